Context: an optimization exercise on an open-source flow, tuned for small area. The choices shown serve that exercise and are no tape-out recipe.
RTL that was checked went through simulation tests only; none was proved equivalent to the original.
Runs are listed by start time; runs that overlapped did not see each other's results, and the first one shown may already differ from the original design.
Some runs may be left out. An edit can pass the tests and still lose a function that they never use.
No functional check of the RTL was part of runs 1 and 5 to 7.
The flow treats the clock pin as an ideal source, which a real chip does not have.

--- design.v ---
package calsoc_pkg;
	typedef logic [31:0] wb_addr_t;
	typedef logic [31:0] wb_data_t;
	typedef logic [3:0]  wb_sel_t;
	typedef logic [15:0] dac_word_t;
	typedef logic [9:0]  delay_code_t;
	typedef logic [7:0]  mu_offset_t;
	localparam wb_addr_t RAM_BASE = 32'h0000_0000;
	localparam wb_addr_t RAM_MASK = 32'hFF00_0000;
	localparam wb_addr_t MU_BASE  = 32'h0500_0000;
	localparam wb_addr_t MU_MASK  = 32'hFF00_0000;
	localparam int RAM_WORDS = 256;
	localparam int DAC_SPI_CLK_DIV    = 10;
	localparam int DAC_DIV_W          = $clog2(DAC_SPI_CLK_DIV);
	localparam int DAC_SETTLE_CYCLES  = 3;
	localparam int STROBE_HOLD_CYCLES = 5;
	localparam mu_offset_t MU_CTRL       = 8'h00;
	localparam mu_offset_t MU_STATUS     = 8'h04;
	localparam mu_offset_t MU_THR_START  = 8'h08;
	localparam mu_offset_t MU_THR_DELTA  = 8'h0C;
	localparam mu_offset_t MU_STEP_LIMIT = 8'h10;
	localparam mu_offset_t MU_DELAY_CODE = 8'h14;
	localparam mu_offset_t MU_RESULT     = 8'h18;
endpackage
`timescale 1ns/1ps
module dac_spi (
	input  logic                  wb_clk_i,
	input  logic                  rst_n_i,
	input  logic                  start_i,
	input  calsoc_pkg::dac_word_t word_i,
	output logic                  busy_o,
	output logic                  done_o,
	output logic                  dac_sync_o,
	output logic                  dac_sclk_o,
	output logic                  dac_sdi_o
);
	logic [calsoc_pkg::DAC_DIV_W-1:0] div_cnt_q;
	logic [3:0]                       bit_cnt_q;
	calsoc_pkg::dac_word_t            shift_q;
	logic                             active_q;
	logic                             sclk_q;
	logic                             done_q;
	logic                             tick;
	assign tick = active_q &&
		(div_cnt_q == calsoc_pkg::DAC_DIV_W'(calsoc_pkg::DAC_SPI_CLK_DIV - 1));
	always_ff @(posedge wb_clk_i or negedge rst_n_i) begin
		if (!rst_n_i) begin
			div_cnt_q <= '0;
			bit_cnt_q <= '0;
			shift_q   <= '0;
			active_q  <= 1'b0;
			sclk_q    <= 1'b0;
			done_q    <= 1'b0;
		end else begin
			done_q <= 1'b0;
			if (!active_q) begin
				if (start_i) begin
					active_q  <= 1'b1;
					shift_q   <= word_i;
					div_cnt_q <= '0;
					bit_cnt_q <= '0;
					sclk_q    <= 1'b0;
				end
			end else if (tick) begin
				div_cnt_q <= '0;
				sclk_q    <= !sclk_q;
				if (sclk_q) begin
					shift_q   <= shift_q << 1;
					bit_cnt_q <= bit_cnt_q + 4'd1;
					if (bit_cnt_q == 4'd15) begin
						active_q <= 1'b0;
						done_q   <= 1'b1;
					end
				end
			end else begin
				div_cnt_q <= div_cnt_q + 1'b1;
			end
		end
	end
	assign busy_o     = active_q;
	assign done_o     = done_q;
	assign dac_sync_o = !active_q;
	assign dac_sclk_o = sclk_q;
	assign dac_sdi_o  = shift_q[15];
endmodule
`timescale 1ns/1ps
module measure_unit (
	input  logic                    wb_clk_i,
	input  logic                    rst_n_i,
	input  logic                    cmp_out_i,
	input  logic                    bus_cyc,
	input  logic                    bus_stb,
	input  logic                    bus_we,
	input  calsoc_pkg::wb_addr_t    bus_adr,
	input  calsoc_pkg::wb_data_t    bus_dat_w,
	input  calsoc_pkg::wb_sel_t     bus_sel,
	output calsoc_pkg::wb_data_t    bus_dat_r,
	output logic                    bus_ack,
	output logic                    dac_sync_o,
	output logic                    dac_sclk_o,
	output logic                    dac_sdi_o,
	output calsoc_pkg::delay_code_t delay_code_o,
	output logic                    delay_stb_o
);
	typedef enum logic [2:0] {IDLE, LOAD, SETTLE, STROBE, NEXT} sweep_state_e;
	sweep_state_e            state_q;
	calsoc_pkg::dac_word_t   thr_start_q, thr_delta_q, thr_q, result_q;
	logic [15:0]             limit_q, step_q;
	calsoc_pkg::delay_code_t delay_code_q;
	logic [7:0]              wait_q;
	logic                    found_q, done_q, ack_q, spi_start_q;
	logic                    spi_busy, spi_done, busy;
	logic                    access, bus_wr, start_req;
	calsoc_pkg::mu_offset_t  offset;
	calsoc_pkg::wb_data_t    rd_data, dat_r_q;
	assign offset    = bus_adr[7:0];
	assign access    = bus_cyc && bus_stb && !ack_q;
	assign bus_wr    = access && bus_we;
	assign start_req = bus_wr && (offset == calsoc_pkg::MU_CTRL) && bus_dat_w[0];
	assign busy      = (state_q != IDLE) || spi_busy;
	always_ff @(posedge wb_clk_i or negedge rst_n_i) begin
		if (!rst_n_i) begin
			thr_start_q  <= '0;
			thr_delta_q  <= '0;
			limit_q      <= '0;
			delay_code_q <= '0;
			ack_q        <= 1'b0;
		end else begin
			ack_q <= access;
			if (bus_wr) begin
				case (offset)
					calsoc_pkg::MU_THR_START:  thr_start_q  <= bus_dat_w[15:0];
					calsoc_pkg::MU_THR_DELTA:  thr_delta_q  <= bus_dat_w[15:0];
					calsoc_pkg::MU_STEP_LIMIT: limit_q      <= bus_dat_w[15:0];
					calsoc_pkg::MU_DELAY_CODE: delay_code_q <= bus_dat_w[9:0];
					default: ;
				endcase
			end
		end
	end
	always_comb begin
		case (offset)
			calsoc_pkg::MU_STATUS:     rd_data = {29'd0, done_q, found_q, busy};
			calsoc_pkg::MU_THR_START:  rd_data = {16'd0, thr_start_q};
			calsoc_pkg::MU_THR_DELTA:  rd_data = {16'd0, thr_delta_q};
			calsoc_pkg::MU_STEP_LIMIT: rd_data = {16'd0, limit_q};
			calsoc_pkg::MU_DELAY_CODE: rd_data = {22'd0, delay_code_q};
			calsoc_pkg::MU_RESULT:     rd_data = {16'd0, result_q};
			default:                   rd_data = '0;
		endcase
	end
	always_ff @(posedge wb_clk_i) begin
		if (access) begin
			dat_r_q <= rd_data;
		end
	end
	assign bus_ack   = ack_q;
	assign bus_dat_r = dat_r_q;
	always_ff @(posedge wb_clk_i or negedge rst_n_i) begin
		if (!rst_n_i) begin
			state_q     <= IDLE;
			thr_q       <= '0;
			step_q      <= '0;
			wait_q      <= '0;
			result_q    <= '0;
			found_q     <= 1'b0;
			done_q      <= 1'b0;
			spi_start_q <= 1'b0;
		end else begin
			spi_start_q <= 1'b0;
			case (state_q)
				IDLE: begin
					if (start_req) begin
						found_q <= 1'b0;
						if (limit_q == '0) begin
							done_q <= 1'b1;
						end else begin
							done_q      <= 1'b0;
							thr_q       <= thr_start_q;
							step_q      <= '0;
							spi_start_q <= 1'b1;
							state_q     <= LOAD;
						end
					end
				end
				LOAD: begin
					if (spi_done) begin
						wait_q  <= '0;
						state_q <= SETTLE;
					end
				end
				SETTLE: begin
					if (wait_q == 8'(calsoc_pkg::DAC_SETTLE_CYCLES - 1)) begin
						wait_q  <= '0;
						state_q <= STROBE;
					end else begin
						wait_q <= wait_q + 8'd1;
					end
				end
				STROBE: begin
					if (wait_q == 8'(calsoc_pkg::STROBE_HOLD_CYCLES - 1)) begin
						result_q <= thr_q;
						if (cmp_out_i) begin
							found_q <= 1'b1;
							done_q  <= 1'b1;
							state_q <= IDLE;
						end else begin
							state_q <= NEXT;
						end
					end else begin
						wait_q <= wait_q + 8'd1;
					end
				end
				NEXT: begin
					if (step_q == limit_q - 16'd1) begin
						done_q  <= 1'b1;
						state_q <= IDLE;
					end else begin
						step_q      <= step_q + 16'd1;
						thr_q       <= thr_q + thr_delta_q;
						spi_start_q <= 1'b1;
						state_q     <= LOAD;
					end
				end
				default: state_q <= IDLE;
			endcase
		end
	end
	assign delay_stb_o  = (state_q == STROBE);
	assign delay_code_o = delay_code_q;
	dac_spi u_dac_spi (
		.wb_clk_i   (wb_clk_i),
		.rst_n_i    (rst_n_i),
		.start_i    (spi_start_q),
		.word_i     (thr_q),
		.busy_o     (spi_busy),
		.done_o     (spi_done),
		.dac_sync_o (dac_sync_o),
		.dac_sclk_o (dac_sclk_o),
		.dac_sdi_o  (dac_sdi_o)
	);
endmodule
--- constraint.sdc ---
create_clock -name core_clock -period 10.0 [get_ports {wb_clk_i}]
set_input_delay 2.0000 -clock core_clock [delete_from_list [all_inputs] [get_ports {wb_clk_i}]]
set_output_delay 2.0000 -clock core_clock [all_outputs]
set_load 0.01 [all_outputs]
--- run.sh ---
#!/bin/bash
# synth_recipe.tcl (not shown) runs the flow's synth.tcl, then flattens the netlist and writes it again
# the make line also repeats each setting of config.mk as NAME=value (left out here)
make -C /OpenROAD-flow-scripts/flow DESIGN_CONFIG=/design/flow/config.mk WORK_HOME=/design/flow/orfs CLKGATE_MAP_FILE= SYNTH_SCRIPT=/design/flow/synth_recipe.tcl finish
--- config.mk ---
export PLATFORM = sky130hd
export DESIGN_NAME = measure_unit
export DESIGN_NICKNAME = measure_unit
export VERILOG_FILES = /design/flow/design.v
export SDC_FILE = /design/flow/constraint.sdc
export NUM_CORES = 4
export LEC_CHECK = 0
export CAP_MARGIN = 20
export CORE_MARGIN = 2
export CORE_UTILIZATION = 40
export SLEW_MARGIN = 20
==> results of run 1 <==
-- cells in the mapped netlist (17+ instances only) --
library cell,instances
a22oi_1,17
ha_1,23
a21oi_1,38
xnor2_1,31
nor2_1,84
dfrtp_1,148
o21ai_0,37
nand3_1,19
nand2_1,82
clkbuf_1,28
buf_4,17
inv_1,23
nor3_1,26
mux2_2,71
-- cell families after synthesis --
group,after synthesis
flops,164
other cells,1
xor+xnor,44
buf+inv,74
simple gates,284
compound gates,168
fa+ha+maj,24
mux,83
-- worst max-delay path, delay by kind of cell --
family,cells,cell delay [ns]
buffers and inverters,3,1.16
AOI/OAI and AO/OA,3,0.42
and+or+nand+nor,6,1.14
-- path summary, 6_finish.rpt --
kind	end	slack, ns	depth (start not counted)
setup / recovery	thr_q[15]	5.58	12
max in group asynchronous	state_q[0]	7.28	2
hold reg to reg	wait_q[7]	0.49	1
min in group asynchronous	limit_q[10]	1.57	1
hold / removal	wait_q[7]	0.49	1
setup reg to reg	step_q[9]	6.06	9
-- state kept, by name (all words and copies together) (netlist names), 3 cells and up --
signal / flops
u_dac_spi.div_cnt_q: 4
state_q: 3
u_dac_spi.bit_cnt_q: 4
delay_code_q: 10
thr_delta_q: 16
step_q: 16
dat_r_q: 16
result_q: 16
thr_start_q: 16
limit_q: 16
wait_q: 8
u_dac_spi.shift_q: 16
thr_q: 16
-- per-stage QoR --
step / worst slack (ns) / util / std cells / area (µm²) / hold slack [ns]
5_1_grt: 5.29 / 0.475 / 1182 / 10000 / 0.527
2_1_floorplan: 5.79 / - / 857 / 8670 / 0.442
3_3_place_gp: 5.12 / 0.447 / 1150 / 9430 / 0.466
4_1_cts: 5.58 / 0.474 / 1182 / 10000 / 0.489
3_5_place_dp: 5.13 / 0.447 / 1150 / 9430 / 0.477
6_report: 5.58 / 0.475 / 1182 / 10000 / 0.487
-- placed cells by master, fill, tap and decap left out, types with 7 or more instances in the layout --
| cell | n |
|---|---|
| inv_1 | 23 |
| ha_1 | 23 |
| nand3_1 | 19 |
| edfxtp_1 | 16 |
| o21ai_0 | 37 |
| and3_1 | 8 |
| nor2b_1 | 7 |
| xnor2_1 | 31 |
| a21oi_1 | 37 |
| nor3_1 | 24 |
| nand4_1 | 12 |
| conb_1 | 16 |
| a21o_1 | 7 |
| xor2_1 | 13 |
| mux2_2 | 71 |
| clkdlybuf4s50_1 | 59 |
| nor2_1 | 83 |
| nor4_1 | 7 |
| o21a_1 | 7 |
| and2_1 | 7 |
| a222oi_1 | 10 |
| dfrtp_1 | 148 |
| a31oi_1 | 15 |
| clkbuf_16 | 17 |
| a22oi_1 | 17 |
| nand2_1 | 82 |
| mux2i_1 | 12 |
| buf_4 | 8 |
-- area by class of cell --
type | instances | area [µm²] | share of cell area
clock buffer | 17 | 425 | 0.0425
inverter | 23 | 86.3 | 0.00863
timing repair buffer | 69 | 673 | 0.0673
clock inverter | 15 | 146 | 0.0146
multi-input combinational | 619 | 4150 | 0.415
tap | 275 | 344 | 0.0344
sequential | 164 | 4180 | 0.418
-- metal layers --
layer,up-vias,routed length [µm],GRT usage,part of all wire
met1,3173,10200,0.288,0.49
met3,20,902,0.0309,0.043
met2,142,9540,0.295,0.46
met5,-,0,0,0
li1,3108,-,-,-
met4,0,275,0.0500,0.013
==> results.ini, run 1 <==
[synthesis]
synth_edf_count = 16
synth_comb_area_leader = simple AND/OR/NAND/NOR gates
syn_inst = 842
ys_types = 60
synth.area.mux_share = 0.107
ys_seq_area_frac = 0.486
syn_area_per_cell_um2 = 10.2
synth_area_leader_cell = dfrtp_1
synth_compound_area_frac = 0.127
synthTopCellsByArea = dfrtp_1 (43%), mux2_2 (9.3%), edfxtp_1 (5.6%)
synthAdderAreaFrac = 0.0357
synth_ff_type = dfrtp_1
synth_area_mm2 = 0.00861
synth-simple-area-share = 0.158
async_flop_share = 0.902
ys_ff_latch = 164
synth-xor-area-share = 0.0447
ys_warn_count = 2
synth_top_area_frac = 0.430

[worst_hold_path]
hold_start = wait_q[7]
hold_path_class = reg -> reg

[clock_network]
clk_path_buf_depth = 2
numCtsBuffers = 17
clk_pin_slew_ns = 0.07
htreeDepth = 4
hold_buffers = 0
clock_sinks = 164
clk_latency_ns = 0.43
cts_tree = built
ctsResizeCount = 0
cts_root_buffer = clkbuf_16
cts_setup_buffers = 0

[sta]
maxSlewHeadroom = 0.347
drv_slew = 0
post-route-period-util = 0.442
fmax_mhz = 226
rsz0062_at_grt = no
setup_viol = 0
hold_viol_final = 0
timing.final.crit_period_ns = 4.42
fin_tns_setup_ns = 0
skew_ns = 0.00846
worst_slew_pin_slew_ns = 0.980

[worst_setup_path]
worstPathRequired_ns = 10.32
cp-end-kind = register
cp.arrival_ns = 4.74
crit_fanout = 34
cp_slowest_stage_delay_ns = 0.46
startpoint = bus_cyc
worstSetupPathType = in -> reg
slowest_stage = clkdlybuf4s50_1
critPathLaunchType = primary input
timing.rr.start = limit_q[2]
critical_path.cell_chain = clkdlybuf4s50_1 -> nand2_1 -> nor2_2 -> buf_4 -> and2_0 -> and4_1 -> nand2_1 -> o21ai_2 -> buf_4 -> a31oi_1 -> or3_1 -> o211a_1

[detailed_routing]
drtAntennaViolNets = 0
via_per_inst = 5.45
wire_per_inst_um = 17.7
drt-initial-drc-count = 575
drc_errors = 0
dr.pass1.iters = 8
num_vias = 6443
wl_um = 20900

[finish]
finalNetCount = 992
n_antenna_cell = 0
drive_gt1_frac = 0.141
nFillCells = 1979
syn2layout_area_growth_pct = 16.2

[placement]
dpl.hpwl_um = 14700
globalplace.congestion = 0.830
portBuffers = 60

[global_route]
grt_max_degree = 81
track_usage = 0.194
grt_overflow = 0
grt_first_pass_wirelength_um = 33800
grt_pass1_vias = 6180
antenna_found_initial = 0

[floorplan]
core_area_mm2 = 0.0211
initial_utilization = 0.408
die_x_um = 151
die_height_um = 151
die-area_mm2 = 0.0227
ios = 121
rows = 53

[outcome]
status = complete, no violations

[run]
maxCapViolCount = 0

Power of run 1 is not shown: the default activity estimate is doubtful for this run.
==> run 2: changes to the inputs <==
==> design.v (replaced) <==
package calsoc_pkg;
	typedef logic [31:0] wb_addr_t;
	typedef logic [31:0] wb_data_t;
	typedef logic [3:0]  wb_sel_t;
	typedef logic [15:0] dac_word_t;
	typedef logic [9:0]  delay_code_t;
	typedef logic [7:0]  mu_offset_t;
	localparam wb_addr_t RAM_BASE = 32'h0000_0000;
	localparam wb_addr_t RAM_MASK = 32'hFF00_0000;
	localparam wb_addr_t MU_BASE  = 32'h0500_0000;
	localparam wb_addr_t MU_MASK  = 32'hFF00_0000;
	localparam int RAM_WORDS = 256;
	localparam int DAC_SPI_CLK_DIV    = 10;
	localparam int DAC_DIV_W          = $clog2(DAC_SPI_CLK_DIV);
	localparam int DAC_SETTLE_CYCLES  = 3;
	localparam int STROBE_HOLD_CYCLES = 5;
	localparam mu_offset_t MU_CTRL       = 8'h00;
	localparam mu_offset_t MU_STATUS     = 8'h04;
	localparam mu_offset_t MU_THR_START  = 8'h08;
	localparam mu_offset_t MU_THR_DELTA  = 8'h0C;
	localparam mu_offset_t MU_STEP_LIMIT = 8'h10;
	localparam mu_offset_t MU_DELAY_CODE = 8'h14;
	localparam mu_offset_t MU_RESULT     = 8'h18;
endpackage
`timescale 1ns/1ps
module dac_spi (
	input  calsoc_pkg::dac_word_t word_i,
	input  logic [3:0]            bit_i,
	output logic                  dac_sdi_o
);
	assign dac_sdi_o = word_i[~bit_i];
endmodule
`timescale 1ns/1ps
module measure_unit (
	input  logic                    wb_clk_i,
	input  logic                    rst_n_i,
	input  logic                    cmp_out_i,
	input  logic                    bus_cyc,
	input  logic                    bus_stb,
	input  logic                    bus_we,
	input  calsoc_pkg::wb_addr_t    bus_adr,
	input  calsoc_pkg::wb_data_t    bus_dat_w,
	input  calsoc_pkg::wb_sel_t     bus_sel,
	output calsoc_pkg::wb_data_t    bus_dat_r,
	output logic                    bus_ack,
	output logic                    dac_sync_o,
	output logic                    dac_sclk_o,
	output logic                    dac_sdi_o,
	output calsoc_pkg::delay_code_t delay_code_o,
	output logic                    delay_stb_o
);
	calsoc_pkg::dac_word_t   thr_start_q, thr_delta_q, thr_q, result_q;
	logic [15:0]             limit_q, step_q;
	calsoc_pkg::delay_code_t delay_code_q;
	logic                    found_q, done_q, ack_q;
	logic                    shift_q, post_q, strobed_q;
	logic [3:0]              cnt_q;
	logic [4:0]              hp_q;
	logic [2:0]              rsel_q, stat_q;
	logic                    access, bus_wr, start_req, busy, last_step;
	calsoc_pkg::mu_offset_t  offset;
	assign offset    = bus_adr[7:0];
	assign access    = bus_cyc && bus_stb && !ack_q;
	assign bus_wr    = access && bus_we;
	assign start_req = bus_wr && (offset == calsoc_pkg::MU_CTRL) && bus_dat_w[0];
	assign busy      = shift_q || post_q;
	always_ff @(posedge wb_clk_i or negedge rst_n_i) begin
		if (!rst_n_i) begin
			thr_start_q  <= '0;
			thr_delta_q  <= '0;
			limit_q      <= '0;
			delay_code_q <= '0;
			ack_q        <= 1'b0;
		end else begin
			ack_q <= access;
			if (bus_wr) begin
				case (offset)
					calsoc_pkg::MU_THR_START:  thr_start_q  <= bus_dat_w[15:0];
					calsoc_pkg::MU_THR_DELTA:  thr_delta_q  <= bus_dat_w[15:0];
					calsoc_pkg::MU_STEP_LIMIT: limit_q      <= bus_dat_w[15:0];
					calsoc_pkg::MU_DELAY_CODE: delay_code_q <= bus_dat_w[9:0];
					default: ;
				endcase
			end
		end
	end
	always_ff @(posedge wb_clk_i) begin
		case (offset)
			calsoc_pkg::MU_THR_START:  rsel_q <= 3'd1;
			calsoc_pkg::MU_THR_DELTA:  rsel_q <= 3'd2;
			calsoc_pkg::MU_STEP_LIMIT: rsel_q <= 3'd3;
			calsoc_pkg::MU_DELAY_CODE: rsel_q <= 3'd4;
			calsoc_pkg::MU_RESULT:     rsel_q <= 3'd5;
			default:                   rsel_q <= 3'd0;
		endcase
		stat_q <= (offset == calsoc_pkg::MU_STATUS) ? {done_q, found_q, busy} : 3'd0;
	end
	always_comb begin
		case (rsel_q)
			3'd1:    bus_dat_r = {16'd0, thr_start_q};
			3'd2:    bus_dat_r = {16'd0, thr_delta_q};
			3'd3:    bus_dat_r = {16'd0, limit_q};
			3'd4:    bus_dat_r = {22'd0, delay_code_q};
			3'd5:    bus_dat_r = {16'd0, result_q};
			default: bus_dat_r = '0;
		endcase
		bus_dat_r[2:0] = bus_dat_r[2:0] | stat_q;
	end
	assign bus_ack = ack_q;
	assign last_step = (step_q == limit_q);
	always_ff @(posedge wb_clk_i or negedge rst_n_i) begin
		if (!rst_n_i) begin
			shift_q   <= 1'b0;
			post_q    <= 1'b0;
			hp_q      <= '0;
			found_q   <= 1'b0;
			done_q    <= 1'b0;
			strobed_q <= 1'b0;
			result_q  <= '0;
		end else begin
			strobed_q <= post_q && (cnt_q == 4'd8);
			if (strobed_q)
				result_q <= thr_q;
			if (shift_q) begin
				if (cnt_q == 4'd9) begin
					hp_q <= hp_q + 5'd1;
					if (hp_q == 5'd31) begin
						shift_q <= 1'b0;
						post_q  <= 1'b1;
					end
				end
			end else if (post_q) begin
				if (cnt_q == 4'd8 && cmp_out_i) begin
					found_q <= 1'b1;
					done_q  <= 1'b1;
					post_q  <= 1'b0;
				end
				if (cnt_q == 4'd9 && last_step) begin
					done_q <= 1'b1;
					post_q <= 1'b0;
				end
				if (cnt_q == 4'd10) begin
					post_q  <= 1'b0;
					shift_q <= 1'b1;
				end
			end else if (start_req) begin
				found_q <= 1'b0;
				done_q  <= (limit_q == '0);
				post_q  <= (limit_q != '0);
			end
		end
	end
	always_ff @(posedge wb_clk_i) begin
		if (!busy) begin
			cnt_q  <= 4'd10;
			thr_q  <= thr_start_q;
			step_q <= 16'd1;
		end else if ((shift_q && cnt_q == 4'd9) || cnt_q == 4'd10) begin
			cnt_q <= 4'd0;
		end else begin
			cnt_q <= cnt_q + 4'd1;
			if (post_q && cnt_q == 4'd9) begin
				thr_q  <= thr_q + thr_delta_q;
				step_q <= step_q + 16'd1;
			end
		end
	end
	assign dac_sync_o   = !shift_q;
	assign dac_sclk_o   = hp_q[0];
	assign delay_stb_o  = post_q && (cnt_q >= 4'd4) && (cnt_q <= 4'd8);
	assign delay_code_o = delay_code_q;
	dac_spi u_dac_spi (
		.word_i    (thr_q),
		.bit_i     (hp_q[4:1]),
		.dac_sdi_o (dac_sdi_o)
	);
endmodule
==> results.ini, run 2 <==
[outcome]
status = complete, no violations

[synthesis]
ys_seq_area_frac = 0.455
synth_top_area_frac = 0.309
syn_area_per_cell_um2 = 11.2
synth_area_leader_cell = dfrtp_1
synthTopCellsByArea = dfrtp_1 (31%), mux2_2 (14%), dfxtp_1 (7.6%)
ys_types = 65
synth_area_mm2 = 0.00687
ys_ff_latch = 127
ys_warn_count = 1
syn_inst = 615
async_flop_share = 0.669
synth_edf_count = 16
yosys-top-cells-count = dfrtp_1 (85), mux2_2 (84), nand2_1 (44), nor2_1 (33), o21ai_0 (33)
synth_most_common_cell = dfrtp_1
synth_ff_type = dfrtp_1

[global_route]
met2_usage = 0.340
grt_first_pass_wirelength_um = 28400
met1_usage = 0.277
grtUsageMet3 = 0.0439
grt_max_degree = 56
grt_overflow = 0
grt_pass1_vias = 5188
grt.busiest_layer = met2
antenna_found_initial = 0
track_usage = 0.207

[clock_network]
ctsResizeCount = 0
clock_sinks = 127
cts_root_buffer = clkbuf_16
cts_tree = built
clk_path_buf_depth = 2
cts_setup_buffers = 0
hold_buffers = 0
clk_latency_ns = 0.42
htreeDepth = 4
numCtsBuffers = 17
clk_pin_slew_ns = 0.05

[floorplan]
die_height_um = 135
initial_utilization = 0.412
die_x_um = 135
die-area_mm2 = 0.0182
rows = 47
core_area_mm2 = 0.0167
ios = 121

[worst_setup_path]
timing.rr.start = thr_q[0]
critPathLaunchType = register
critical_path.cell_chain = nor2b_1 -> buf_4 -> a22oi_1 -> o22ai_1 -> clkdlybuf4s50_1
r2r-end = thr_q[12]
reg2reg_depth = 8
worstPathRequired_ns = 8.00
slowest_stage = dfxtp_1
cp_slowest_stage_delay_ns = 1.05
startpoint = rsel_q[1]
cp-end-kind = output pin
r2r_slack_ns = 7.18
cp.arrival_ns = 3.00
worstSetupPathType = reg -> out
worst-path-buf-inv = 2
cp_top_family = flip-flops
crit_fanout = 20

[sta]
post-route-period-util = 0.500
rsz0062_at_grt = no
maxSlewHeadroom = 0.253
worst_slew_pin_slew_ns = 1.12
timing.final.crit_period_ns = 5.00
fmax_mhz = 200
fin_tns_setup_ns = 0
drv_slew = 0
skew_ns = 0.00608
holdWs_ns = 0.492
hold_viol_final = 0
setup_viol = 0

[finish]
syn2layout_area_growth_pct = 18.5
n_antenna_cell = 0
final_common_cell = dfrtp_1
mostFrequentLayoutCells = dfrtp_1 (85), mux2_2 (84), clkdlybuf4s50_1 (59)
finalNetCount = 770
drive_gt1_frac = 0.211
final_area_mm2 = 0.00814

[detailed_routing]
drc_errors = 0
wl_um = 17900
via_per_inst = 5.55
drt-initial-drc-count = 384
drtAntennaViolNets = 0
dr.pass1.iters = 5
wire_per_inst_um = 19.8
num_vias = 5031

[worst_hold_path]
min_to = cnt_q[0]
hold_path_class = reg -> reg
hold_start = cnt_q[0]
whs_path_depth = 1

[placement]
globalplace.congestion = 0.865
dpl.hpwl_um = 12600
place_area_mm2 = 0.00761
portBuffers = 60

[run]
maxCapViolCount = 0

[run 2: per-stage QoR]
step,std cells,worst slack (ns),utilization
final,906,5.00,0.488
after global routing,906,4.93,0.488
after CTS,906,5.03,0.488
after detailed placement,874,5.40,0.455
after global placement,874,5.47,0.455
after floorplan,630,6.21,-
[run 2: area by class of cell]
type	count	area (µm²)
fillers	1503	8560
repair buffers	66	643
multi-input cells	454	3530
well taps	220	275
flip-flops and latches	127	3130
inverters	7	26.3
clock inverters	8	65.1
clock buffers	24	472
[run 2: worst max-delay path by stage]
stage          cells after the start               to  slack (ns)
6_report                           5     bus_dat_r[5]        5.00
5_1_grt                            5     bus_dat_r[5]        4.93
4_1_cts                            5     bus_dat_r[5]        5.03
3_5_place_dp                       5       limit_q[9]        5.40
3_3_place_gp                       5      limit_q[15]        5.47
2_1_floorplan                      6  thr_delta_q[10]        6.21
[run 2: cell families (layout without fill, tap and decap cells)]
kind of cell	Yosys count	count (layout)	synth area share
xor+xnor	45	45	0.0573
simple gates	154	154	0.119
mux	107	107	0.187
other cells	1	16	0.000546
compound gates	109	109	0.0985
buf+inv	49	105	0.0393
flops	127	127	0.455
fa+ha+maj	23	23	0.0430
[run 2: metal layers]
metal  vias to the layer above  part of all wire
met5                         -                 0
met4                         0             0.013
met3                        18             0.049
met2                       145              0.48
met1                      2539              0.46
li1                       2329                 -
[run 2: worst register-to-register path: cells and delay by family (launching register included)]
| family | cells | cell delay (ns) |
|---|---|---|
| AOI/OAI and AO/OA | 4 | 1.14 |
| adders and majority gates | 2 | 0.68 |
| xor gates and xnor gates | 1 | 0.19 |
| DFF | 1 | 0.43 |
| and+or+nand+nor | 1 | 0.11 |
Power of run 2 is not shown: the default activity estimate is doubtful for this run.
==> run 3: changes to the inputs <==
--- a/config.mk
+++ b/config.mk
@@ -8,4 +8,7 @@
 export CAP_MARGIN = 20
 export CORE_MARGIN = 2
 export CORE_UTILIZATION = 40
+export CTS_BUF_LIST = sky130_fd_sc_hd__clkbuf_8
+export CTS_CLUSTER_DIAMETER = 60
+export CTS_CLUSTER_SIZE = 30
 export SLEW_MARGIN = 20
==> results.ini, run 3 <==
[global_route]
grt_max_degree = 56
grtUsageMet3 = 0.0473
grt_pass1_vias = 5186
grt_first_pass_wirelength_um = 28400
grt.busiest_layer = met2
met2_usage = 0.336
track_usage = 0.206
grt_overflow = 0
antenna_found_initial = 0
met1_usage = 0.276

[worst_setup_path]
cp-end-kind = output pin
worstSetupPathType = reg -> out
worstPathRequired_ns = 8.00
reg2reg_depth = 8
worst-path-buf-inv = 2
slowest_stage = dfxtp_1
cp_slowest_stage_delay_ns = 1.04
cp_top_family = flip-flops
cp.arrival_ns = 2.99
worst-path-stages = 5
timing.rr.start = thr_q[0]
critical_path.cell_chain = nor2b_1 -> buf_4 -> a22oi_1 -> o22ai_1 -> clkdlybuf4s50_1
crit_fanout = 20
critPathLaunchType = register
startpoint = rsel_q[1]

[clock_network]
htreeDepth = 4
clock_sinks = 127
clk_pin_slew_ns = 0.07
clk_path_buf_depth = 2
ctsResizeCount = 0
hold_buffers = 0
clk_latency_ns = 0.45
cts_root_buffer = clkbuf_8
numCtsBuffers = 17
cts_setup_buffers = 0
cts_tree = built

[synthesis]
yosys-top-cells-count = dfrtp_1 (85), mux2_2 (84), nand2_1 (44), nor2_1 (33), o21ai_0 (33)
synth_top_area_frac = 0.309
ys_types = 65
synth_area_mm2 = 0.00687
ys_seq_area_frac = 0.455
synth_edf_count = 16
syn_inst = 615
ys_warn_count = 1
syn_area_per_cell_um2 = 11.2
synth_area_leader_cell = dfrtp_1
synth_ff_type = dfrtp_1
ys_ff_latch = 127
async_flop_share = 0.669
synth_most_common_cell = dfrtp_1
synthTopCellsByArea = dfrtp_1 (31%), mux2_2 (14%), dfxtp_1 (7.6%)

[floorplan]
die_x_um = 135
rows = 47
initial_utilization = 0.412
die-area_mm2 = 0.0182
ios = 121
die_height_um = 135
core_area_mm2 = 0.0167

[finish]
multi_input_area_mm2 = 0.00353
finalNetCount = 770
n_antenna_cell = 0
final_area_mm2 = 0.00795
nFillCells = 1521
syn2layout_area_growth_pct = 15.7
mostFrequentLayoutCells = dfrtp_1 (85), mux2_2 (84), clkdlybuf4s50_1 (59)
final_util = 0.476
regArea_mm2 = 0.00313
final_common_cell = dfrtp_1
drive_gt1_frac = 0.211

[sta]
maxSlewHeadroom = 0.269
rsz0062_at_grt = no
timing.final.crit_period_ns = 4.99
fmax_mhz = 200
hold_viol_final = 0
setup_viol = 0
post-route-period-util = 0.499
skew_ns = 0.0103
drv_slew = 0
fin_tns_setup_ns = 0
worst_slew_pin_slew_ns = 1.09

[worst_hold_path]
hold_path_class = reg -> reg
whs_path_depth = 1
hold_start = cnt_q[0]

[detailed_routing]
drtAntennaViolNets = 0
dr.pass1.iters = 5
num_vias = 5059
drc_errors = 0
wire_per_inst_um = 19.6
via_per_inst = 5.58
wl_um = 17800
drt-initial-drc-count = 355

[placement]
place_area_mm2 = 0.00761
portBuffers = 60
globalplace.congestion = 0.865
dpl.hpwl_um = 12600

[run]
maxCapViolCount = 0

[outcome]
status = complete, no violations

[run 3: cell count changes in the layout (fill, tap and decap cells not counted)]
cell | before | now
clkbuf_16 | 17 | 0
clkbuf_8 | 2 | 19
clkbuf_1 | 5 | 0
inv_1 | 7 | 12
[run 3: path summary, 6_finish.rpt]
path                       slack [ns]              end
min                              0.50         cnt_q[0]
max in group asynchronous        7.48  delay_code_q[2]
min in group asynchronous        1.48     result_q[14]
max reg2reg                      7.21        thr_q[12]
min reg2reg                      0.50         cnt_q[0]
max                              5.01     bus_dat_r[5]
[run 3: per-layer routing]
metal	part of all wire	vias up	wire length [µm]
li1	-	2328	-
met4	0.014	0	246
met3	0.057	19	1010
met2	0.48	179	8490
met1	0.45	2533	8040
met5	0	-	0
[run 3: logic make-up (layout without fill, tap and decap cells)]
logic type                 Yosys count  after routing  synth area share
DFF                                127            127             0.455
muxes                              107            107             0.187
other                                1             16          0.000546
and+or+nand+nor                    154            154             0.119
buffers and inverters               49            105            0.0393
AOI/OAI and AO/OA                  109            109            0.0985
adders and majority gates           23             23            0.0430
xor gates and xnor gates            45             45            0.0573
[run 3: metrics by stage]
stage / cells / hold slack (ns) / setup slack, ns
after floorplan: 630 / 0.445 / 6.21
after global placement: 874 / 0.460 / 5.47
after detailed placement: 874 / 0.483 / 5.40
after CTS: 906 / 0.499 / 5.00
after global routing: 906 / 0.521 / 4.88
final: 906 / 0.497 / 5.01
[run 3: cell type report]
| type | count | area share |
|---|---|---|
| tap | 220 | 0.0346 |
| multi-input combinational | 454 | 0.444 |
| timing repair buffer | 66 | 0.0809 |
| clock buffer | 19 | 0.0329 |
| inverter | 7 | 0.00330 |
| sequential | 127 | 0.393 |
| clock inverter | 13 | 0.0105 |
Power of run 3 is not shown: the default activity estimate is doubtful for this run.
==> run 4: changes to the inputs <==
--- a/config.mk
+++ b/config.mk
@@ -7,8 +7,9 @@
 export LEC_CHECK = 0
 export CAP_MARGIN = 20
 export CORE_MARGIN = 2
-export CORE_UTILIZATION = 40
-export CTS_BUF_LIST = sky130_fd_sc_hd__clkbuf_8
+export CORE_UTILIZATION = 65
+export CTS_BUF_LIST = sky130_fd_sc_hd__clkbuf_4 sky130_fd_sc_hd__clkbuf_8
 export CTS_CLUSTER_DIAMETER = 60
 export CTS_CLUSTER_SIZE = 30
+export PLACE_DENSITY = 0.75
 export SLEW_MARGIN = 20
==> results.ini, run 4 <==
[outcome]
status = complete, no violations

[synthesis]
synth_top_area_frac = 0.309
ys_warn_count = 1
synth_ff_type = dfrtp_1
synth_edf_count = 16
synth_most_common_cell = dfrtp_1
synthTopCellsByArea = dfrtp_1 (31%), mux2_2 (14%), dfxtp_1 (7.6%)
ys_ff_latch = 127
ys_types = 65
synth_area_leader_cell = dfrtp_1
syn_area_per_cell_um2 = 11.2
syn_inst = 615
yosys-top-cells-count = dfrtp_1 (85), mux2_2 (84), nand2_1 (44), nor2_1 (33), o21ai_0 (33)
synth_area_mm2 = 0.00687
ys_seq_area_frac = 0.455
async_flop_share = 0.669

[finish]
n_antenna_cell = 0
final_area_mm2 = 0.00790
syn2layout_area_growth_pct = 14.9
final_common_cell = dfrtp_1
drive_gt1_frac = 0.218
mostFrequentLayoutCells = dfrtp_1 (85), mux2_2 (84), clkdlybuf4s50_1 (59)
final_util = 0.768
finalNetCount = 769
nFillCells = 711

[clock_network]
ctsResizeCount = 0
clk_path_buf_depth = 2
clock_sinks = 127
clk_latency_ns = 0.45
numCtsBuffers = 17
clk_pin_slew_ns = 0.07
cts_setup_buffers = 0
hold_buffers = 0
htreeDepth = 4
cts_tree = built
cts_root_buffer = clkbuf_8

[placement]
place_area_mm2 = 0.00749
globalplace.congestion = 0.867
dp_slack_ns = 5.37
portBuffers = 60
dpl.hpwl_um = 11700

[sta]
setup_viol = 0
drv_slew = 0
setup_slack_ns = 5.08
hold_viol_final = 0
rsz0062_at_grt = no
fin_tns_setup_ns = 0
maxSlewHeadroom = 0.247
skew_ns = 0.0112
timing.final.crit_period_ns = 4.92
fmax_mhz = 203
worst_slew_pin_slew_ns = 1.13
post-route-period-util = 0.492

[detailed_routing]
drc_errors = 0
drt-initial-drc-count = 393
wl_um = 16900
via_per_inst = 6.24
wire_per_inst_um = 20.6
num_vias = 5126
dr.pass1.iters = 6
drtAntennaViolNets = 0

[worst_setup_path]
worstSetupPathType = reg -> out
worst-path-buf-inv = 2
critical_path.cell_chain = nor2b_1 -> buf_4 -> a22oi_1 -> o22ai_1 -> clkdlybuf4s50_1
startpoint = rsel_q[1]
cp-end-kind = output pin
critPathLaunchType = register
cp.arrival_ns = 2.92
worstPathRequired_ns = 8.00
cp_top_family = flip-flops
timing.rr.start = thr_q[0]
cp_slowest_stage_delay_ns = 1.04
slowest_stage = dfxtp_1
crit_fanout = 20

[floorplan]
rows = 37
initial_utilization = 0.669
die-area_mm2 = 0.0114
die_x_um = 107
ios = 121
die_height_um = 107
core_area_mm2 = 0.0103

[worst_hold_path]
hold_start = found_q
hold_path_class = reg -> reg

[global_route]
grt_first_pass_wirelength_um = 27400
grt_pass1_vias = 5245
track_usage = 0.322
antenna_found_initial = 0
grt_overflow = 0
grt_max_degree = 86

[run]
maxCapViolCount = 0

[run 4: stage by stage]
step,std cells,hold WS [ns]
floorplan,630,0.445
global placement,789,0.470
detailed placement,789,0.487
CTS,821,0.506
global route,821,0.525
finish,821,0.496
[run 4: path summary, 6_finish.rpt]
kind | to | slack, ns | cells after the start
max in group asynchronous | delay_code_q[5] | 7.86 | 1
max reg2reg | thr_q[12] | 6.96 | 8
max | bus_dat_r[5] | 5.08 | 5
min in group asynchronous | limit_q[14] | 1.61 | 1
min | stat_q[1] | 0.50 | 1
min reg2reg | stat_q[1] | 0.50 | 1
[run 4: worst reg2reg max path: cells and delay by family, from the launching register on]
kind            cells  cell delay [ns]
fa+ha+maj           2             0.69
xor+xnor            1             0.22
flops               1             0.43
compound gates      4             1.29
simple gates        1             0.15
[run 4: kinds of logic after synthesis]
family,count (synthesis),synth area share
flops,127,0.455
fa+ha+maj,23,0.0430
mux,107,0.187
simple gates,154,0.119
xor+xnor,45,0.0573
buf+inv,49,0.0393
compound gates,109,0.0985
other cells,1,0.000546
[run 4: layout make-up]
type	instances	area [µm²]	area share
Clock inverter	7	85.1	0.0108
Multi-Input combinational cell	454	3530	0.448
Tap cell	136	170	0.0215
Sequential cell	127	3130	0.396
Inverter	7	26.3	0.00333
Clock buffer	25	313	0.0396
Timing Repair Buffer	65	639	0.0810
[run 4: metal layers]
metal / track usage / routed length [µm] / vias up / share of wire
li1: - / - / 2341 / -
met2: 0.523 / 8040 / 241 / 0.48
met3: 0.0790 / 1260 / 34 / 0.074
met4: 0.126 / 457 / 0 / 0.027
met1: 0.417 / 7160 / 2510 / 0.42
met5: 0 / 0 / - / 0
Power of run 4 is not shown: the default activity estimate is doubtful for this run.
==> run 5: changes to the inputs <==
--- a/design.v
+++ b/design.v
@@ -56,7 +56,7 @@
 	logic                    shift_q, post_q, strobed_q;
 	logic [3:0]              cnt_q;
 	logic [4:0]              hp_q;
-	logic [2:0]              rsel_q, stat_q;
+	logic [2:0]              stat_q;
 	logic                    access, bus_wr, start_req, busy, last_step;
 	calsoc_pkg::mu_offset_t  offset;
 	assign offset    = bus_adr[7:0];
@@ -84,27 +84,23 @@
 			end
 		end
 	end
+	logic sel_start_q, sel_delta_q, sel_limit_q, sel_code_q, sel_result_q;
 	always_ff @(posedge wb_clk_i) begin
-		case (offset)
-			calsoc_pkg::MU_THR_START:  rsel_q <= 3'd1;
-			calsoc_pkg::MU_THR_DELTA:  rsel_q <= 3'd2;
-			calsoc_pkg::MU_STEP_LIMIT: rsel_q <= 3'd3;
-			calsoc_pkg::MU_DELAY_CODE: rsel_q <= 3'd4;
-			calsoc_pkg::MU_RESULT:     rsel_q <= 3'd5;
-			default:                   rsel_q <= 3'd0;
-		endcase
+		sel_start_q  <= (offset == calsoc_pkg::MU_THR_START);
+		sel_delta_q  <= (offset == calsoc_pkg::MU_THR_DELTA);
+		sel_limit_q  <= (offset == calsoc_pkg::MU_STEP_LIMIT);
+		sel_code_q   <= (offset == calsoc_pkg::MU_DELAY_CODE);
+		sel_result_q <= (offset == calsoc_pkg::MU_RESULT);
 		stat_q <= (offset == calsoc_pkg::MU_STATUS) ? {done_q, found_q, busy} : 3'd0;
 	end
 	always_comb begin
-		case (rsel_q)
-			3'd1:    bus_dat_r = {16'd0, thr_start_q};
-			3'd2:    bus_dat_r = {16'd0, thr_delta_q};
-			3'd3:    bus_dat_r = {16'd0, limit_q};
-			3'd4:    bus_dat_r = {22'd0, delay_code_q};
-			3'd5:    bus_dat_r = {16'd0, result_q};
-			default: bus_dat_r = '0;
-		endcase
-		bus_dat_r[2:0] = bus_dat_r[2:0] | stat_q;
+		bus_dat_r = {16'd0,
+			({16{sel_start_q}}  & thr_start_q) |
+			({16{sel_delta_q}}  & thr_delta_q) |
+			({16{sel_limit_q}}  & limit_q) |
+			({16{sel_result_q}} & result_q) |
+			{6'd0, {10{sel_code_q}} & delay_code_q} |
+			{13'd0, stat_q}};
 	end
 	assign bus_ack = ack_q;
 	assign last_step = (step_q == limit_q);
==> flow/run.sh (new file) <==
#!/bin/bash
# Standard ORFS flow (standard.sh, unchanged synthesis) with smaller
# port buffers, one shared tie cell per constant and a lighter clock tree.
set -euo pipefail
bash standard.sh \
  BUFFER_PORTS_ARGS="-buffer_cell sky130_fd_sc_hd__buf_1" \
  SKIP_REPAIR_TIE_FANOUT=1 \
  CTS_ARGS="-sink_clustering_enable -sink_clustering_size 40 -sink_clustering_max_diameter 100 -buf_list sky130_fd_sc_hd__clkbuf_8 -root_buf sky130_fd_sc_hd__clkbuf_16 -dont_use_dummy_load -repair_clock_nets" \
  finish > standard.log 2>&1
==> standard.sh (new file) <==
#!/bin/bash
# synth_recipe.tcl (not shown) runs the flow's synth.tcl, then flattens the netlist and writes it again
# the make line also repeats each setting of config.mk as NAME=value (left out here)
make -C /OpenROAD-flow-scripts/flow DESIGN_CONFIG=/design/flow/config.mk WORK_HOME=/design/flow/orfs CLKGATE_MAP_FILE= SYNTH_SCRIPT=/design/flow/synth_recipe.tcl "${@:-finish}"
==> config.mk (replaced) <==
export PLATFORM = sky130hd
export DESIGN_NAME = measure_unit
export DESIGN_NICKNAME = measure_unit
export VERILOG_FILES = /design/flow/design.v
export SDC_FILE = /design/flow/constraint.sdc
export NUM_CORES = 4
export LEC_CHECK = 0
export CAP_MARGIN = 20
export CORE_MARGIN = 2
export CORE_UTILIZATION = 40
export SLEW_MARGIN = 20
removed: run.sh
==> results.ini, run 5 <==
[detailed_routing]
drtAntennaViolNets = 0
via_per_inst = 5.48
dr.pass1.iters = 5
num_vias = 4666
drc_errors = 0
wl_um = 15900
drt-initial-drc-count = 207
wire_per_inst_um = 18.7

[synthesis]
ys_warn_count = 1
synth_ff_type = dfrtp_1
synth_area_mm2 = 0.00662
synth_area_leader_cell = dfrtp_1
syn_inst = 591
synth_most_common_cell = dfrtp_1
synth_edf_count = 16
ys_types = 58
yosys-top-cells-count = dfrtp_1 (85), mux2_2 (76), nand2_1 (44), nor2_1 (42), xor2_1 (31)
ys_seq_area_frac = 0.478
synthTopCellsByArea = dfrtp_1 (32%), mux2_2 (13%), dfxtp_1 (8.5%)
synth_top_area_frac = 0.321
syn_area_per_cell_um2 = 11.2
async_flop_share = 0.659
ys_ff_latch = 129

[floorplan]
die_x_um = 133
rows = 47
core_area_mm2 = 0.0164
die_height_um = 133
die-area_mm2 = 0.0176
initial_utilization = 0.404
ios = 121

[finish]
nFillCells = 1546
mostFrequentLayoutCells = dfrtp_1 (85), mux2_2 (76), buf_1 (59)
finalNetCount = 730
final_common_cell = dfrtp_1
drive_gt1_frac = 0.189
final_area_mm2 = 0.00715
syn2layout_area_growth_pct = 7.99
multi_input_area_mm2 = 0.00319
n_antenna_cell = 0
regArea_mm2 = 0.00317

[worst_hold_path]
min_to = ack_q
hold_path_class = reg -> reg
hold_start = ack_q
whs_path_depth = 1

[worst_setup_path]
cp.arrival_ns = 2.13
crit_fanout = 7
reg2reg_depth = 8
timing.rr.start = thr_q[0]
cp-end-kind = output pin
r2r-end = thr_q[14]
critPathLaunchType = register
worstSetupPathType = reg -> out
worstPathRequired_ns = 8.00
r2r_slack_ns = 7.18

[sta]
hold_viol_final = 0
post-route-period-util = 0.413
fmax_mhz = 242
worst_slew_pin_slew_ns = 0.907
timing.final.crit_period_ns = 4.13
skew_ns = 0.0167
fin_tns_setup_ns = 0
drv_slew = 0
rsz0062_at_grt = no
maxSlewHeadroom = 0.394
setup_viol = 0

[clock_network]
cts_setup_buffers = 0
cts_tree = built
ctsResizeCount = 0
clk_latency_ns = 0.37
htreeDepth = 4
clk_pin_slew_ns = 0.06
numCtsBuffers = 17
hold_buffers = 0
clk_path_buf_depth = 2
cts_root_buffer = clkbuf_16
clock_sinks = 129

[placement]
portBuffers = 60
dpl.hpwl_um = 11000
place_area_mm2 = 0.00690
globalplace.congestion = 0.849

[global_route]
track_usage = 0.189
grt_max_degree = 86
grt_overflow = 0
grt_pass1_vias = 4772
grt_first_pass_wirelength_um = 25700
antenna_found_initial = 0

[outcome]
status = complete, no violations

[run]
maxCapViolCount = 0

==> run 5: cell types whose count changed after synthesis, moves of 5 or more <==
| cell | change |
|---|---|
| o22ai_1 | -7 |
| nor2_1 | +9 |
| a21oi_1 | +6 |
| mux2_2 | -8 |
| a222oi_1 | +7 |
| a22oi_1 | +11 |
| xnor2_1 | -13 |
| xor2_1 | +15 |
| nand3_1 | +5 |
| o21ai_0 | -16 |
| mux2_4 | -10 |
| mux2i_1 | -8 |
==> run 5: area by class of cell <==
cell class                 instances  share of cell area
sequential                       129               0.443
multi-input combinational        416               0.446
inverter                           7             0.00367
clock buffer                      17              0.0343
tap                              220              0.0385
timing repair buffer              62              0.0346
==> run 5: cells by family (layout without fill, tap and decap cells) <==
family / count (synthesis) / in the layout / share of synthesized area
compound gates: 102 / 102 / 0.105
xor+xnor: 47 / 47 / 0.0621
buf+inv: 46 / 86 / 0.0400
fa+ha+maj: 23 / 23 / 0.0446
simple gates: 162 / 162 / 0.123
other cells: 1 / 1 / 0.000566
flops: 129 / 129 / 0.478
mux: 81 / 81 / 0.146
==> run 5: metrics by stage <==
stage               instances  setup WS, ns   util  hold slack, ns
detailed placement        834          6.21  0.421           0.436
CTS                       851          5.81  0.436           0.452
global route              851          5.76  0.436           0.458
global placement          834          6.21  0.421           0.427
floorplan                 591          6.36      -           0.445
finish                    851          5.87  0.436           0.447
==> run 5: worst max-delay path by stage <==
stage	depth (start not counted)	start	slack, ns	end
after detailed placement	3	hp_q[1]	6.21	dac_sdi_o
after CTS	3	hp_q[1]	5.81	dac_sdi_o
after global routing	3	hp_q[1]	5.76	dac_sdi_o
after global placement	3	hp_q[1]	6.21	dac_sdi_o
final	3	hp_q[1]	5.87	dac_sdi_o
after floorplan	3	hp_q[1]	6.36	dac_sdi_o
==> run 5: critical path: stages (launching register included) <==
cell,delay [ns]
dfrtp_1,0.54
mux4_2,0.55
mux4_2,0.52
buf_1,0.15
==> run 5: routing by layer <==
layer	wire length [µm]	GRT usage
met1	7370	0.251
met2	7490	0.302
met3	806	0.0502
met4	276	0.0615
met5	0	0
Power of run 5 is not shown: the default activity estimate is doubtful for this run.
==> run 6: changes to the inputs <==
--- a/config.mk
+++ b/config.mk
@@ -7,5 +7,6 @@
 export LEC_CHECK = 0
 export CAP_MARGIN = 20
 export CORE_MARGIN = 2
-export CORE_UTILIZATION = 40
+export CORE_UTILIZATION = 65
+export PLACE_DENSITY = 0.75
 export SLEW_MARGIN = 20
==> results.ini, run 6 <==
[finish]
mostFrequentLayoutCells = dfrtp_1 (85), mux2_2 (76), buf_1 (59)
nFillCells = 765
drive_gt1_frac = 0.189
syn2layout_area_growth_pct = 6.35
n_antenna_cell = 0
finalNetCount = 730
final_common_cell = dfrtp_1

[global_route]
grt_overflow = 0
grt_max_degree = 86
track_usage = 0.297
antenna_found_initial = 0
grt_first_pass_wirelength_um = 25000
grt_pass1_vias = 4850

[synthesis]
synth_top_area_frac = 0.321
ys_types = 58
async_flop_share = 0.659
synth_most_common_cell = dfrtp_1
synth_area_leader_cell = dfrtp_1
ys_seq_area_frac = 0.478
syn_inst = 591
synthTopCellsByArea = dfrtp_1 (32%), mux2_2 (13%), dfxtp_1 (8.5%)
synth_area_mm2 = 0.00662
synth_ff_type = dfrtp_1
ys_warn_count = 1
syn_area_per_cell_um2 = 11.2
yosys-top-cells-count = dfrtp_1 (85), mux2_2 (76), nand2_1 (44), nor2_1 (42), xor2_1 (31)
synth_edf_count = 16
ys_ff_latch = 129

[sta]
hold_viol_final = 0
drv_slew = 0
rsz0062_at_grt = no
worst_slew_pin_slew_ns = 0.883
fmax_mhz = 241
fin_tns_setup_ns = 0
setup_viol = 0
post-route-period-util = 0.415
maxSlewHeadroom = 0.410
timing.final.crit_period_ns = 4.15
skew_ns = 0.0228

[detailed_routing]
dr.pass1.iters = 7
wire_per_inst_um = 20.0
drt-initial-drc-count = 360
wl_met2_um = 7370
m1WireLength_um = 6360
via_per_inst = 6.24
wl_met3_um = 1220
drc_errors = 0
drtAntennaViolNets = 0
top_layer = met4
wl_um = 15300
num_vias = 4765

[clock_network]
clk_pin_slew_ns = 0.07
clk_latency_ns = 0.37
cts_tree = built
htreeDepth = 4
ctsResizeCount = 0
cts_setup_buffers = 0
cts_root_buffer = clkbuf_16
numCtsBuffers = 17
clk_path_buf_depth = 2
hold_buffers = 0
clock_sinks = 129

[floorplan]
core_area_mm2 = 0.00982
die-area_mm2 = 0.0110
rows = 36
die_x_um = 105
ios = 121
die_height_um = 105
initial_utilization = 0.675

[placement]
portBuffers = 60
dpl.hpwl_um = 10700
globalplace.congestion = 0.900

[worst_setup_path]
cp-end-kind = output pin
worstPathRequired_ns = 8.00
critPathLaunchType = register
worstSetupPathType = reg -> out
startpoint = hp_q[1]
crit_fanout = 7
timing.rr.start = thr_q[0]
cp.arrival_ns = 2.15
r2r_slack_ns = 7.26

[outcome]
status = complete, no violations

[worst_hold_path]
hold_path_class = reg -> reg
hold_start = ack_q

[run]
maxCapViolCount = 0

run 6: cell counts after synthesis:
No cell type changed its count.
run 6: layer usage:
metal  GRT usage  up-vias
met5           0        -
met4       0.108        0
met3      0.0861       23
met2       0.474      173
met1       0.386     2366
li1            -     2203
run 6: cell families after synthesis:
family	synth area share
and+or+nand+nor	0.123
xor gates and xnor gates	0.0621
adders and majority gates	0.0446
buffers and inverters	0.0400
AOI/OAI and AO/OA	0.105
muxes	0.146
DFF	0.478
other	0.000566
run 6: area by class of cell:
cell class              instances  area, µm²  area share
well taps                     133        166      0.0236
flip-flops and latches        129       3170       0.450
multi-input cells             416       3190       0.453
clock buffers                  17        245      0.0348
inverters                       7       26.3     0.00373
repair buffers                 62        248      0.0352
run 6: path summary, 6_finish.rpt:
check                      depth (start not counted)              end
hold / removal                                     1            ack_q
min in group asynchronous                          2  thr_delta_q[15]
setup reg to reg                                   8        thr_q[12]
hold reg to reg                                    1            ack_q
max in group asynchronous                          2      result_q[7]
setup / recovery                                   3        dac_sdi_o
run 6: metrics by stage:
step	cells	instance area (µm²)	worst slack, ns	utilization	hold WS [ns]
CTS	764	7040	5.83	0.717	0.452
detailed placement	747	6800	6.22	0.692	0.438
global route	764	7040	5.77	0.717	0.484
global placement	747	6800	6.23	0.692	0.421
floorplan	591	6620	6.36	-	0.445
finish	764	7040	5.85	0.717	0.452
run 6: critical path: stages (launching register included):
cell and delay (ns):
dfrtp_1 0.57, mux4_2 0.57, mux4_2 0.51, buf_1 0.15
Power of run 6 is not shown: the default activity estimate is doubtful for this run.
==> run 7: changes to the inputs <==
--- a/design.v
+++ b/design.v
@@ -52,43 +52,49 @@
 	calsoc_pkg::dac_word_t   thr_start_q, thr_delta_q, thr_q, result_q;
 	logic [15:0]             limit_q, step_q;
 	calsoc_pkg::delay_code_t delay_code_q;
+	logic                    start_vld_q, delta_vld_q, limit_vld_q, result_vld_q;
 	logic                    found_q, done_q, ack_q;
 	logic                    shift_q, post_q, strobed_q;
 	logic [3:0]              cnt_q;
 	logic [4:0]              hp_q;
 	logic [2:0]              stat_q;
-	logic                    access, bus_wr, start_req, busy, last_step;
+	logic                    sel_start_q, sel_delta_q, sel_limit_q, sel_code_q, sel_result_q;
+	logic                    access, bus_wr, start_req, busy, last_step, next_step, limit_zero;
+	logic                    wr_start, wr_delta, wr_limit;
 	calsoc_pkg::mu_offset_t  offset;
 	assign offset    = bus_adr[7:0];
 	assign access    = bus_cyc && bus_stb && !ack_q;
 	assign bus_wr    = access && bus_we;
 	assign start_req = bus_wr && (offset == calsoc_pkg::MU_CTRL) && bus_dat_w[0];
 	assign busy      = shift_q || post_q;
+	assign wr_start = bus_wr && (offset == calsoc_pkg::MU_THR_START);
+	assign wr_delta = bus_wr && (offset == calsoc_pkg::MU_THR_DELTA);
+	assign wr_limit = bus_wr && (offset == calsoc_pkg::MU_STEP_LIMIT);
 	always_ff @(posedge wb_clk_i or negedge rst_n_i) begin
 		if (!rst_n_i) begin
-			thr_start_q  <= '0;
-			thr_delta_q  <= '0;
-			limit_q      <= '0;
 			delay_code_q <= '0;
 			ack_q        <= 1'b0;
+			start_vld_q  <= 1'b0;
+			delta_vld_q  <= 1'b0;
+			limit_vld_q  <= 1'b0;
 		end else begin
 			ack_q <= access;
-			if (bus_wr) begin
-				case (offset)
-					calsoc_pkg::MU_THR_START:  thr_start_q  <= bus_dat_w[15:0];
-					calsoc_pkg::MU_THR_DELTA:  thr_delta_q  <= bus_dat_w[15:0];
-					calsoc_pkg::MU_STEP_LIMIT: limit_q      <= bus_dat_w[15:0];
-					calsoc_pkg::MU_DELAY_CODE: delay_code_q <= bus_dat_w[9:0];
-					default: ;
-				endcase
-			end
+			if (bus_wr && offset == calsoc_pkg::MU_DELAY_CODE)
+				delay_code_q <= bus_dat_w[9:0];
+			if (wr_start) start_vld_q <= 1'b1;
+			if (wr_delta) delta_vld_q <= 1'b1;
+			if (wr_limit) limit_vld_q <= 1'b1;
 		end
 	end
-	logic sel_start_q, sel_delta_q, sel_limit_q, sel_code_q, sel_result_q;
 	always_ff @(posedge wb_clk_i) begin
-		sel_start_q  <= (offset == calsoc_pkg::MU_THR_START);
-		sel_delta_q  <= (offset == calsoc_pkg::MU_THR_DELTA);
-		sel_limit_q  <= (offset == calsoc_pkg::MU_STEP_LIMIT);
+		if (wr_start) thr_start_q <= bus_dat_w[15:0];
+		if (wr_delta) thr_delta_q <= bus_dat_w[15:0];
+		if (wr_limit) limit_q     <= bus_dat_w[15:0];
+	end
+	always_ff @(posedge wb_clk_i) begin
+		sel_start_q  <= (offset == calsoc_pkg::MU_THR_START) && start_vld_q;
+		sel_delta_q  <= (offset == calsoc_pkg::MU_THR_DELTA) && delta_vld_q;
+		sel_limit_q  <= (offset == calsoc_pkg::MU_STEP_LIMIT) && limit_vld_q;
 		sel_code_q   <= (offset == calsoc_pkg::MU_DELAY_CODE);
 		sel_result_q <= (offset == calsoc_pkg::MU_RESULT);
 		stat_q <= (offset == calsoc_pkg::MU_STATUS) ? {done_q, found_q, busy} : 3'd0;
@@ -98,25 +104,27 @@
 			({16{sel_start_q}}  & thr_start_q) |
 			({16{sel_delta_q}}  & thr_delta_q) |
 			({16{sel_limit_q}}  & limit_q) |
-			({16{sel_result_q}} & result_q) |
+			({16{sel_result_q && result_vld_q}} & result_q) |
 			{6'd0, {10{sel_code_q}} & delay_code_q} |
 			{13'd0, stat_q}};
 	end
 	assign bus_ack = ack_q;
-	assign last_step = (step_q == limit_q);
+	assign last_step  = (step_q == limit_q);
+	assign limit_zero = !limit_vld_q || (limit_q == '0);
+	assign next_step  = post_q && (cnt_q == 4'd9);
 	always_ff @(posedge wb_clk_i or negedge rst_n_i) begin
 		if (!rst_n_i) begin
-			shift_q   <= 1'b0;
-			post_q    <= 1'b0;
-			hp_q      <= '0;
-			found_q   <= 1'b0;
-			done_q    <= 1'b0;
-			strobed_q <= 1'b0;
-			result_q  <= '0;
+			shift_q      <= 1'b0;
+			post_q       <= 1'b0;
+			hp_q         <= '0;
+			found_q      <= 1'b0;
+			done_q       <= 1'b0;
+			strobed_q    <= 1'b0;
+			result_vld_q <= 1'b0;
 		end else begin
 			strobed_q <= post_q && (cnt_q == 4'd8);
 			if (strobed_q)
-				result_q <= thr_q;
+				result_vld_q <= 1'b1;
 			if (shift_q) begin
 				if (cnt_q == 4'd9) begin
 					hp_q <= hp_q + 5'd1;
@@ -141,25 +149,22 @@
 				end
 			end else if (start_req) begin
 				found_q <= 1'b0;
-				done_q  <= (limit_q == '0);
-				post_q  <= (limit_q != '0);
+				done_q  <= limit_zero;
+				post_q  <= !limit_zero;
 			end
 		end
 	end
 	always_ff @(posedge wb_clk_i) begin
-		if (!busy) begin
-			cnt_q  <= 4'd10;
-			thr_q  <= thr_start_q;
-			step_q <= 16'd1;
-		end else if ((shift_q && cnt_q == 4'd9) || cnt_q == 4'd10) begin
-			cnt_q <= 4'd0;
-		end else begin
+		if (strobed_q)
+			result_q <= thr_q;
+		if (!busy || cnt_q == 4'd10 || (shift_q && cnt_q == 4'd9))
+			cnt_q <= busy ? 4'd0 : 4'd10;
+		else
 			cnt_q <= cnt_q + 4'd1;
-			if (post_q && cnt_q == 4'd9) begin
-				thr_q  <= thr_q + thr_delta_q;
-				step_q <= step_q + 16'd1;
-			end
-		end
+		thr_q  <= (busy ? thr_q : 16'd0) +
+			(busy ? ((next_step && delta_vld_q) ? thr_delta_q : 16'd0)
+			      : (start_vld_q ? thr_start_q : 16'd0));
+		step_q <= busy ? step_q + {15'd0, next_step} : 16'd1;
 	end
 	assign dac_sync_o   = !shift_q;
 	assign dac_sclk_o   = hp_q[0];
==> flow/run.sh (replaced) <==
#!/bin/bash
# Standard ORFS flow (standard.sh, unchanged synthesis) with smaller
# port buffers, one shared tie cell per constant and a lighter clock tree.
set -euo pipefail
bash standard.sh \
  BUFFER_PORTS_ARGS="-buffer_cell sky130_fd_sc_hd__buf_1" \
  SKIP_REPAIR_TIE_FANOUT=1 \
  CTS_ARGS="-sink_clustering_enable -sink_clustering_size 40 -sink_clustering_max_diameter 100 -buf_list sky130_fd_sc_hd__clkbuf_4 -root_buf sky130_fd_sc_hd__clkbuf_8 -dont_use_dummy_load -repair_clock_nets" \
  finish > standard.log 2>&1
--- a/config.mk
+++ b/config.mk
@@ -7,6 +7,5 @@
 export LEC_CHECK = 0
 export CAP_MARGIN = 20
 export CORE_MARGIN = 2
-export CORE_UTILIZATION = 65
-export PLACE_DENSITY = 0.75
+export CORE_UTILIZATION = 40
 export SLEW_MARGIN = 20
==> results.ini, run 7 <==
[placement]
dp_slack_ns = 5.78
globalplace.congestion = 0.817
dpl.hpwl_um = 10900
portBuffers = 60
place_area_mm2 = 0.00661

[synthesis]
ys_warn_count = 1
ys_ff_latch = 133
ys_types = 55
synth_comb_area_leader = simple AND/OR/NAND/NOR gates
syn_area_per_cell_um2 = 11.5
synth_top_area_frac = 0.305
yosys-top-cells-count = edfxtp_1 (64), nand2_1 (50), dfxtp_1 (44), nor2_1 (31)
syn_inst = 550
synth_ff_type = edfxtp_1
synthTopCellsByArea = edfxtp_1 (31%), dfxtp_1 (14%), dfrtp_1 (9.9%)
ys_seq_area_frac = 0.544
async_flop_share = 0.188
synth_area_leader_cell = edfxtp_1
synth.area.mux_share = 0.0358
synthAdderAreaFrac = 0.0489
synth-xor-area-share = 0.0612
synth-simple-area-share = 0.150
synth_edf_count = 64
synth_area_mm2 = 0.00630
synth_most_common_cell = edfxtp_1
synth_compound_area_frac = 0.120

[worst_hold_path]
hold_path_class = reg -> reg
min_to = result_q[6]
whs_path_depth = 0
hold_start = thr_q[6]

[worst_setup_path]
critPathLaunchType = register
reg2reg_depth = 12
r2r_slack_ns = 6.05
timing.rr.start = cnt_q[3]
cp-end-kind = output pin
worstPathRequired_ns = 8.00
r2r-end = thr_q[14]
cp.arrival_ns = 2.26
crit_fanout = 7
worstSetupPathType = reg -> out

[finish]
finalNetCount = 692
n_antenna_cell = 0
nFillCells = 1490
multi_input_area_mm2 = 0.00263
regArea_mm2 = 0.00343
syn2layout_area_growth_pct = 7.07
final_area_mm2 = 0.00674
mostFrequentLayoutCells = edfxtp_1 (64), buf_1 (60), nand2_1 (50)
drive_gt1_frac = 0.0794
final_common_cell = edfxtp_1

[outcome]
status = complete, no violations

[run]
maxCapViolCount = 0

[clock_network]
clock_sinks = 133
clk_pin_slew_ns = 0.12
cts_root_buffer = clkbuf_8
htreeDepth = 4
hold_buffers = 0
ctsResizeCount = 0
cts_setup_buffers = 0
numCtsBuffers = 17
clk_path_buf_depth = 2
cts_tree = built
clk_latency_ns = 0.43

[floorplan]
die-area_mm2 = 0.0168
initial_utilization = 0.411
ios = 121
die_height_um = 129
rows = 45
die_x_um = 129
core_area_mm2 = 0.0153

[detailed_routing]
dr.pass1.iters = 5
wl_um = 15500
drc_errors = 0
wire_per_inst_um = 19.3
drt-initial-drc-count = 395
via_per_inst = 5.49
num_vias = 4411
drtAntennaViolNets = 0

[global_route]
grt_pass1_vias = 4373
grt_overflow = 0
met1_usage = 0.266
antenna_found_initial = 0
grt.busiest_layer = met2
grt_max_degree = 35
track_usage = 0.193
grt_first_pass_wirelength_um = 24000
grtUsageMet3 = 0.0574
met2_usage = 0.299

[sta]
worst_slew_pin_slew_ns = 1.11
fmax_mhz = 235
timing.final.crit_period_ns = 4.26
maxSlewHeadroom = 0.262
setup_viol = 0
hold_viol_final = 0
fin_tns_setup_ns = 0
drv_slew = 0
post-route-period-util = 0.426
rsz0062_at_grt = no
skew_ns = 0.0362
setup_slack_ns = 5.74

-- run 7: changes by cell type in the layout (fill, tap and decap cells not counted), moves of 14 or more --
cell,before,now
a21oi_1,29,15
a22o_1,0,15
clkbuf_4,1,16
clkbuf_8,16,1
dfrtp_1,85,25
dfxtp_1,28,44
edfxtp_1,16,64
mux2_2,76,10
nor2b_1,4,24
-- run 7: logic make-up after synthesis --
kind of cell    after synthesis
buf+inv                      50
flops                       133
simple gates                182
other cells                   1
fa+ha+maj                    24
compound gates              101
xor+xnor                     44
mux                          15
-- run 7: how the worst max path moves through the flow --
| stage | from | slack, ns | endpoint |
|---|---|---|---|
| 3_3_place_gp | bus_adr[7] | 5.84 | thr_delta_q[13] |
| 5_1_grt | hp_q[1] | 5.64 | dac_sdi_o |
| 3_5_place_dp | bus_adr[7] | 5.78 | thr_delta_q[13] |
| 4_1_cts | hp_q[1] | 5.72 | dac_sdi_o |
| 2_1_floorplan | bus_adr[7] | 6.33 | limit_q[0] |
| 6_report | hp_q[1] | 5.74 | dac_sdi_o |
-- run 7: layout make-up --
class,instances,area share
Timing Repair Buffer,63,0.0367
Clock buffer,17,0.0199
Tap cell,211,0.0391
Inverter,12,0.00668
Multi-Input combinational cell,367,0.389
Sequential cell,133,0.508
-- run 7: critical path: stages (launching register included) --
cell	delay [ns]
dfrtp_1	0.60
mux4_2	0.59
mux4_2	0.49
buf_1	0.15
-- run 7: metrics by stage --
| stage | hold slack, ns | util | cells |
|---|---|---|---|
| after global placement | 0.439 | 0.432 | 786 |
| after global routing | 0.463 | 0.440 | 803 |
| after CTS | 0.455 | 0.440 | 803 |
| final | 0.445 | 0.440 | 803 |
| after detailed placement | 0.444 | 0.432 | 786 |
| after floorplan | 0.417 | - | 550 |
-- run 7: metal layers --
metal  up-vias  wire length (µm)
met2       183              7160
met3        16              1220
met5         -                 0
li1       2085                 -
met4         0               176
met1      2127              6960
Power of run 7 is not shown: the default activity estimate is doubtful for this run.
==> run 8: changes to the inputs <==
--- a/design.v
+++ b/design.v
@@ -154,6 +154,23 @@
 			end
 		end
 	end
+	calsoc_pkg::dac_word_t add_a, add_b, thr_sum;
+	logic [16:0]           add_c;
+	assign add_a    = busy ? thr_q : 16'd0;
+	assign add_b    = busy ? ((next_step && delta_vld_q) ? thr_delta_q : 16'd0)
+	                       : (start_vld_q ? thr_start_q : 16'd0);
+	assign add_c[0] = 1'b0;
+	for (genvar i = 0; i < 16; i++) begin : g_add
+		assign thr_sum[i]  = add_a[i] ^ add_b[i] ^ add_c[i];
+		assign add_c[i+1]  = (add_a[i] & add_b[i]) | (add_c[i] & (add_a[i] ^ add_b[i]));
+	end
+	logic [15:0] step_inc;
+	logic [16:0] inc_c;
+	assign inc_c[0] = next_step;
+	for (genvar i = 0; i < 16; i++) begin : g_inc
+		assign step_inc[i] = step_q[i] ^ inc_c[i];
+		assign inc_c[i+1]  = step_q[i] & inc_c[i];
+	end
 	always_ff @(posedge wb_clk_i) begin
 		if (strobed_q)
 			result_q <= thr_q;
@@ -161,10 +178,8 @@
 			cnt_q <= busy ? 4'd0 : 4'd10;
 		else
 			cnt_q <= cnt_q + 4'd1;
-		thr_q  <= (busy ? thr_q : 16'd0) +
-			(busy ? ((next_step && delta_vld_q) ? thr_delta_q : 16'd0)
-			      : (start_vld_q ? thr_start_q : 16'd0));
-		step_q <= busy ? step_q + {15'd0, next_step} : 16'd1;
+		thr_q  <= thr_sum;
+		step_q <= busy ? step_inc : 16'd1;
 	end
 	assign dac_sync_o   = !shift_q;
 	assign dac_sclk_o   = hp_q[0];
==> flow/run.sh (replaced) <==
#!/bin/bash
# Standard ORFS flow (standard.sh, unchanged synthesis) with smaller
# port buffers, one shared tie cell per constant and a lighter clock tree.
set -euo pipefail
bash standard.sh \
  BUFFER_PORTS_ARGS="-buffer_cell sky130_fd_sc_hd__buf_1" \
  SKIP_REPAIR_TIE_FANOUT=1 \
  CTS_ARGS="-sink_clustering_enable -sink_clustering_size 40 -sink_clustering_max_diameter 100 -buf_list sky130_fd_sc_hd__clkbuf_8 -root_buf sky130_fd_sc_hd__clkbuf_16 -dont_use_dummy_load -repair_clock_nets" \
  finish > standard.log 2>&1
==> results.ini, run 8 <==
[outcome]
status = complete, no violations

[synthesis]
ys_types = 45
synth_most_common_cell = edfxtp_1
async_flop_share = 0.188
synth_edf_count = 64
syn_area_per_cell_um2 = 13.0
synth_top_area_frac = 0.329
ys_seq_area_frac = 0.587
synth_ff_type = edfxtp_1
ys_ff_latch = 133
synth_area_mm2 = 0.00584
synth_area_leader_cell = edfxtp_1
ys_warn_count = 1
synthTopCellsByArea = edfxtp_1 (33%), dfxtp_1 (15%), dfrtp_1 (11%)
syn_inst = 450
yosys-top-cells-count = edfxtp_1 (64), nand2_1 (45), dfxtp_1 (44), a22oi_1 (27), dfrtp_1 (25)

[worst_setup_path]
cp_common_cell = fa_1
worstPathRequired_ns = 10.26
worstSetupPathType = reg -> reg
slowest_stage = and2_1
cp-end-kind = register
worst-path-buf-inv = 2
cp_top_family = adder cells
critPathLaunchType = register
cp.arrival_ns = 7.82
crit_fanout = 15
critical_path.cell_chain = inv_1 -> ha_1 -> and4b_1 -> and2_1 -> a22o_1 -> ha_1 -> fa_1 -> inv_1 -> fa_1 -> fa_1 -> fa_1 -> fa_1 -> fa_1 -> fa_1 -> fa_1 -> fa_1 -> fa_1 -> fa_1 -> fa_1 -> fa_1 -> fa_1 -> xnor2_1
cp_slowest_stage_delay_ns = 0.59

[detailed_routing]
drtAntennaViolNets = 0
wl_um = 13100
top_layer = met4
wl_met3_um = 703
via_per_inst = 5.35
wl_met2_um = 6470
drc_errors = 0
m1WireLength_um = 5620
wire_per_inst_um = 19.2
drt-initial-drc-count = 307
num_vias = 3635
dr.pass1.iters = 9

[sta]
rsz0062_at_grt = no
holdWs_ns = 0.438
drv_slew = 0
fmax_mhz = 132
setup_viol = 0
skew_ns = 0.0188
timing.final.crit_period_ns = 7.56
maxSlewHeadroom = 0.370
worst_slew_pin_slew_ns = 0.945
hold_viol_final = 0
fin_tns_setup_ns = 0
post-route-period-util = 0.756

[finish]
n_antenna_cell = 0
mostFrequentLayoutCells = edfxtp_1 (64), buf_1 (59), nand2_1 (45)
syn2layout_area_growth_pct = 8.88
final_util = 0.442
final_common_cell = edfxtp_1
drive_gt1_frac = 0.0848
finalNetCount = 607

[global_route]
grt_overflow = 0
antenna_found_initial = 0
grt_max_degree = 35
grt_pass1_vias = 3649
track_usage = 0.176
grt_first_pass_wirelength_um = 20500

[worst_hold_path]
hold_path_class = reg -> reg

[run]
maxCapViolCount = 0

[floorplan]
die_x_um = 125
initial_utilization = 0.406
die_height_um = 125
rows = 44
ios = 121
core_area_mm2 = 0.0144
die-area_mm2 = 0.0156

[clock_network]
cts_tree = built
clk_pin_slew_ns = 0.07
ctsResizeCount = 0
clock_sinks = 133
cts_setup_buffers = 0
clk_latency_ns = 0.37
htreeDepth = 4
hold_buffers = 0
cts_root_buffer = clkbuf_16
numCtsBuffers = 17
clk_path_buf_depth = 2

[placement]
portBuffers = 60
globalplace.congestion = 0.824
dpl.hpwl_um = 9590

-- run 8: cell types whose count changed after synthesis, sizes merged, moves of 7 or more --
cell / change
nor2: -22
xor2: -22
nor2b: -20
and2: +18
a22oi: +13
fa: +13
a22o: -12
a21oi: -10
o21ai: -9
a21o: -7
inv: +7
-- run 8: cells by family (layout without fill, tap and decap cells) --
logic type,after synthesis,in the layout,share of synthesized area
AO/OA/AOI/OAI,55,55,0.0720
multiplexers,18,18,0.0461
adder cells (fa/ha/maj),36,36,0.0952
other,1,1,0.000643
XOR/XNOR,24,24,0.0360
flip-flops,133,133,0.587
AND/OR/NAND/NOR,130,130,0.116
buffers and inverters,53,98,0.0463
-- run 8: layout make-up --
cell class	instances	area (µm²)
multi-input combinational	264	2140
fill	1306	8020
sequential	133	3430
inverter	19	71.3
tap	184	230
clock buffer	17	245
timing repair buffer	62	241
-- run 8: final timing paths --
| path | start | endpoint | slack (ns) | cells past startpoint |
|---|---|---|---|---|
| hold reg to reg | ack_q | ack_q | 0.44 | 1 |
| hold / removal | ack_q | ack_q | 0.44 | 1 |
| max in group asynchronous | rst_n_i | delay_code_q[4] | 7.82 | 1 |
| setup / recovery | cnt_q[1] | thr_q[15] | 2.44 | 22 |
| setup reg to reg | cnt_q[1] | thr_q[15] | 2.44 | 22 |
| min in group asynchronous | rst_n_i | hp_q[3] | 1.67 | 1 |
-- run 8: per-layer routing --
metal | vias up | track usage
li1 | 1690 | -
met1 | 1815 | 0.230
met2 | 113 | 0.284
met3 | 17 | 0.0395
met4 | 0 | 0.0734
met5 | - | 0
-- run 8: worst register-to-register path, delay by kind of cell (launching register included) --
kind	cells	cell delay [ns]
AO/OA/AOI/OAI	1	0.27
XOR/XNOR	1	0.13
adder cells (fa/ha/maj)	16	5.71
buffers and inverters	2	0.15
flip-flops	1	0.34
AND/OR/NAND/NOR	2	0.88
-- run 8: through the flow --
step	setup WS (ns)	instance area, µm²	cells
after global routing	2.18	6350	679
after CTS	2.42	6350	679
after detailed placement	2.42	6110	662
after global placement	2.52	6110	662
final	2.44	6350	679
after floorplan	3.30	5840	450
Power of run 8 is not shown: the default activity estimate is doubtful for this run.
==> run 9: changes to the inputs <==
==> flow/run.sh (replaced) <==
#!/bin/bash
# Standard ORFS flow (standard.sh, unchanged synthesis) with smaller
# port buffers, one shared tie cell per constant and a lighter clock tree:
# clkbuf_4 leaves, the ones whose flip-flops would see a slow clock edge
# upsized to clkbuf_8 afterwards (flow/post_cts.tcl).
set -euo pipefail
HERE=$(pwd)
bash standard.sh \
  BUFFER_PORTS_ARGS="-buffer_cell sky130_fd_sc_hd__buf_1" \
  SKIP_REPAIR_TIE_FANOUT=1 \
  CTS_ARGS="-sink_clustering_enable -buf_list sky130_fd_sc_hd__clkbuf_4 -root_buf sky130_fd_sc_hd__clkbuf_8 -dont_use_dummy_load -repair_clock_nets" \
  POST_CTS_TCL="$HERE/flow/post_cts.tcl" \
  finish > standard.log 2>&1
==> flow/post_cts.tcl (new file) <==
# After CTS (built with small clkbuf_4 leaves): upsize each clock buffer whose
# worst sink slew, estimated from placement, is above 95 ps, then re-legalize.
estimate_parasitics -placement
set big [[ord::get_db] findMaster sky130_fd_sc_hd__clkbuf_8]
set n_up 0
foreach inst [[ord::get_db_block] getInsts] {
  if {[[$inst getMaster] getName] ne "sky130_fd_sc_hd__clkbuf_4"} continue
  set net [[$inst findITerm X] getNet]
  if {$net eq "NULL"} continue
  set w 0
  foreach it [$net getITerms] {
    if {![$it isInputSignal]} continue
    set pin [get_pins "[[$it getInst] getName]/[[$it getMTerm] getName]"]
    set s [get_property $pin slew_max]
    if {$s > $w} { set w $s }
  }
  if {$w > 0.095} {
    $inst swapMaster $big
    incr n_up
  }
}
puts "post_cts: upsized $n_up clock buffers to clkbuf_8"
detailed_placement
estimate_parasitics -placement
==> results.ini, run 9 <==
[synthesis]
ys_ff_latch = 133
synth_ff_type = edfxtp_1
ys_seq_area_frac = 0.587
async_flop_share = 0.188
synthTopCellsByArea = edfxtp_1 (33%), dfxtp_1 (15%), dfrtp_1 (11%)
synthAdderAreaFrac = 0.0952
synth_compound_area_frac = 0.0720
yosys-top-cells-count = edfxtp_1 (64), nand2_1 (45), dfxtp_1 (44), a22oi_1 (27), dfrtp_1 (25)
synth_edf_count = 64
synth_top_area_frac = 0.329
synth-xor-area-share = 0.0360
synth_comb_area_leader = simple AND/OR/NAND/NOR gates
synth.area.mux_share = 0.0461
syn_inst = 450
synth_most_common_cell = edfxtp_1
syn_area_per_cell_um2 = 13.0
synth-simple-area-share = 0.116
ys_types = 45
synth_area_leader_cell = edfxtp_1
synth_area_mm2 = 0.00584
ys_warn_count = 1

[clock_network]
clk_pin_slew_ns = 0.08
clock_sinks = 133
clk_latency_ns = 0.44
cts_tree = built

[global_route]
grt_pass1_vias = 3642
antenna_found_initial = 0
grt_overflow = 0
grt_max_degree = 35
track_usage = 0.177
grt_first_pass_wirelength_um = 20600

[detailed_routing]
wire_per_inst_um = 19.1
wl_um = 12900
num_vias = 3616
via_per_inst = 5.33
drt-initial-drc-count = 339
dr.pass1.iters = 8
drc_errors = 0
drtAntennaViolNets = 0

[floorplan]
die-area_mm2 = 0.0156
die_height_um = 125
die_x_um = 125
ios = 121
initial_utilization = 0.406
core_area_mm2 = 0.0144
rows = 44

[worst_setup_path]
worstSetupPathType = reg -> reg
reg2reg_depth = 22
cp-endpoint = thr_q[15]
r2r_slack_ns = 2.40
cp_slowest_stage_delay_ns = 0.59
startpoint = cnt_q[1]
r2r-end = thr_q[15]
cp-end-kind = register
timing.rr.start = cnt_q[1]
cp_common_cell = fa_1
crit_fanout = 15
cp.arrival_ns = 7.91
worstPathRequired_ns = 10.31
critPathLaunchType = register
critical_path.cell_chain = inv_1 -> ha_1 -> and4b_1 -> and2_1 -> a22o_1 -> ha_1 -> fa_1 -> inv_1 -> fa_1 -> fa_1 -> fa_1 -> fa_1 -> fa_1 -> fa_1 -> fa_1 -> fa_1 -> fa_1 -> fa_1 -> fa_1 -> fa_1 -> fa_1 -> xnor2_1
slowest_stage = and2_1

[sta]
setup_slack_ns = 2.40
drv_slew = 0
post-route-period-util = 0.760
fmax_mhz = 132
skew_ns = 0.0299
worst_slew_pin_slew_ns = 0.935
setup_viol = 0
maxSlewHeadroom = 0.376
rsz0062_at_grt = no
hold_viol_final = 0
fin_tns_setup_ns = 0
timing.final.crit_period_ns = 7.60

[finish]
drive_gt1_frac = 0.0848
finalNetCount = 607
syn2layout_area_growth_pct = 7.50
nFillCells = 1307
final_util = 0.437
mostFrequentLayoutCells = edfxtp_1 (64), buf_1 (59), nand2_1 (45)
n_antenna_cell = 0
final_common_cell = edfxtp_1

[placement]
dp_slack_ns = 2.42
globalplace.congestion = 0.824
portBuffers = 60
dpl.hpwl_um = 9590

[outcome]
status = complete, no violations

[run]
maxCapViolCount = 0

[worst_hold_path]
hold_start = ack_q
whs_path_depth = 1
hold_path_class = reg -> reg

[run 9: cell counts after synthesis]
Identical to the previous run, type by type.
[run 9: cell type report]
type	count	area, µm²	share of cell area
Sequential cell	133	3430	0.546
Multi-Input combinational cell	264	2140	0.341
Timing Repair Buffer	62	241	0.0385
Tap cell	184	230	0.0367
Clock buffer	17	165	0.0263
Inverter	19	71.3	0.0114
[run 9: metrics by stage]
stage	cell area (µm²)	instances	hold slack [ns]
after floorplan	5840	450	0.417
after global placement	6110	662	0.422
after detailed placement	6110	662	0.437
after global routing	6270	679	0.468
final	6270	679	0.441
[run 9: metal layers]
| layer | up-vias | wire length, µm | GRT usage |
|---|---|---|---|
| li1 | 1694 | - | - |
| met1 | 1799 | 5480 | 0.231 |
| met2 | 107 | 6370 | 0.283 |
| met3 | 16 | 916 | 0.0524 |
| met4 | 0 | 188 | 0.0575 |
| met5 | - | 0 | 0 |
[run 9: worst min path at each step]
stage                  endpoint
finish                    ack_q
global route        result_q[9]
detailed placement        ack_q
global placement          ack_q
floorplan           result_q[1]
[run 9: kinds of logic after synthesis]
family / count (synthesis)
buf+inv: 53
flops: 133
simple gates: 130
other cells: 1
xor+xnor: 24
mux: 18
fa+ha+maj: 36
compound gates: 55
[run 9: critical path, delay by kind of cell (launching register included)]
family / cells / cell delay (ns)
compound gates: 1 / 0.27
xor+xnor: 1 / 0.13
fa+ha+maj: 16 / 5.70
buf+inv: 2 / 0.14
flops: 1 / 0.35
simple gates: 2 / 0.89
Power of run 9 is not shown: the default activity estimate is doubtful for this run.
==> run 10: changes to the inputs <==
--- a/config.mk
+++ b/config.mk
@@ -7,5 +7,6 @@
 export LEC_CHECK = 0
 export CAP_MARGIN = 20
 export CORE_MARGIN = 2
-export CORE_UTILIZATION = 40
+export CORE_UTILIZATION = 70
+export PLACE_DENSITY = 0.8
 export SLEW_MARGIN = 20
==> results.ini, run 10 <==
[floorplan]
initial_utilization = 0.717
rows = 33
ios = 121
core_area_mm2 = 0.00813
die_height_um = 95.3
die_x_um = 95.3
die-area_mm2 = 0.00908

[worst_hold_path]
whs_path_depth = 1
min_to = ack_q
hold_start = ack_q
hold_path_class = reg -> reg

[run]
maxCapViolCount = 0

[clock_network]
cts_tree = built
clk_latency_ns = 0.41
clock_sinks = 133
clk_pin_slew_ns = 0.09

[sta]
holdWs_ns = 0.445
fmax_mhz = 133
skew_ns = 0.0259
hold_viol_final = 0
drv_slew = 0
post-route-period-util = 0.751
maxSlewHeadroom = 0.402
worst_slew_pin_slew_ns = 0.897
rsz0062_at_grt = no
fin_tns_setup_ns = 0
timing.final.crit_period_ns = 7.51
setup_viol = 0

[placement]
place_area_mm2 = 0.00601
portBuffers = 60
dpl.hpwl_um = 8820
globalplace.congestion = 0.818

[finish]
multi_input_area_mm2 = 0.00214
n_antenna_cell = 0
mostFrequentLayoutCells = edfxtp_1 (64), buf_1 (60), nand2_1 (45)
final_util = 0.757
final_area_mm2 = 0.00616
drive_gt1_frac = 0.0828
final_common_cell = edfxtp_1
syn2layout_area_growth_pct = 5.57
nFillCells = 539
regArea_mm2 = 0.00343
finalNetCount = 607

[worst_setup_path]
r2r-end = thr_q[15]
cp_top_family = adder cells
timing.rr.start = cnt_q[0]
cp-end-kind = register
cp_common_cell = fa_1
cp.arrival_ns = 7.80
reg2reg_depth = 21
critical_path.cell_chain = ha_1 -> and4b_1 -> and2_1 -> a22o_1 -> ha_1 -> fa_1 -> inv_1 -> fa_1 -> fa_1 -> fa_1 -> fa_1 -> fa_1 -> fa_1 -> fa_1 -> fa_1 -> fa_1 -> fa_1 -> fa_1 -> fa_1 -> fa_1 -> xnor2_1
critPathLaunchType = register
r2r_slack_ns = 2.49
worst-path-buf-inv = 1
crit_fanout = 15
worstSetupPathType = reg -> reg
cp_slowest_stage_delay_ns = 0.57
worstPathRequired_ns = 10.29
slowest_stage = and2_1

[synthesis]
ys_ff_latch = 133
ys_seq_area_frac = 0.587
synthTopCellsByArea = edfxtp_1 (33%), dfxtp_1 (15%), dfrtp_1 (11%)
yosys-top-cells-count = edfxtp_1 (64), nand2_1 (45), dfxtp_1 (44), a22oi_1 (27), dfrtp_1 (25)
ys_warn_count = 1
syn_area_per_cell_um2 = 13.0
syn_inst = 450
synth_area_leader_cell = edfxtp_1
synth_ff_type = edfxtp_1
synth_most_common_cell = edfxtp_1
synth_top_area_frac = 0.329
ys_types = 45
synth_edf_count = 64
synth_area_mm2 = 0.00584
async_flop_share = 0.188

[global_route]
grt_pass1_vias = 3516
track_usage = 0.285
grt_overflow = 0
grt_max_degree = 37
antenna_found_initial = 0
grt_first_pass_wirelength_um = 18300

[detailed_routing]
drc_errors = 0
wire_per_inst_um = 20.0
drtAntennaViolNets = 0
via_per_inst = 6.18
drt-initial-drc-count = 615
num_vias = 3708
dr.pass1.iters = 7
wl_um = 12000

[outcome]
status = complete, no violations

==> run 10: worst max-delay path by stage <==
| stage | start | end | depth (start not counted) | slack (ns) |
|---|---|---|---|---|
| after floorplan | cnt_q[0] | thr_q[15] | 22 | 3.30 |
| after global placement | cnt_q[0] | thr_q[15] | 21 | 2.62 |
| after detailed placement | cnt_q[1] | thr_q[15] | 22 | 2.57 |
| after global routing | cnt_q[0] | thr_q[15] | 21 | 2.19 |
| final | cnt_q[0] | thr_q[15] | 21 | 2.49 |
==> run 10: final cells by class <==
cell class	count	share of cell area
sequential	133	0.556
multi-input combinational	264	0.347
timing repair buffer	62	0.0390
clock buffer	17	0.0248
tap	105	0.0213
inverter	19	0.0116
==> run 10: layer usage <==
layer,share of wire,GRT usage
met1,0.40,0.392
met2,0.49,0.444
met3,0.094,0.0870
met4,0.013,0.0857
met5,0,0
==> run 10: cells by family after synthesis <==
| group | synth area share |
|---|---|
| flops | 0.587 |
| simple gates | 0.116 |
| compound gates | 0.0720 |
| buf+inv | 0.0463 |
| fa+ha+maj | 0.0952 |
| xor+xnor | 0.0360 |
| mux | 0.0461 |
| other cells | 0.000643 |
==> run 10: stage by stage <==
stage	worst slack (ns)	std cells
6_report	2.49	600
3_3_place_gp	2.62	583
3_5_place_dp	2.57	583
5_1_grt	2.19	600
2_1_floorplan	3.30	450
==> run 10: worst reg2reg max path, stage by stage, from the launching register on <==
cell and delay (ns):
dfxtp_1 0.41, ha_1 0.19, and4b_1 0.29, and2_1 0.57
a22o_1 0.26, ha_1 0.16, fa_1 0.17, inv_1 0.05
fa_1 0.40, fa_1 0.40, fa_1 0.40, fa_1 0.40
fa_1 0.39, fa_1 0.41, fa_1 0.39, fa_1 0.39
fa_1 0.40, fa_1 0.39, fa_1 0.39, fa_1 0.39
fa_1 0.40, xnor2_1 0.14
Power of run 10 is not shown: the default activity estimate is doubtful for this run.
==> run 11: changes to the inputs <==
--- a/flow/run.sh
+++ b/flow/run.sh
@@ -10,4 +10,5 @@
   SKIP_REPAIR_TIE_FANOUT=1 \
   CTS_ARGS="-sink_clustering_enable -buf_list sky130_fd_sc_hd__clkbuf_4 -root_buf sky130_fd_sc_hd__clkbuf_8 -dont_use_dummy_load -repair_clock_nets" \
   POST_CTS_TCL="$HERE/flow/post_cts.tcl" \
+  POST_FLOORPLAN_TCL="$HERE/flow/post_floorplan.tcl" \
   finish > standard.log 2>&1
==> flow/post_floorplan.tcl (new file) <==
# After floorplan: swap each logic cell for the smallest-area cell of the same
# family (same function, e.g. mux4_1 -> mux4_2, nand2_4 -> nand2_1). Any slew or
# timing need this creates is fixed by the repairs later in the flow.
set db [ord::get_db]
set masters {}
foreach lib [$db getLibs] { foreach m [$lib getMasters] { lappend masters $m } }
proc fam {name} { if {[regexp {^(sky130_fd_sc_hd__.+)_(\d+)$} $name -> b d]} { return $b } ; return "" }
array set best {}
foreach m $masters {
  set n [$m getName]
  set f [fam $n]
  if {$f eq ""} continue
  if {[lsearch -exact $::env(DONT_USE_CELLS) $n] >= 0} continue
  set a [expr {[$m getWidth] * [$m getHeight]}]
  if {![info exists best($f)] || $a < [lindex $best($f) 1]} { set best($f) [list $m $a] }
}
set n_sw 0
set saved 0
foreach inst [[ord::get_db_block] getInsts] {
  set m [$inst getMaster]
  set n [$m getName]
  if {[regexp {__(df|edf|sdf|dl|clk|buf|conb|tap|fill|decap)} $n]} continue
  set f [fam $n]
  if {$f eq "" || ![info exists best($f)]} continue
  set bm [lindex $best($f) 0]
  set a [expr {[$m getWidth] * [$m getHeight]}]
  if {[lindex $best($f) 1] < $a} {
    $inst swapMaster $bm
    incr n_sw
    set saved [expr {$saved + $a - [lindex $best($f) 1]}]
  }
}
puts "post_floorplan: swapped $n_sw cells, [expr {$saved / 1e6}] um2 less"
==> results.ini, run 11 <==
[outcome]
status = complete, no violations

[placement]
portBuffers = 60
globalplace.congestion = 0.828
dpl.hpwl_um = 8810

[clock_network]
clk_latency_ns = 0.40
cts_tree = built
clk_pin_slew_ns = 0.08
clock_sinks = 133

[global_route]
grt_max_degree = 37
track_usage = 0.290
grt_overflow = 0
grt_pass1_vias = 3542
antenna_found_initial = 0
grt_first_pass_wirelength_um = 18800

[detailed_routing]
drc_errors = 0
num_vias = 3731
wl_um = 12100
wire_per_inst_um = 20.1
drt-initial-drc-count = 383
dr.pass1.iters = 5
drtAntennaViolNets = 0
via_per_inst = 6.22

[sta]
skew_ns = 0.0284
post-route-period-util = 0.763
hold_viol_final = 0
worst_slew_pin_slew_ns = 0.877
fin_tns_setup_ns = 0
maxSlewHeadroom = 0.416
holdWs_ns = 0.442
fmax_mhz = 131
timing.final.crit_period_ns = 7.63
rsz0062_at_grt = no
drv_slew = 0
setup_viol = 0

[synthesis]
ys_ff_latch = 133
ys_types = 45
yosys-top-cells-count = edfxtp_1 (64), nand2_1 (45), dfxtp_1 (44), a22oi_1 (27), dfrtp_1 (25)
synth_edf_count = 64
ys_seq_area_frac = 0.587
syn_area_per_cell_um2 = 13.0
synth_area_leader_cell = edfxtp_1
synth_area_mm2 = 0.00584
synth_most_common_cell = edfxtp_1
syn_inst = 450
synth_ff_type = edfxtp_1
async_flop_share = 0.188
synthTopCellsByArea = edfxtp_1 (33%), dfxtp_1 (15%), dfrtp_1 (11%)
ys_warn_count = 1
synth_top_area_frac = 0.329

[worst_setup_path]
reg2reg_depth = 21
cp-endpoint = thr_q[15]
startpoint = cnt_q[0]
timing.rr.start = cnt_q[0]
worstPathRequired_ns = 10.28
cp-end-kind = register
crit_fanout = 15
worstSetupPathType = reg -> reg
r2r_slack_ns = 2.37
cp.arrival_ns = 7.91
critPathLaunchType = register
r2r-end = thr_q[15]

[floorplan]
die_height_um = 95.3
die-area_mm2 = 0.00908
ios = 121
die_x_um = 95.3
core_area_mm2 = 0.00813
initial_utilization = 0.717
rows = 33

[worst_hold_path]
hold_path_class = reg -> reg

[finish]
finalNetCount = 607
n_antenna_cell = 0
final_util = 0.756
mostFrequentLayoutCells = edfxtp_1 (64), buf_1 (60), nand2_1 (46)
syn2layout_area_growth_pct = 5.40
final_common_cell = edfxtp_1
nFillCells = 516
drive_gt1_frac = 0.0828

[run]
maxCapViolCount = 0

run 11: cell counts after synthesis:
Identical to the previous run, type by type.
run 11: final cells by class:
type | instances | area, µm² | area share
clock buffer | 17 | 165 | 0.0269
inverter | 19 | 71.3 | 0.0116
multi-input combinational | 264 | 2110 | 0.344
sequential | 133 | 3430 | 0.557
tap | 105 | 131 | 0.0214
timing repair buffer | 62 | 240 | 0.0391
run 11: per-stage QoR:
step                      cells  cell area (µm²)  setup WS (ns)
after floorplan             450             5840           3.30
after global placement      583             5990           2.60
after detailed placement    583             5990           2.46
after global routing        600             6150           2.15
final                       600             6150           2.37
run 11: how the worst min path moves through the flow:
stage	start	endpoint	depth (start not counted)
6_report	ack_q	ack_q	1
5_1_grt	thr_q[1]	result_q[1]	0
3_5_place_dp	thr_q[1]	result_q[1]	0
3_3_place_gp	ack_q	ack_q	1
2_1_floorplan	thr_q[1]	result_q[1]	0
run 11: cells by family after synthesis:
group | count (synthesis) | synth area share
flip-flops | 133 | 0.587
AND/OR/NAND/NOR | 130 | 0.116
other | 1 | 0.000643
AO/OA/AOI/OAI | 55 | 0.0720
XOR/XNOR | 24 | 0.0360
multiplexers | 18 | 0.0461
adder cells (fa/ha/maj) | 36 | 0.0952
buffers and inverters | 53 | 0.0463
run 11: metal layers:
metal,wire (µm),vias up,GRT usage
li1,-,1686,-
met1,4780,1846,0.401
met2,5970,183,0.458
met3,1150,16,0.0822
met4,168,0,0.0785
met5,0,-,0
run 11: worst max-delay path: stages (launching register included):
cell and delay [ns]:
dfxtp_1 0.40, ha_1 0.20, and4b_1 0.31, and2_1 0.57, a22o_1 0.26, ha_1 0.17
fa_1 0.19, inv_1 0.05, fa_1 0.42, fa_1 0.41, fa_1 0.39, fa_1 0.41
fa_1 0.40, fa_1 0.40, fa_1 0.41, fa_1 0.40, fa_1 0.40, fa_1 0.39
fa_1 0.39, fa_1 0.40, fa_1 0.41, xnor2_1 0.14
Power of run 11 is not shown: the default activity estimate is doubtful for this run.
==> run 12: changes to the inputs <==
--- a/flow/run.sh
+++ b/flow/run.sh
@@ -8,7 +8,7 @@
 bash standard.sh \
   BUFFER_PORTS_ARGS="-buffer_cell sky130_fd_sc_hd__buf_1" \
   SKIP_REPAIR_TIE_FANOUT=1 \
-  CTS_ARGS="-sink_clustering_enable -buf_list sky130_fd_sc_hd__clkbuf_4 -root_buf sky130_fd_sc_hd__clkbuf_8 -dont_use_dummy_load -repair_clock_nets" \
+  CTS_ARGS="-sink_clustering_enable -buf_list sky130_fd_sc_hd__clkbuf_4 -root_buf sky130_fd_sc_hd__clkbuf_4 -dont_use_dummy_load -repair_clock_nets" \
   POST_CTS_TCL="$HERE/flow/post_cts.tcl" \
   POST_FLOORPLAN_TCL="$HERE/flow/post_floorplan.tcl" \
   finish > standard.log 2>&1
--- a/config.mk
+++ b/config.mk
@@ -7,6 +7,6 @@
 export LEC_CHECK = 0
 export CAP_MARGIN = 20
 export CORE_MARGIN = 2
-export CORE_UTILIZATION = 70
-export PLACE_DENSITY = 0.8
+export CORE_UTILIZATION = 80
+export PLACE_DENSITY = 0.88
 export SLEW_MARGIN = 20
==> results.ini, run 12 <==
[global_route]
track_usage = 0.334
antenna_found_initial = 0
grt_first_pass_wirelength_um = 18700
grt_overflow = 0
grt_pass1_vias = 3705
grt_max_degree = 37

[clock_network]
clk_pin_slew_ns = 0.08
clock_sinks = 133
cts_tree = built
clk_latency_ns = 0.42

[sta]
worst_slew_pin_slew_ns = 0.858
maxSlewHeadroom = 0.428
rsz0062_at_grt = no
timing.final.crit_period_ns = 7.59
setup_viol = 0
fmax_mhz = 132
holdWs_ns = 0.440
drv_slew = 0
fin_tns_setup_ns = 0
post-route-period-util = 0.759
hold_viol_final = 0
setup_slack_ns = 2.41
skew_ns = 0.0291

[floorplan]
rows = 31
core_area_mm2 = 0.00718
ios = 121
die_height_um = 89.4
die-area_mm2 = 0.00799
initial_utilization = 0.813
die_x_um = 89.4

[synthesis]
ys_warn_count = 1
synth_ff_type = edfxtp_1
ys_seq_area_frac = 0.587
synth_edf_count = 64
synth_area_leader_cell = edfxtp_1
ys_types = 45
synth_area_mm2 = 0.00584
async_flop_share = 0.188
synth_most_common_cell = edfxtp_1
yosys-top-cells-count = edfxtp_1 (64), nand2_1 (45), dfxtp_1 (44), a22oi_1 (27), dfrtp_1 (25)
syn_area_per_cell_um2 = 13.0
syn_inst = 450
synth_top_area_frac = 0.329
synthTopCellsByArea = edfxtp_1 (33%), dfxtp_1 (15%), dfrtp_1 (11%)
ys_ff_latch = 133

[finish]
finalNetCount = 607
drive_gt1_frac = 0.0828
syn2layout_area_growth_pct = 5.27
final_common_cell = edfxtp_1
n_antenna_cell = 0
mostFrequentLayoutCells = edfxtp_1 (64), buf_1 (60), nand2_1 (46)

[detailed_routing]
dr.pass1.iters = 6
wl_um = 12400
drc_errors = 0
num_vias = 3796
via_per_inst = 6.39
wire_per_inst_um = 20.9
drt-initial-drc-count = 613
drtAntennaViolNets = 0

[worst_setup_path]
worstSetupPathType = reg -> reg
crit_fanout = 15
cp-end-kind = register
critPathLaunchType = register
cp.arrival_ns = 7.90
worstPathRequired_ns = 10.31
r2r_slack_ns = 2.41

[outcome]
status = complete, no violations

[placement]
dpl.hpwl_um = 9180
dp_slack_ns = 2.46
globalplace.congestion = 0.841
portBuffers = 60

[worst_hold_path]
hold_path_class = reg -> reg

[run]
maxCapViolCount = 0

run 12: cell counts after synthesis:
No cell type changed its count.
run 12: kinds of logic after synthesis:
logic type,count (synthesis),synth area share
AOI/OAI and AO/OA,55,0.0720
xor gates and xnor gates,24,0.0360
adders and majority gates,36,0.0952
buffers and inverters,53,0.0463
DFF,133,0.587
muxes,18,0.0461
other,1,0.000643
and+or+nand+nor,130,0.116
run 12: per-stage QoR:
step | std cells | area, µm² | util
6_report | 594 | 6140 | 0.856
2_1_floorplan | 450 | 5840 | -
5_1_grt | 594 | 6140 | 0.856
3_5_place_dp | 577 | 5980 | 0.833
3_3_place_gp | 577 | 5980 | 0.833
run 12: path summary, 6_finish.rpt:
path,startpoint,end,cells past startpoint
worst min register to register,ack_q,ack_q,1
max in group asynchronous,rst_n_i,delay_code_q[5],2
worst max register to register,cnt_q[1],thr_q[15],22
worst min-delay path,ack_q,ack_q,1
worst max-delay path,cnt_q[1],thr_q[15],22
min in group asynchronous,rst_n_i,delay_code_q[3],2
run 12: layer usage:
layer  up-vias  GRT usage  part of all wire
met4         0      0.137             0.033
li1       1686          -                 -
met1      1838      0.433              0.37
met2       235      0.533              0.49
met5         -          0                 0
met3        37     0.0988              0.11
run 12: worst max-delay path, cell delays in order, from the launching register on:
cell	delay [ns]
dfxtp_1	0.34
inv_1	0.09
ha_1	0.16
and4b_1	0.28
and2_1	0.56
a22o_1	0.26
ha_1	0.19
fa_1	0.18
inv_1	0.05
fa_1	0.42
fa_1	0.42
fa_1	0.40
fa_1	0.40
fa_1	0.40
fa_1	0.40
fa_1	0.40
fa_1	0.40
fa_1	0.39
fa_1	0.40
fa_1	0.41
fa_1	0.39
fa_1	0.41
xnor2_1	0.15
run 12: layout make-up:
| cell class | instances | area [µm²] |
|---|---|---|
| fillers | 374 | 1030 |
| inverters | 19 | 71.3 |
| repair buffers | 62 | 240 |
| multi-input cells | 264 | 2110 |
| well taps | 99 | 124 |
| flip-flops and latches | 133 | 3430 |
| clock buffers | 17 | 165 |
Power of run 12 is not shown: the default activity estimate is doubtful for this run.

[afterwards: timing with drivers on the ports]
The results above use ideal ports. As a check the final layouts listed here were re-extracted and re-timed, cells and wires unchanged. Step 1: set_driving_cell puts a clkbuf_16 on wb_clk_i and a buf_2 on each other input, an assumption about the parent block. Step 2 adds t to the input delays and takes it off the output delays; t is the mean of the earliest and latest rising clock arrival at the registers after step 1. Input paths then give back, and output paths get back, about the clock's delay inside the block. Slacks: no drivers / after step 1 / after step 2; pairs: no drivers / after step 1.
| run | t (ns) | slack for setup (ns) | hold slack, ns | worst setup path after step 2 | pins driven straight from the clock port |
|---|---|---|---|---|---|
| run 1 | 0.470 | 5.579 / 5.596 / 5.126 | 0.487 / 0.487 / 0.487 | input to register | 1 |
| run 2 | 0.460 | 4.996 / 4.954 / 5.414 | 0.492 / 0.492 / 0.492 | register to output | 1 |
| run 3 | 0.479 | 5.009 / 4.971 / 5.450 | 0.497 / 0.497 / 0.497 | register to output | 1 |
| run 4 | 0.481 | 5.078 / 5.043 / 5.363 | 0.496 / 0.496 / 0.496 | input to register | 1 |
| run 5 | 0.397 | 5.869 / 5.831 / 6.228 | 0.447 / 0.447 / 0.447 | register to output | 1 |
| run 6 | 0.393 | 5.848 / 5.810 / 6.203 | 0.452 / 0.452 / 0.452 | register to output | 1 |
| run 7 | 0.444 | 5.741 / 5.706 / 5.707 | 0.445 / 0.445 / 0.445 | input to register | 1 |
| run 8 | 0.403 | 2.443 / 2.443 / 2.443 | 0.438 / 0.438 / 0.438 | register to register | 1 |
| run 9 | 0.462 | 2.397 / 2.397 / 2.397 | 0.441 / 0.441 / 0.441 | register to register | 1 |
| run 10 | 0.429 | 2.488 / 2.488 / 2.488 | 0.445 / 0.445 / 0.445 | register to register | 1 |
| run 11 | 0.421 | 2.370 / 2.370 / 2.370 | 0.442 / 0.442 / 0.442 | register to register | 1 |
| run 12 | 0.440 | 2.407 / 2.407 / 2.407 | 0.440 / 0.440 / 0.440 | register to register | 1 |
After both steps setup and hold are still met in every run listed. The setup slack of run 1, which loses most, moves by +0.017 ns with the drivers and by -0.453 ns with both steps.
